Background: an optimization exercise with open tools, aiming at small area, a short achievable clock period and few clock cycles per item. Do not read the settings as production practice.
Where RTL was checked, it was by simulation tests only, not by an equivalence proof against the original.
The runs stand in the order in which they began. Some may have run side by side, so a run need not build on the results above it, and the first need not be the original design.
The series may have gaps, and a smaller design here may also do less where the tests do not look.
Function not checked in runs 3 and 5: the RTL went through the layout flow alone.

--- flow/config.mk ---
export PLATFORM = sky130hd
export DESIGN_NAME = burst_mem_ctrl
export DESIGN_NICKNAME = burst_mem_ctrl
export VERILOG_FILES = /design/flow/design.v
export SDC_FILE = /design/flow/constraint.sdc
export NUM_CORES = 4
export LEC_CHECK = 0
export CAP_MARGIN = 20
export CORE_MARGIN = 2
export CORE_UTILIZATION = 50
export SLEW_MARGIN = 20
--- flow/constraint.sdc ---
create_clock -name core_clock -period 5.6 [get_ports {clk}]
set_input_delay 1.1200 -clock core_clock [delete_from_list [all_inputs] [get_ports {clk}]]
set_output_delay 1.1200 -clock core_clock [all_outputs]
set_load 0.01 [all_outputs]
--- flow/design.v ---
module burst_mem_ctrl #(
  parameter int unsigned DATA_W    = 8,
  parameter int unsigned ADDR_W    = 8,
  parameter int unsigned BURST_LEN = 4,
  parameter int unsigned MEM_DEPTH = 512
) (
  input  logic              clk,
  input  logic              rst,
  input  logic              req_valid,
  output logic              req_ready,
  input  logic              req_write,
  input  logic [ADDR_W-1:0] req_addr,
  input  logic              wr_valid,
  output logic              wr_ready,
  input  logic [DATA_W-1:0] wr_data,
  output logic              rd_valid,
  input  logic              rd_ready,
  output logic [DATA_W-1:0] rd_data,
  output logic              rd_last,
  output logic              busy
);
  localparam int unsigned BEAT_W = $clog2(BURST_LEN);
  localparam int unsigned CNT_W  = BEAT_W + 1;
  localparam int unsigned MEM_AW = $clog2(MEM_DEPTH);
  typedef enum logic [1:0] {
    S_IDLE  = 2'd0,
    S_WRITE = 2'd1,
    S_READ  = 2'd2
  } state_e;
  logic [DATA_W-1:0] mem [MEM_DEPTH];
  state_e            state_q, state_d;
  logic [CNT_W-1:0]  beat_q, beat_d;
  logic [ADDR_W-1:0] addr_q, addr_d;
  logic              req_ready_q, req_ready_d;
  logic              wr_ready_q, wr_ready_d;
  logic              rd_valid_q, rd_valid_d;
  logic [DATA_W-1:0] rd_data_q, rd_data_d;
  logic              rd_last_q, rd_last_d;
  logic              busy_q, busy_d;
  logic              err_q, err_d;
  logic [MEM_AW-1:0] word_addr;
  logic              req_fire;
  logic              wr_fire;
  logic              rd_fire;
  logic              rd_load;
  logic              addr_oor;
  assign word_addr = MEM_AW'({addr_q, beat_q[BEAT_W-1:0]});
  assign req_fire = (state_q == S_IDLE)  && req_valid && req_ready_q;
  assign wr_fire  = (state_q == S_WRITE) && wr_valid  && wr_ready_q;
  assign rd_fire  = (state_q == S_READ)  && rd_valid_q && rd_ready;
  assign rd_load  = (state_q == S_READ) && (!rd_valid_q || rd_ready) &&
                    (beat_q < CNT_W'(BURST_LEN));
  assign addr_oor = 1'b0;
  always_comb begin
    state_d   = state_q;
    beat_d    = beat_q;
    addr_d    = addr_q;
    rd_valid_d = rd_valid_q;
    rd_data_d = rd_data_q;
    rd_last_d = rd_last_q;
    err_d     = 1'b0;
    case (state_q)
      S_IDLE: begin
        if (req_fire) begin
          addr_d = req_addr;
          beat_d = '0;
          if (addr_oor) begin
            err_d = 1'b1;
          end else if (req_write) begin
            state_d = S_WRITE;
          end else begin
            state_d = S_READ;
          end
        end
      end
      S_WRITE: begin
        if (wr_fire) begin
          beat_d = beat_q + CNT_W'(1);
          if (beat_q == CNT_W'(BURST_LEN - 1)) begin
            state_d = S_IDLE;
          end
        end
      end
      S_READ: begin
        if (rd_load) begin
          rd_data_d  = mem[word_addr];
          rd_valid_d = 1'b1;
          rd_last_d  = (beat_q == CNT_W'(BURST_LEN - 1));
          beat_d     = beat_q + CNT_W'(1);
        end else if (rd_fire) begin
          rd_valid_d = 1'b0;
          rd_last_d  = 1'b0;
          if (rd_last_q) begin
            state_d = S_IDLE;
          end
        end
      end
      default: begin
        state_d = S_IDLE;
      end
    endcase
    req_ready_d = (state_d == S_IDLE) && !err_d;
    wr_ready_d  = (state_d == S_WRITE);
    busy_d      = (state_d != S_IDLE);
  end
  always_ff @(posedge clk) begin
    if (rst) begin
      state_q     <= S_IDLE;
      beat_q      <= '0;
      addr_q      <= '0;
      req_ready_q <= 1'b0;
      wr_ready_q  <= 1'b0;
      rd_valid_q  <= 1'b0;
      rd_data_q   <= '0;
      rd_last_q   <= 1'b0;
      busy_q      <= 1'b0;
      err_q       <= 1'b0;
    end else begin
      state_q     <= state_d;
      beat_q      <= beat_d;
      addr_q      <= addr_d;
      req_ready_q <= req_ready_d;
      wr_ready_q  <= wr_ready_d;
      rd_valid_q  <= rd_valid_d;
      rd_data_q   <= rd_data_d;
      rd_last_q   <= rd_last_d;
      busy_q      <= busy_d;
      err_q       <= err_d;
    end
  end
  always_ff @(posedge clk) begin
    if (!rst && wr_fire) begin
      mem[word_addr] <= wr_data;
    end
  end
  assign req_ready = req_ready_q;
  assign wr_ready  = wr_ready_q;
  assign rd_valid  = rd_valid_q;
  assign rd_data   = rd_data_q;
  assign rd_last   = rd_last_q;
  assign busy      = busy_q;
  logic unused_err;
  assign unused_err = err_q;
endmodule
--- flow/run.sh ---
#!/bin/bash
# synth_recipe.tcl (not shown) runs the flow's synth.tcl, then flattens the netlist and writes it again
# the make line also repeats each setting of config.mk as NAME=value (left out here)
make -C /OpenROAD-flow-scripts/flow DESIGN_CONFIG=/design/flow/config.mk WORK_HOME=/design/flow/orfs CLKGATE_MAP_FILE= SYNTH_SCRIPT=/design/flow/synth_recipe.tcl finish
==> flow_summary.ini, run 1 <==
[setup_path]
crit_path_cell_trace = buf_12, buf_4, mux4_2, nand2_1, a21oi_1, a2111oi_0, o221ai_1, nor4_1, a41oi_1
crit_family = compound AO/OA/AOI/OAI gates
arrival_ps = 5630
worstPathMaxFanout = 43
slowest_delay_ps = 1000
cpMaxStageDelayCell = dfxtp_4
end_kind = flop
r2r-start = beat_q[0]$_SDFFE_PP0P_
start_kind = flop
crit_type = flop to flop
cp_num_buf_inv = 2
cp-startpoint = beat_q[0]$_SDFFE_PP0P_
required_ps = 6410

[die]
dieArea_um2 = 324000
io_pins = 35
start_util_pct = 50.2
die_x_um = 569
fp.dieH_um = 569
design.core.area_um2 = 318000
rows = 207

[global_routing]
overflow = 0
grt_max_degree = 180
gr-usage-all-layers_pct = 28.5
antenna_found_initial = 21
grt_pass1_wl_um = 638000
grt_pass1_vias = 79500

[clock_tree]
clock-root-buffer = clkbuf_16
cts_setup_buffers = 0
path_clk_slew_ps = 60
clk_latency_ps = 1000
cts_max_level = 5
cts.path.max_buffers = 4
numCtsBuffers = 419
cts_sinks = 4121
cts_tree = done
cts_resized = 0
postCtsHoldBufs = 0

[routing]
vias = 80000
wire_per_inst_um = 37.7
routed.top_layer = met5
wl_um = 462000
met2_length_um = 217000
drt_iter0_drc = 11100
firstDrtPassIters = 6
route.met3.wl_um = 44000
wl_met1_um = 178000
drc = 0
vias_per_cell = 6.52
antenna_left = 0

[logic_synthesis]
synth_edf_count = 4096
synth_cells = 7392
synth_cell_types = 63
synth_top_area_cell = edfxtp_1
ys.flop_type = edfxtp_1
syn_area_per_cell_um2 = 21.6
ys_seq_elements = 4121
yosysSeqAreaShare_pct = 77.4
synthTopCellsByArea = edfxtp_1 77%, mux4_2 15%, mux2i_1 1.4%, nor2_1 1.3%, a22oi_1 0.63%
synth_area_um2 = 160000
synth_top_area_share_pct = 77.1
yosysWarnings = 1
synthesis.nets = 7423
synthArstFlopShare_pct = 0

[run_status]
status = no timing/DRC/antenna violations

[timing]
final-max-slew-violation-count = 0
hold_viol = 0
finalSetupViolCount = 0
finalCritPeriodShare_pct = 86.1
max_freq_ghz = 0.207
layout_min_cycle_time_ps = 4820
worst_slew_pin_slew_ps = 1290
slew-limit-headroom_pct = 13.7
skew_ps = 77.0
fin_setup_tns_ps = 0
rsz0062_at_grt = no

[hold_path]
hold_path_class = flop to flop
hp-start = rd_valid_q$_SDFFE_PP0P_

[cells_and_area]
fin_area_um2 = 180000
nets = 7763
layout_common_cells = 4,096 x edfxtp_1, 1,042 x mux4_2, 561 x nor2_1, 426 x clkbuf_16, 285 x buf_4
syn2layout_area_growth_pct = 12.8
layout_commonest_cell = edfxtp_1
drive_gt1_share_pct = 25.5

[placement]
io_buffers = 33
place.gp.congestion = 0.926
dpl_cell_area_um2 = 167000
dpl.hpwl_um = 288000

[job]
maxCapViolCount = 0
==> cell usage after synthesis, types with 39 or more instances <==
| cell type | count |
|---|---|
| nand2_1 | 231 |
| clkbuf_1 | 196 |
| nand3_1 | 72 |
| buf_2 | 132 |
| nor2_1 | 567 |
| a21oi_1 | 88 |
| edfxtp_1 | 4096 |
| mux4_2 | 1042 |
| buf_1 | 39 |
| mux2i_1 | 219 |
| buf_4 | 74 |
| a22oi_1 | 133 |
| o22ai_1 | 42 |
==> stage by stage <==
| stage | hold WS, ps | instances | util (%) | setup slack [ps] |
|---|---|---|---|---|
| after floorplan | 513 | 7392 | - | 2640 |
| after global placement | 561 | 11500 | 52.4 | 617 |
| after detailed placement | 557 | 11500 | 52.4 | 643 |
| final | 569 | 12300 | 56.7 | 780 |
| after global routing | 585 | 12300 | 56.7 | 686 |
| after CTS | 568 | 12300 | 56.7 | 784 |
==> cell families after synthesis <==
| group | synth area share, % |
|---|---|
| adders and majority gates | 0.0706 |
| buffers and inverters | 1.53 |
| DFF | 77.4 |
| muxes | 16.2 |
| and+or+nand+nor | 2.80 |
| AOI/OAI and AO/OA | 2.04 |
==> worst min-delay path: stages, from the launching register on <==
cell and delay (ps):
dfxtp_1 350, a21oi_1 130, nor2_1 40
==> cell type report <==
| cell class | count | area [um^2] |
|---|---|---|
| inverters | 15 | 63.8 |
| repair buffers | 385 | 3860 |
| clock buffers | 512 | 11000 |
| diodes | 10 | 25.0 |
| well taps | 4180 | 5230 |
| multi-input cells | 2790 | 33900 |
| clock inverters | 255 | 2460 |
| fillers | 23300 | 138000 |
| flip-flops and latches | 4121 | 124000 |
==> state kept, by name (all words and copies together), names as in the netlist <==
| name | count |
|---|---|
| beat_q | 3 |
| mem | 4096 |
| rd_data_q | 8 |
| wr_ready_q | 1 |
| req_ready_q | 1 |
| rd_valid_q | 1 |
| state_q | 2 |
| busy_q | 1 |
| addr_q | 7 |
| rd_last_q | 1 |
==> path summary, 6_finish.rpt <==
check | to | slack (ps) | cells after the start
hold / removal | rd_valid_q$_SDFFE_PP0P_ | 570 | 2
hold reg to reg | rd_valid_q$_SDFFE_PP0P_ | 570 | 2
setup reg to reg | rd_data_q[4]$_SDFFE_PP0P_ | 780 | 9
setup / recovery | rd_data_q[4]$_SDFFE_PP0P_ | 780 | 9
==> layer usage <==
metal  vias up  track usage [%]
li1      31700                -
met4        10             12.5
met1     43300             38.9
met3       845             6.74
met2      4105             44.1
met5         -                0
Testbench counts, summed over its fixed seeds: cycles 17,572, bursts 3,200.
Power of run 1 is not shown: the default activity estimate is doubtful for this run.
==> run 2: changes to the inputs <==
==> flow/design.v (replaced) <==
module burst_mem_ctrl #(
  parameter int unsigned DATA_W    = 8,
  parameter int unsigned ADDR_W    = 8,
  parameter int unsigned BURST_LEN = 4,
  parameter int unsigned MEM_DEPTH = 512
) (
  input  logic              clk,
  input  logic              rst,
  input  logic              req_valid,
  output logic              req_ready,
  input  logic              req_write,
  input  logic [ADDR_W-1:0] req_addr,
  input  logic              wr_valid,
  output logic              wr_ready,
  input  logic [DATA_W-1:0] wr_data,
  output logic              rd_valid,
  input  logic              rd_ready,
  output logic [DATA_W-1:0] rd_data,
  output logic              rd_last,
  output logic              busy
);
  localparam int unsigned BEAT_W = $clog2(BURST_LEN);
  localparam int unsigned MEM_AW = $clog2(MEM_DEPTH);
  localparam int unsigned LINE_W = MEM_AW - BEAT_W;
  localparam int unsigned RQN = 8;               
  localparam int unsigned RQW = $clog2(RQN);
  localparam int unsigned WQN = 2;               
  localparam int unsigned WQW = $clog2(WQN);
  localparam int unsigned WSW = WQW + 1;         
  logic [DATA_W-1:0] mem [MEM_DEPTH];
  logic [RQN-1:0][LINE_W-1:0] rq_line_q;
  logic [RQN-1:0][LINE_W-1:0] rq_line_d;
  logic [RQN-1:0][WSW-1:0]    rq_pend_q;
  logic [RQN-1:0][WSW-1:0]    rq_pend_d;
  logic [RQN-1:0]    rq_v_q, rq_v_d;
  logic [RQW-1:0]    rq_rd_q, rq_rd_d;
  logic [RQW-1:0]    rq_wr_q, rq_wr_d;
  logic [BEAT_W-1:0] rbeat_q, rbeat_d;           
  logic [LINE_W-1:0] cur_line_q, cur_line_d;     
  logic [WSW-1:0]    cur_pend_q, cur_pend_d;     
  logic [WQN-1:0][LINE_W-1:0] wq_line_q;
  logic [WQN-1:0][LINE_W-1:0] wq_line_d;
  logic [WQN-1:0]    wq_v_q, wq_v_d;
  logic [WQW-1:0]    w_acc_q, w_acc_d;           
  logic [WQW-1:0]    w_done_q, w_done_d;         
  logic [BEAT_W-1:0] wbeat_q, wbeat_d;           
  logic              req_ready_q, req_ready_d;
  logic              wr_ready_q, wr_ready_d;
  logic              rd_valid_q, rd_valid_d;
  logic [DATA_W-1:0] rd_data_q;
  logic              rd_last_q, rd_last_d;
  logic              busy_q, busy_d;
  logic              req_fire, wr_fire, rd_fire, rd_load;
  logic              w_ok, w_head, w_blk, w_last;
  logic [WSW-1:0]    w_open_d;
  logic [LINE_W-1:0] wline, wline_d;
  logic [MEM_AW-1:0] raddr, waddr;
  logic [DATA_W-1:0] rdata;
  assign w_head   = wq_v_q[w_done_q];
  assign wline    = wq_line_q[w_done_q];
  assign req_fire = req_valid && req_ready_q;
  assign wr_fire  = wr_valid && wr_ready_q && w_head;
  assign rd_fire  = rd_valid_q && rd_ready;
  assign w_last = wr_fire && (wbeat_q == BEAT_W'(BURST_LEN - 1));
  assign w_ok = (cur_pend_q == '0) || ((cur_pend_q == WSW'(1)) && w_last);
  assign rd_load = rq_v_q[rq_rd_q] && w_ok && (!rd_valid_q || rd_ready);
  assign raddr = {cur_line_q, rbeat_q};
  assign waddr = {wline, wbeat_q};
  assign rdata = mem[raddr];
  always_comb begin
    rq_line_d = rq_line_q;
    rq_pend_d = rq_pend_q;
    rq_v_d    = rq_v_q;
    rq_rd_d   = rq_rd_q;
    rq_wr_d   = rq_wr_q;
    rbeat_d   = rbeat_q;
    wq_line_d = wq_line_q;
    wq_v_d    = wq_v_q;
    w_acc_d   = w_acc_q;
    w_done_d  = w_done_q;
    wbeat_d   = wbeat_q;
    rd_valid_d = rd_valid_q;
    rd_last_d  = rd_last_q;
    if (wr_fire) begin
      wbeat_d = wbeat_q + BEAT_W'(1);
      if (w_last) begin
        wq_v_d[w_done_q] = 1'b0;
        w_done_d = w_done_q + WQW'(1);
        for (int i = 0; i < RQN; i++) begin
          if (rq_pend_q[i] != '0) rq_pend_d[i] = rq_pend_q[i] - WSW'(1);
        end
      end
    end
    if (rd_load) begin
      rd_valid_d = 1'b1;
      rd_last_d  = (rbeat_q == BEAT_W'(BURST_LEN - 1));
      rbeat_d    = rbeat_q + BEAT_W'(1);
      if (rbeat_q == BEAT_W'(BURST_LEN - 1)) begin
        rq_v_d[rq_rd_q] = 1'b0;
        rq_rd_d = rq_rd_q + RQW'(1);
      end
    end else if (rd_fire) begin
      rd_valid_d = 1'b0;
    end
    w_open_d = '0;
    for (int i = 0; i < WQN; i++) w_open_d = w_open_d + WSW'(wq_v_d[i]);
    if (req_fire) begin
      if (req_write) begin
        wq_line_d[w_acc_q] = LINE_W'(req_addr);
        wq_v_d[w_acc_q]    = 1'b1;
        w_acc_d = w_acc_q + WQW'(1);
      end else begin
        rq_line_d[rq_wr_q] = LINE_W'(req_addr);
        rq_pend_d[rq_wr_q] = w_open_d;
        rq_v_d[rq_wr_q]    = 1'b1;
        rq_wr_d = rq_wr_q + RQW'(1);
      end
    end
    cur_line_d = rq_line_d[rq_rd_d];
    cur_pend_d = rq_pend_d[rq_rd_d];
    wline_d    = wq_line_d[w_done_d];
    w_blk = 1'b0;
    for (int i = 0; i < RQN; i++) begin
      if (rq_v_d[i] && (rq_pend_d[i] == '0) && (rq_line_d[i] == wline_d) &&
          !((RQW'(i) == rq_rd_d) && (rbeat_d > wbeat_d))) begin
        w_blk = 1'b1;
      end
    end
    req_ready_d = !rq_v_d[rq_wr_d] && !wq_v_d[w_acc_d];
    wr_ready_d  = !w_blk;
    busy_d      = (|rq_v_d) || (|wq_v_d) || rd_valid_d;
  end
  always_ff @(posedge clk) begin
    if (rst) begin
      rq_v_q      <= '0;
      rq_rd_q     <= '0;
      rq_wr_q     <= '0;
      rbeat_q     <= '0;
      wq_v_q      <= '0;
      w_acc_q     <= '0;
      w_done_q    <= '0;
      wbeat_q     <= '0;
      req_ready_q <= 1'b1;
      wr_ready_q  <= 1'b1;
      rd_valid_q  <= 1'b0;
      rd_last_q   <= 1'b0;
      busy_q      <= 1'b0;
    end else begin
      rq_v_q      <= rq_v_d;
      rq_rd_q     <= rq_rd_d;
      rq_wr_q     <= rq_wr_d;
      rbeat_q     <= rbeat_d;
      wq_v_q      <= wq_v_d;
      w_acc_q     <= w_acc_d;
      w_done_q    <= w_done_d;
      wbeat_q     <= wbeat_d;
      req_ready_q <= req_ready_d;
      wr_ready_q  <= wr_ready_d;
      rd_valid_q  <= rd_valid_d;
      rd_last_q   <= rd_last_d;
      busy_q      <= busy_d;
    end
  end
  always_ff @(posedge clk) begin
    rq_line_q  <= rq_line_d;
    rq_pend_q  <= rq_pend_d;
    wq_line_q  <= wq_line_d;
    cur_line_q <= cur_line_d;
    cur_pend_q <= cur_pend_d;
    if (rd_load) begin
      rd_data_q <= rdata;
    end
  end
  always_ff @(posedge clk) begin
    if (!rst && wr_fire) begin
      mem[waddr] <= wr_data;
    end
  end
  assign req_ready = req_ready_q;
  assign wr_ready  = wr_ready_q;
  assign rd_valid  = rd_valid_q;
  assign rd_data   = rd_data_q;
  assign rd_last   = rd_last_q;
  assign busy      = busy_q;
endmodule
==> flow_summary.ini, run 2 <==
[setup_path]
reg2reg_slack_ps = 1230
cp-endpoint = mem[10][6]$_DFFE_PP_
crit_path_cell_trace = o21ai_0, nor2_1, nand2_1, nor2_1
crit_path_frequent_cell = nor2_1
ff2ff_path_depth = 4
r2r-start = w_done_q$_SDFF_PP0_
r2r_end = mem[10][6]$_DFFE_PP_
slowest_delay_ps = 1010
cpMaxStageDelayCell = nor2_1
worstPathMaxFanout = 21
crit_type = flop to flop
required_ps = 6150
end_kind = flop
arrival_ps = 4910
cp-startpoint = w_done_q$_SDFF_PP0_
start_kind = flop

[logic_synthesis]
yosysWarnings = 1
ys.flop_type = edfxtp_1
synth_top_area_share_pct = 75.0
synth_cell_types = 63
syn_area_per_cell_um2 = 22.6
synthArstFlopShare_pct = 0
ys_seq_elements = 4226
yosysSeqAreaShare_pct = 76.5
synth_top_area_cell = edfxtp_1
yosysMostFrequentCell = edfxtp_1
synthTopCellsByCount = 4,104 x edfxtp_1, 1,329 x mux4_2, 586 x nor2_1
synth_edf_count = 4104
synthTopCellsByArea = edfxtp_1 75%, mux4_2 18%, dfxtp_1 1.5%, nor2_1 1.3%, clkbuf_1 0.53%
synth_cells = 7264
synth_area_um2 = 164000
synthesis.nets = 7308

[routing]
firstDrtPassIters = 5
vias_per_cell = 6.18
wl_um = 391000
vias = 75400
drc = 0
drt_iter0_drc = 8890
antenna_left = 0
wire_per_inst_um = 32.0

[timing]
rsz0062_at_grt = no
max_freq_ghz = 0.229
layout_min_cycle_time_ps = 4370
finalCritPeriodShare_pct = 78.0
worst_slew_pin_slew_ps = 1240
hold_viol = 0
fin_setup_tns_ps = 0
fin_ws_ps = 1230
skew_ps = 42.9
final-max-slew-violation-count = 0
finalSetupViolCount = 0
slew-limit-headroom_pct = 17.5

[clock_tree]
cts.path.max_buffers = 4
cts_resized = 0
postCtsHoldBufs = 0
cts_sinks = 4226
numCtsBuffers = 430
clk_latency_ps = 960
cts_max_level = 5
path_clk_slew_ps = 60
cts_tree = done
cts_setup_buffers = 0
clock-root-buffer = clkbuf_16

[job]
maxCapViolCount = 0

[cells_and_area]
nets = 7532
top_register = mem
syn2layout_area_growth_pct = 12.4
post-route-util_pct = 56.5
multiInputGateArea_um2 = 36900
layout_common_cells = 4,104 x edfxtp_1, 1,329 x mux4_2, 585 x nor2_1, 436 x clkbuf_16, 117 x dfxtp_1
fillCellCount = 23700
reg.largest.list = mem x4096, rq_line_q x56, rq_pend_q x16
seqCellArea_um2 = 126000
fin_area_um2 = 185000
drive_gt1_share_pct = 27.9
layout_commonest_cell = edfxtp_1
largest_reg_flops = 4096

[placement]
io_buffers = 33
place_ws_ps = 803
place.gp.congestion = 0.877
dpl_cell_area_um2 = 171000
dpl.hpwl_um = 235000

[die]
design.core.area_um2 = 327000
fp.dieH_um = 577
rows = 210
die_x_um = 577
start_util_pct = 50.2
io_pins = 35
dieArea_um2 = 333000

[run_status]
status = no timing/DRC/antenna violations

[global_routing]
grt_pass1_vias = 77600
grt_max_degree = 186
antenna_found_initial = 16
grt_pass1_wl_um = 565000
gr-usage-all-layers_pct = 23.6
overflow = 0

[hold_path]
hold_path_class = flop to flop
run 2: changes by cell type in the layout (fill, tap and decap cells not counted), sizes merged, moves of 44 or more:
cell | previous run | this run
mux4 | 1042 | 1329
mux2i | 219 | 45
buf | 360 | 201
nand2 | 231 | 125
a22oi | 133 | 32
dfxtp | 25 | 122
a21oi | 88 | 21
a22o | 11 | 65
nand3 | 72 | 18
xnor2 | 0 | 44
run 2: worst min-delay path by stage:
stage | startpoint | endpoint | slack, ps | cells past startpoint
2_1_floorplan | rq_line_q[32]$_DFF_P_ | rq_line_q[32]$_DFF_P_ | 460 | 2
3_3_place_gp | rq_line_q[32]$_DFF_P_ | rq_line_q[32]$_DFF_P_ | 480 | 2
3_5_place_dp | rq_line_q[32]$_DFF_P_ | rq_line_q[32]$_DFF_P_ | 480 | 2
4_1_cts | rq_line_q[32]$_DFF_P_ | rq_line_q[32]$_DFF_P_ | 500 | 2
5_1_grt | rq_line_q[32]$_DFF_P_ | rq_line_q[32]$_DFF_P_ | 520 | 2
6_report | rq_line_q[32]$_DFF_P_ | rq_line_q[32]$_DFF_P_ | 490 | 2
run 2: routing by layer:
metal  share of wire [%]  track usage, %  wire length [um]  vias to the layer above
met5              0.0033               0                13                        -
met4                 2.9            6.47             11200                        2
met3                 6.2            3.47             24100                      507
met2                  50            38.5            194000                     2527
met1                  41            33.6            162000                    41200
li1                    -               -                 -                    31200
run 2: kinds of logic after synthesis:
kind of cell    after synthesis  synth area share, %
compound gates              273                 1.22
fa+ha+maj                    22                0.167
xor+xnor                     66                0.352
simple gates                817                 2.03
flops                      4226                 76.5
mux                        1387                 18.6
buf+inv                     473                 1.19
run 2: through the flow:
stage / hold slack (ps) / instances
floorplan: 455 / 7264
global placement: 479 / 11400
detailed placement: 483 / 11400
CTS: 495 / 12200
global route: 520 / 12200
finish: 492 / 12200
run 2: cell type report:
cell class / count / area share [%]
diodes: 3 / 0.00406
clock buffers: 525 / 6.09
flip-flops and latches: 4226 / 68.0
well taps: 4346 / 2.94
repair buffers: 226 / 1.50
multi-input cells: 2565 / 20.0
clock inverters: 269 / 1.38
inverters: 39 / 0.0819
run 2: worst max-delay path: cells and delay by family, from the launching register on:
kind            cells  cell delay (ps)
simple gates        3             2740
compound gates      1              360
flops               1              850
Testbench counts for the RTL of run 2, summed over its fixed seeds: cycles 7,712, bursts 3,200.
Power of run 2 is not shown: the default activity estimate is doubtful for this run.
==> run 3: changes to the inputs <==
--- a/flow/design.v
+++ b/flow/design.v
@@ -28,5 +28,7 @@
   localparam int unsigned WQW = $clog2(WQN);
   localparam int unsigned WSW = WQW + 1;         
-  logic [DATA_W-1:0] mem [MEM_DEPTH];
+  localparam int unsigned LA_W = 3;
+  localparam int unsigned LB_W = LINE_W - LA_W;
+  logic [MEM_DEPTH-1:0][DATA_W-1:0] mem;
   logic [RQN-1:0][LINE_W-1:0] rq_line_q;
   logic [RQN-1:0][LINE_W-1:0] rq_line_d;
@@ -37,5 +39,8 @@
   logic [RQW-1:0]    rq_wr_q, rq_wr_d;
   logic [BEAT_W-1:0] rbeat_q, rbeat_d;           
-  logic [LINE_W-1:0] cur_line_q, cur_line_d;     
+  logic [LINE_W-1:0] cur_line_d;                 
+  logic [BURST_LEN-1:0]  rsel_b_q, rsel_b_d;
+  logic [(1<<LA_W)-1:0]  rsel_a_q, rsel_a_d;
+  logic [(1<<LB_W)-1:0]  rsel_c_q, rsel_c_d;
   logic [WSW-1:0]    cur_pend_q, cur_pend_d;     
   logic [WQN-1:0][LINE_W-1:0] wq_line_q;
@@ -55,5 +60,5 @@
   logic [WSW-1:0]    w_open_d;
   logic [LINE_W-1:0] wline, wline_d;
-  logic [MEM_AW-1:0] raddr, waddr;
+  logic [MEM_AW-1:0] waddr;
   logic [DATA_W-1:0] rdata;
   assign w_head   = wq_v_q[w_done_q];
@@ -65,7 +70,14 @@
   assign w_ok = (cur_pend_q == '0) || ((cur_pend_q == WSW'(1)) && w_last);
   assign rd_load = rq_v_q[rq_rd_q] && w_ok && (!rd_valid_q || rd_ready);
-  assign raddr = {cur_line_q, rbeat_q};
   assign waddr = {wline, wbeat_q};
-  assign rdata = mem[raddr];
+  always_comb begin
+    rdata = '0;
+    for (int w = 0; w < MEM_DEPTH; w++) begin
+      if (rsel_b_q[w % BURST_LEN] && rsel_a_q[(w / BURST_LEN) % (1 << LA_W)] &&
+          rsel_c_q[w / (BURST_LEN << LA_W)]) begin
+        rdata = rdata | mem[w];
+      end
+    end
+  end
   always_comb begin
     rq_line_d = rq_line_q;
@@ -119,4 +131,10 @@
     cur_line_d = rq_line_d[rq_rd_d];
     cur_pend_d = rq_pend_d[rq_rd_d];
+    rsel_b_d = '0;
+    rsel_b_d[rbeat_d] = 1'b1;
+    rsel_a_d = '0;
+    rsel_a_d[cur_line_d[LA_W-1:0]] = 1'b1;
+    rsel_c_d = '0;
+    rsel_c_d[cur_line_d[LINE_W-1:LA_W]] = 1'b1;
     wline_d    = wq_line_d[w_done_d];
     w_blk = 1'b0;
@@ -166,5 +184,7 @@
     rq_pend_q  <= rq_pend_d;
     wq_line_q  <= wq_line_d;
-    cur_line_q <= cur_line_d;
+    rsel_b_q   <= rsel_b_d;
+    rsel_a_q   <= rsel_a_d;
+    rsel_c_q   <= rsel_c_d;
     cur_pend_q <= cur_pend_d;
     if (rd_load) begin
@@ -173,6 +193,8 @@
   end
   always_ff @(posedge clk) begin
-    if (!rst && wr_fire) begin
-      mem[waddr] <= wr_data;
+    for (int w = 0; w < MEM_DEPTH; w++) begin
+      if (!rst && wr_fire && (waddr == MEM_AW'(w))) begin
+        mem[w] <= wr_data;
+      end
     end
   end
==> flow_summary.ini, run 3 <==
[logic_synthesis]
yosysSeqAreaShare_pct = 78.5
synthArstFlopShare_pct = 0
synthTopCellsByCount = 4,104 x edfxtp_1, 694 x a22oi_1, 659 x clkbuf_1
synth_area_um2 = 161000
synth_cells = 9680
yosysWarnings = 1
synthesis.nets = 9726
yosysMostFrequentCell = edfxtp_1
synth_top_area_share_pct = 76.7
ys_seq_elements = 4247
ys.flop_type = edfxtp_1
synth_top_area_cell = edfxtp_1
synth_edf_count = 4104
synthTopCellsByArea = edfxtp_1 77%, a22oi_1 3.2%, a22o_1 3.0%, a221oi_1 2.0%, dfxtp_1 1.8%
syn_area_per_cell_um2 = 16.6
synth_cell_types = 84

[placement]
dpl.hpwl_um = 942000
place.gp.congestion = 1.47
place_inst = 14900
dpl_cell_area_um2 = 179000
io_buffers = 33

[clock_tree]
cts_max_level = 5
cts_resized = 0
cts.path.max_buffers = 4
clock-root-buffer = clkbuf_16
postCtsHoldBufs = 0
cts_setup_buffers = 0
numCtsBuffers = 431
cts_sinks = 4247

[die]
fp.dieH_um = 571
rows = 208
start_util_pct = 50.2
die_x_um = 571
io_pins = 35

[global_routing]
grt_pass1_wl_um = 1930000
grt_pass1_vias = 157000
gr-usage-all-layers_pct = 91.0
overflow = 6411
grt_max_degree = 174

[run_status]
firstError = [ERROR GRT-0116] Global routing finished with congestion. Check the congestion regions in the DRC Viewer.
lastStage = global routing (5_1_grt)
status = stopped before the end
## run 3: kinds of logic after synthesis
logic type | share of synthesized area [%]
xor+xnor | 0.360
simple gates | 6.33
flops | 78.5
compound gates | 12.5
fa+ha+maj | 0.187
mux | 0.186
buf+inv | 1.98
## run 3: worst max path at each step
| stage | end | slack, ps | cells after the start | from |
|---|---|---|---|---|
| after CTS | rd_data_q[3]$_DFFE_PP_ | 220 | 14 | rsel_b_q[2]$_DFF_P_ |
| after detailed placement | rd_data_q[3]$_DFFE_PP_ | 270 | 14 | rsel_b_q[2]$_DFF_P_ |
| after global placement | rd_data_q[5]$_DFFE_PP_ | 220 | 12 | rsel_a_q[6]$_DFF_P_ |
| after floorplan | rsel_c_q[10]$_DFF_P_ | 1790 | 17 | rq_wr_q[0]$_SDFF_PP0_ |
## run 3: routing by layer
layer,overflow,global-route usage [%]
met2,2942,97.5
met4,1514,87.1
met1,962,90.8
met5,85,74.4
met3,908,87.1
## run 3: stage by stage
step | worst slack [ps] | utilization (%)
global placement | 216 | 55.7
floorplan | 1790 | -
detailed placement | 269 | 55.8
CTS | 224 | 60.1
==> run 4: changes to the inputs <==
==> flow/design.v: back to that of run 2 <==
--- a/flow/config.mk
+++ b/flow/config.mk
@@ -9,3 +9,5 @@
 export CORE_MARGIN = 2
 export CORE_UTILIZATION = 50
+export CTS_BUF_LIST = sky130_fd_sc_hd__clkbuf_8
+export SETUP_SLACK_MARGIN = 3.0
 export SLEW_MARGIN = 20
==> flow_summary.ini, run 4 <==
[clock_tree]
cts_max_level = 6
numCtsBuffers = 685
path_clk_slew_ps = 60
cts_sinks = 4226
cts.path.max_buffers = 4
postCtsHoldBufs = 0
clock-root-buffer = clkbuf_8
cts_tree = done
clk_latency_ps = 1210

[cells_and_area]
post-route-util_pct = 60.1
nets = 8256
layout_commonest_cell = edfxtp_1
fillCellCount = 22900
drive_gt1_share_pct = 41.0
largest_reg_flops = 4096
layout_common_cells = 4,104 x edfxtp_1, 1,329 x mux4_2, 708 x clkbuf_8, 518 x nor2_4, 279 x inv_1
syn2layout_area_growth_pct = 19.5
top_register = mem
reg.largest.list = mem x4096, rq_line_q x56, rq_pend_q x16

[setup_path]
crit_family = multiplexers
cpMaxStageDelayCell = mux4_2
r2r-start = rbeat_q[0]$_SDFF_PP0_
reg2reg_slack_ps = 1740
ff2ff_path_depth = 11
worstPathMaxFanout = 7
slowest_delay_ps = 600
required_ps = 6470
cp_num_buf_inv = 5
start_kind = flop
crit_path_cell_trace = buf_12, buf_16, buf_16, buf_12, buf_12, mux4_2, mux4_2, mux4_2, nand2b_4, a31oi_4, o21ai_4
crit_type = flop to flop
arrival_ps = 4730
end_kind = flop
r2r_end = rd_data_q[3]$_DFFE_PP_

[logic_synthesis]
synth_cell_types = 63
synthesis.nets = 7308
synth_top_area_share_pct = 75.0
yosysMostFrequentCell = edfxtp_1
syn_area_per_cell_um2 = 22.6
ys.flop_type = edfxtp_1
yosysWarnings = 1
synth_top_area_cell = edfxtp_1
synthTopCellsByCount = 4,104 x edfxtp_1, 1,329 x mux4_2, 586 x nor2_1
synth_area_um2 = 164000
synth_edf_count = 4104
synth_cells = 7264
synthTopCellsByArea = edfxtp_1 75%, mux4_2 18%, dfxtp_1 1.5%, nor2_1 1.3%, clkbuf_1 0.53%
synthArstFlopShare_pct = 0
ys_seq_elements = 4226
yosysSeqAreaShare_pct = 76.5

[timing]
skew_ps = 44.2
finalSetupViolCount = 0
slew-limit-headroom_pct = 5.74
layout_min_cycle_time_ps = 3860
fin_ws_ps = 1740
fin_setup_tns_ps = 0
hold_viol = 0
finalCritPeriodShare_pct = 68.9
worst_slew_pin_slew_ps = 1410
whs_ps = 367
rsz0062_at_grt = yes
max_freq_ghz = 0.259
final-max-slew-violation-count = 0

[routing]
drc = 0
antenna_left = 0
vias_per_cell = 6.10
drt_iter0_drc = 8821
firstDrtPassIters = 6
vias = 79900
wire_per_inst_um = 32.6
wl_um = 427000

[placement]
dpl.hpwl_um = 241000
place_ws_ps = 829
place.gp.congestion = 0.879
io_buffers = 33

[die]
die_x_um = 577
dieArea_um2 = 333000
design.core.area_um2 = 327000
io_pins = 35
rows = 210
start_util_pct = 50.2
fp.dieH_um = 577

[global_routing]
grt_pass1_vias = 82000
gr-usage-all-layers_pct = 25.4
grt_pass1_wl_um = 603000
grt_max_degree = 180
overflow = 0
antenna_found_initial = 7

[hold_path]
hold_path_class = input pin to flop
min_path_cells = 1
hp-start = wr_data[4]
min_to = mem[159][4]$_DFFE_PP_

[job]
maxCapViolCount = 0

[run_status]
status = no timing/DRC/antenna violations
==> run 4: cell types whose count changed after synthesis, moves of 211 or more <==
cell / delta
a221oi_1: -353
a22o_1: -485
a22oi_1: -668
a32oi_1: -274
and3_1: -327
clkbuf_1: -427
mux4_2: +1327
nand2_1: -242
nand3_1: -211
nand4_1: -246
==> run 4: area by class of cell <==
| class | count | area, um^2 | area share [%] |
|---|---|---|---|
| flip-flops and latches | 4226 | 126000 | 64.0 |
| multi-input cells | 2570 | 42600 | 21.7 |
| repair buffers | 690 | 10400 | 5.27 |
| clock buffers | 708 | 9740 | 4.96 |
| well taps | 4346 | 5440 | 2.77 |
| clock inverters | 513 | 2440 | 1.24 |
| inverters | 39 | 165 | 0.0841 |
| diodes | 7 | 17.5 | 0.00892 |
==> run 4: metal layers <==
layer  GRT usage (%)  up-vias  wire length [um]
li1                -    32900                 -
met1            35.8    43300            173000
met2            41.5     3046            214000
met3            3.69      633             27100
met4            7.86        0             12900
met5               0        -                 0
==> run 4: stage by stage <==
step / cell area, um^2 / instances
floorplan: 169000 / 7264
global placement: 175000 / 11400
detailed placement: 175000 / 11400
CTS: 193000 / 12900
global route: 196000 / 13100
finish: 196000 / 13100
==> run 4: worst register-to-register path: stages, from the launching register on <==
cell,delay [ps]
dfxtp_4,350
buf_12,170
buf_16,280
buf_16,180
buf_12,120
buf_12,110
mux4_2,510
mux4_2,530
mux4_2,600
nand2b_4,200
a31oi_4,380
o21ai_4,130
==> run 4: timing repair <==
| action | CTS | global route |
|---|---|---|
| setup endpoints to repair | 4206 | 2612 |
| gates resized for setup | 457 | 179 |
| gates cloned | 34 | 14 |
| setup buffers | 231 | 165 |
| pin swaps | 127 | 209 |
| endpoints found under the hold margin | 0 | 0 |
==> run 4: worst max-delay path by stage <==
stage                               start                     end  cells after the start
floorplan                        wr_valid   wr_ready_q$_SDFF_PP1_                     14
global placement    rbeat_q[0]$_SDFF_PP0_  rd_data_q[3]$_DFFE_PP_                     10
detailed placement  rbeat_q[0]$_SDFF_PP0_  rd_data_q[3]$_DFFE_PP_                     10
CTS                 rbeat_q[0]$_SDFF_PP0_  rd_data_q[5]$_DFFE_PP_                     11
global route        rbeat_q[0]$_SDFF_PP0_  rd_data_q[3]$_DFFE_PP_                     11
finish              rbeat_q[0]$_SDFF_PP0_  rd_data_q[3]$_DFFE_PP_                     11
==> run 4: logic make-up after synthesis <==
family | share of synthesized area (%)
AO/OA/AOI/OAI | 1.22
flip-flops | 76.5
multiplexers | 18.6
buffers and inverters | 1.19
XOR/XNOR | 0.352
AND/OR/NAND/NOR | 2.03
adder cells (fa/ha/maj) | 0.167
Testbench counts for the RTL of run 4, summed over its fixed seeds: cycles 7,712, bursts 3,200.
Power of run 4 is not shown: the default activity estimate is doubtful for this run.
==> run 5: changes to the inputs <==
==> flow/design.v: back to that of run 3 <==
--- a/flow/config.mk
+++ b/flow/config.mk
@@ -8,6 +8,5 @@
 export CAP_MARGIN = 20
 export CORE_MARGIN = 2
-export CORE_UTILIZATION = 50
-export CTS_BUF_LIST = sky130_fd_sc_hd__clkbuf_8
-export SETUP_SLACK_MARGIN = 3.0
+export CORE_UTILIZATION = 40
+export SETUP_SLACK_MARGIN = 2.0
 export SLEW_MARGIN = 20
==> flow_summary.ini, run 5 <==
[global_routing]
overflow = 1334
grt_max_degree = 143
grt_pass1_vias = 155000
gr-usage-all-layers_pct = 79.3
grt_pass1_wl_um = 2070000

[logic_synthesis]
synthesis.nets = 9726
synth_cells = 9680
synthSimpleGateAreaFrac_pct = 6.33
synth_top_area_share_pct = 76.7
yosysMostFrequentCell = edfxtp_1
syn_area_per_cell_um2 = 16.6
synth_edf_count = 4104
synthAdderAreaFrac_pct = 0.187
synth_cell_types = 84
yosysSeqAreaShare_pct = 78.5
ys_seq_elements = 4247
synthTopCellsByArea = edfxtp_1 77%, a22oi_1 3.2%, a22o_1 3.0%, a221oi_1 2.0%, dfxtp_1 1.8%
ys.flop_type = edfxtp_1
synth_top_area_cell = edfxtp_1
synthXorXnorAreaFrac_pct = 0.360
synth_comb_area_leader = compound AO/OA/AOI/OAI gates
synth-compound-area-share_pct = 12.5
synthTopCellsByCount = 4,104 x edfxtp_1, 694 x a22oi_1, 659 x clkbuf_1
synthArstFlopShare_pct = 0
synth_area_um2 = 161000
yosysWarnings = 1
synth.area.mux_share_pct = 0.186

[clock_tree]
postCtsHoldBufs = 0
cts_max_level = 5
clock-root-buffer = clkbuf_16
cts.path.max_buffers = 4
cts_sinks = 4247
numCtsBuffers = 450

[run_status]
status = stopped before the end
firstError = [ERROR GRT-0116] Global routing finished with congestion. Check the congestion regions in the DRC Viewer.
lastStage = global routing (5_1_grt)

[die]
rows = 232
io_pins = 35
fp.dieH_um = 638
die_x_um = 638
start_util_pct = 40.2

[placement]
io_buffers = 33
place.gp.congestion = 1.38
dpl.hpwl_um = 996000
place_ws_ps = -504
run 5: routing by layer:
layer / global-route usage, % / GRT overflow
met5: 62.7 / 15
met4: 73.0 / 432
met3: 74.3 / 158
met2: 86.0 / 585
met1: 80.6 / 144
run 5: what timing repair did:
item | CTS
pin swaps | 114
endpoints found under the setup margin | 2776
setup buffers | 251
gates resized for setup | 597
gates cloned | 19
run 5: worst max path at each step:
stage | from | endpoint | depth (start not counted) | slack (ps)
CTS | rsel_b_q[3]$_DFF_P_ | rd_data_q[2]$_DFFE_PP_ | 16 | 1090
floorplan | wr_valid | rsel_c_q[10]$_DFF_P_ | 14 | 1990
detailed placement | rsel_a_q[1]$_DFF_P_ | rd_data_q[2]$_DFFE_PP_ | 16 | -500
global placement | rsel_a_q[1]$_DFF_P_ | rd_data_q[2]$_DFFE_PP_ | 16 | -490
run 5: cells by family after synthesis:
| family | Yosys count |
|---|---|
| flip-flops | 4247 |
| AO/OA/AOI/OAI | 2419 |
| AND/OR/NAND/NOR | 2067 |
| buffers and inverters | 832 |
| XOR/XNOR | 66 |
| multiplexers | 25 |
| adder cells (fa/ha/maj) | 24 |
run 5: through the flow:
step / instances / setup TNS (ps) / area [um^2]
after global placement: 16100 / -830 / 181000
after detailed placement: 16100 / -818 / 181000
after CTS: 17200 / 0 / 202000
after floorplan: 9680 / 0 / 161000
==> run 6: changes to the inputs <==
==> flow/design.v (replaced) <==
module burst_mem_ctrl #(
  parameter int unsigned DATA_W    = 8,
  parameter int unsigned ADDR_W    = 8,
  parameter int unsigned BURST_LEN = 4,
  parameter int unsigned MEM_DEPTH = 512
) (
  input  logic              clk,
  input  logic              rst,
  input  logic              req_valid,
  output logic              req_ready,
  input  logic              req_write,
  input  logic [ADDR_W-1:0] req_addr,
  input  logic              wr_valid,
  output logic              wr_ready,
  input  logic [DATA_W-1:0] wr_data,
  output logic              rd_valid,
  input  logic              rd_ready,
  output logic [DATA_W-1:0] rd_data,
  output logic              rd_last,
  output logic              busy
);
  localparam int unsigned BEAT_W = $clog2(BURST_LEN);
  localparam int unsigned MEM_AW = $clog2(MEM_DEPTH);
  localparam int unsigned NLINE  = MEM_DEPTH / BURST_LEN;
  localparam int unsigned LINE_W = MEM_AW - BEAT_W;
  localparam int unsigned LA_W   = LINE_W / 2;
  localparam int unsigned LA_N   = 1 << LA_W;
  localparam int unsigned LB_N   = 1 << (LINE_W - LA_W);
  localparam int unsigned RQN = 8;               
  localparam int unsigned WQN = 2;               
  logic [NLINE-1:0][BURST_LEN-1:0][DATA_W-1:0] mem;
  logic [RQN-1:0][LINE_W-1:0] rq_line_q, rq_line_d;
  logic [RQN-1:0][WQN-1:0]    rq_pend_q, rq_pend_d;
  logic [RQN-1:0]             rq_same_q, rq_same_d;
  logic [RQN-1:0]             rq_v_q, rq_v_d;
  logic [NLINE-1:0]           rsel_q, rsel_d;    
  logic [LINE_W-1:0]          lastw_q, lastw_d;  
  logic [BURST_LEN-1:0][DATA_W-1:0] lb_q, lb_d;
  logic                       lb_v_q, lb_v_d;
  logic [BURST_LEN-1:0]       lbb_q, lbb_d;      
  logic [WQN-1:0][LINE_W-1:0] wq_line_q, wq_line_d;
  logic [WQN-1:0]             wq_v_q, wq_v_d;
  logic [BURST_LEN-1:0]       wbb_q, wbb_d;      
  logic [LA_N-1:0]            wsa_q, wsa_d;      
  logic [LB_N-1:0]            wsc_q, wsc_d;      
  logic                       wgo_q, wgo_d;      
  logic                       wgl_q, wgl_d;      
  logic [BURST_LEN-1:0]       wgb_q, wgb_d;      
  logic              req_ready_q, req_ready_d;
  logic              wr_ready_q, wr_ready_d;
  logic              rd_valid_q, rd_valid_d;
  logic [DATA_W-1:0] rd_data_q, rd_data_d;
  logic              rd_last_q, rd_last_d;
  logic              busy_q, busy_d;
  logic              req_fire, wr_fire, w_last, rd_take, lb_load, lb_free;
  logic              w_blk, r_push, w_push;
  logic [LINE_W-1:0] req_line, rline_d;
  logic [BURST_LEN-1:0][DATA_W-1:0] line_rdata;
  function automatic logic [LA_N-1:0] dec_a(input logic [LINE_W-1:0] l);
    for (int i = 0; i < LA_N; i++) dec_a[i] = (l[LA_W-1:0] == LA_W'(i));
  endfunction
  function automatic logic [LB_N-1:0] dec_c(input logic [LINE_W-1:0] l);
    for (int i = 0; i < LB_N; i++) dec_c[i] = (l[LINE_W-1:LA_W] == (LINE_W - LA_W)'(i));
  endfunction
  assign req_line = LINE_W'(req_addr);
  assign req_fire = req_valid && req_ready_q;
  assign r_push   = req_fire && !req_write;
  assign w_push   = req_fire && req_write;
  assign wr_fire  = wr_valid && wgo_q;
  assign w_last   = wr_valid && wgl_q;
  assign rd_take  = lb_v_q && (!rd_valid_q || rd_ready);
  assign lb_free  = !lb_v_q || (lbb_q[BURST_LEN-1] && (!rd_valid_q || rd_ready));
  assign lb_load  = rq_v_q[0] && lb_free &&
                    (!rq_pend_q[0][0] ||
                     (!rq_pend_q[0][WQN-1] && w_last && !rq_same_q[0]));
  always_comb begin
    line_rdata = '0;
    for (int l = 0; l < NLINE; l++) begin
      if (rsel_q[l]) line_rdata = line_rdata | mem[l];
    end
  end
  always_comb begin
    lb_d       = lb_q;
    lb_v_d     = lb_v_q;
    lbb_d      = lbb_q;
    rd_valid_d = rd_valid_q;
    wbb_d      = wbb_q;
    lastw_d    = lastw_q;
    rd_data_d = {DATA_W{!rd_take}} & rd_data_q;
    for (int b = 0; b < BURST_LEN; b++) begin
      rd_data_d = rd_data_d | ({DATA_W{rd_take && lbb_q[b]}} & lb_q[b]);
    end
    rd_last_d = (!rd_take && rd_last_q) || (rd_take && lbb_q[BURST_LEN-1]);
    if (rd_take) begin
      rd_valid_d = 1'b1;
      lbb_d      = {lbb_q[BURST_LEN-2:0], lbb_q[BURST_LEN-1]};
      if (lbb_q[BURST_LEN-1]) lb_v_d = 1'b0;
    end else if (rd_valid_q && rd_ready) begin
      rd_valid_d = 1'b0;
    end
    if (lb_load) begin
      lb_d   = line_rdata;
      lb_v_d = 1'b1;
      lbb_d  = BURST_LEN'(1);
    end
    if (wr_fire) wbb_d = {wbb_q[BURST_LEN-2:0], wbb_q[BURST_LEN-1]};
    for (int i = 0; i < WQN; i++) begin
      if (w_last) begin
        wq_line_d[i] = (i + 1 < WQN) ? wq_line_q[(i + 1) % WQN] : wq_line_q[i];
        wq_v_d[i]    = (i + 1 < WQN) ? wq_v_q[(i + 1) % WQN] : 1'b0;
      end else begin
        wq_line_d[i] = wq_line_q[i];
        wq_v_d[i]    = wq_v_q[i];
      end
    end
    for (int i = 0; i < RQN; i++) rq_pend_d[i] = rq_pend_q[i];
    for (int i = WQN - 1; i >= 0; i--) begin
      if (w_push && !wq_v_d[i] && (i == 0 || wq_v_d[(i + WQN - 1) % WQN])) begin
        wq_line_d[i] = req_line;
        wq_v_d[i]    = 1'b1;
      end
    end
    if (w_push) lastw_d = req_line;
    w_blk = 1'b0;
    for (int i = 0; i < RQN; i++) begin
      logic cand, m_cur, m_nxt;
      cand  = rq_v_q[i] && !(i == 0 && lb_load) &&
              (!rq_pend_q[i][0] || (!rq_pend_q[i][WQN-1] && w_last));
      m_cur = wq_v_q[0] ? (rq_line_q[i] == wq_line_q[0]) : (rq_line_q[i] == req_line);
      m_nxt = wq_v_q[1] ? (rq_line_q[i] == wq_line_q[1]) : (rq_line_q[i] == req_line);
      if (cand && (w_last ? m_nxt : m_cur)) w_blk = 1'b1;
    end
    for (int i = 0; i < RQN; i++) begin
      logic [WQN-1:0] p;
      if (lb_load) begin
        rq_line_d[i] = (i + 1 < RQN) ? rq_line_q[(i + 1) % RQN] : rq_line_q[i];
        p            = (i + 1 < RQN) ? rq_pend_q[(i + 1) % RQN] : rq_pend_q[i];
        rq_same_d[i] = (i + 1 < RQN) ? rq_same_q[(i + 1) % RQN] : rq_same_q[i];
        rq_v_d[i]    = (i + 1 < RQN) ? rq_v_q[(i + 1) % RQN] : 1'b0;
      end else begin
        rq_line_d[i] = rq_line_q[i];
        p            = rq_pend_q[i];
        rq_same_d[i] = rq_same_q[i];
        rq_v_d[i]    = rq_v_q[i];
      end
      rq_pend_d[i] = w_last ? (p >> 1) : p;
    end
    for (int i = RQN - 1; i >= 0; i--) begin
      if (r_push && !rq_v_d[i] && (i == 0 || rq_v_d[(i + RQN - 1) % RQN])) begin
        rq_line_d[i] = req_line;
        rq_pend_d[i] = wq_v_d;
        rq_same_d[i] = (req_line == lastw_q);
        rq_v_d[i]    = 1'b1;
      end
    end
    if (lb_load) rline_d = rq_v_q[1] ? rq_line_q[1] : req_line;
    else         rline_d = rq_v_q[0] ? rq_line_q[0] : req_line;
    for (int l = 0; l < NLINE; l++) rsel_d[l] = (rline_d == LINE_W'(l));
    if (w_last) begin
      wsa_d = wq_v_q[1] ? dec_a(wq_line_q[1]) : dec_a(req_line);
      wsc_d = wq_v_q[1] ? dec_c(wq_line_q[1]) : dec_c(req_line);
    end else begin
      wsa_d = wq_v_q[0] ? wsa_q : dec_a(req_line);
      wsc_d = wq_v_q[0] ? wsc_q : dec_c(req_line);
    end
    req_ready_d = !rq_v_d[RQN-1] && !wq_v_d[WQN-1];
    wr_ready_d  = !w_blk;
    wgo_d       = wr_ready_d && wq_v_d[0];
    wgl_d       = wgo_d && wbb_d[BURST_LEN-1];
    wgb_d       = {BURST_LEN{wgo_d}} & wbb_d;
    busy_d      = (|rq_v_d) || (|wq_v_d) || lb_v_d || rd_valid_d;
  end
  always_ff @(posedge clk) begin
    if (rst) begin
      rq_v_q      <= '0;
      wq_v_q      <= '0;
      wbb_q       <= BURST_LEN'(1);
      lb_v_q      <= 1'b0;
      req_ready_q <= 1'b1;
      wr_ready_q  <= 1'b1;
      wgo_q       <= 1'b0;
      wgl_q       <= 1'b0;
      wgb_q       <= '0;
      rd_valid_q  <= 1'b0;
      rd_last_q   <= 1'b0;
      busy_q      <= 1'b0;
    end else begin
      rq_v_q      <= rq_v_d;
      wq_v_q      <= wq_v_d;
      wbb_q       <= wbb_d;
      lb_v_q      <= lb_v_d;
      req_ready_q <= req_ready_d;
      wr_ready_q  <= wr_ready_d;
      wgo_q       <= wgo_d;
      wgl_q       <= wgl_d;
      wgb_q       <= wgb_d;
      rd_valid_q  <= rd_valid_d;
      rd_last_q   <= rd_last_d;
      busy_q      <= busy_d;
    end
  end
  always_ff @(posedge clk) begin
    rq_line_q  <= rq_line_d;
    rq_pend_q  <= rq_pend_d;
    rq_same_q  <= rq_same_d;
    wq_line_q  <= wq_line_d;
    lastw_q    <= lastw_d;
    rsel_q     <= rsel_d;
    wsa_q      <= wsa_d;
    wsc_q      <= wsc_d;
    lb_q       <= lb_d;
    lbb_q      <= lbb_d;
    rd_data_q  <= rd_data_d;
  end
  always_ff @(posedge clk) begin
    for (int l = 0; l < NLINE; l++) begin
      for (int b = 0; b < BURST_LEN; b++) begin
        if (!rst && wr_valid && wgb_q[b] && wsa_q[l % LA_N] && wsc_q[l / LA_N]) begin
          mem[l][b] <= wr_data;
        end
      end
    end
  end
  assign req_ready = req_ready_q;
  assign wr_ready  = wr_ready_q;
  assign rd_valid  = rd_valid_q;
  assign rd_data   = rd_data_q;
  assign rd_last   = rd_last_q;
  assign busy      = busy_q;
endmodule
==> flow/flow/run.sh (new file) <==
#!/bin/bash
set -euo pipefail
echo "export BUFFER_PORTS_ARGS = -buffer_cell sky130_fd_sc_hd__buf_4" >> config.mk
bash standard.sh > standard.log 2>&1
==> flow/standard.sh (new file) <==
#!/bin/bash
# synth_recipe.tcl (not shown) runs the flow's synth.tcl, then flattens the netlist and writes it again
# the make line also repeats each setting of config.mk as NAME=value (left out here)
make -C /OpenROAD-flow-scripts/flow DESIGN_CONFIG=/design/flow/config.mk WORK_HOME=/design/flow/orfs CLKGATE_MAP_FILE= SYNTH_SCRIPT=/design/flow/synth_recipe.tcl "${@:-finish}"
--- a/flow/config.mk
+++ b/flow/config.mk
@@ -8,5 +8,9 @@
 export CAP_MARGIN = 20
 export CORE_MARGIN = 2
-export CORE_UTILIZATION = 40
-export SETUP_SLACK_MARGIN = 2.0
+export CORE_UTILIZATION = 50
+export CTS_CLUSTER_DIAMETER = 80
+export CTS_CLUSTER_SIZE = 20
+export SETUP_SLACK_MARGIN = 2.9
 export SLEW_MARGIN = 20
+export TNS_END_PERCENT = 5
+export BUFFER_PORTS_ARGS = -buffer_cell sky130_fd_sc_hd__buf_4
removed: flow/run.sh
==> flow_summary.ini, run 6 <==
[logic_synthesis]
yosysMostFrequentCell = edfxtp_1
syn_area_per_cell_um2 = 18.2
yosysSeqAreaShare_pct = 80.9
synth_area_um2 = 162000
synth_top_area_cell = edfxtp_1
synthArstFlopShare_pct = 0
synthesis.nets = 8924
synthTopCellsByCount = 4,246 x edfxtp_1, 704 x a221oi_1, 704 x a22o_1
synth_edf_count = 4246
yosysWarnings = 1
synth_cell_types = 56
synth_top_area_share_pct = 78.8
synthTopCellsByArea = edfxtp_1 79%, a221oi_1 3.8%, a22o_1 3.8%, a22oi_1 3.1%, dfxtp_1 2.1%
synth_cells = 8902
ys_seq_elements = 4418
ys.flop_type = edfxtp_1

[clock_tree]
clock-root-buffer = clkbuf_16
numCtsBuffers = 263
cts_max_level = 5
cts_tree = done
postCtsHoldBufs = 0
clk_latency_ps = 980
path_clk_slew_ps = 80
cts_sinks = 4418
cts.path.max_buffers = 4

[setup_path]
required_ps = 6210
end_kind = flop
start_kind = flop
arrival_ps = 3790
slowest_delay_ps = 560
worstPathMaxFanout = 15
crit_path_cell_trace = buf_6, a22o_1, a221oi_1, nand4_1, nor4_2, nand3_2
cpMaxStageDelayCell = nand4_1
crit_type = flop to flop

[cells_and_area]
fillCellCount = 24300
syn2layout_area_growth_pct = 12.5
top_register = mem
largest_reg_flops = 4096
nets = 9174
layout_commonest_cell = edfxtp_1
layout_common_cells = 4,246 x edfxtp_1, 701 x a22o_1, 648 x a22oi_1, 513 x a221oi_1, 485 x and3_1
reg.largest.list = mem x4096, rsel_q x128, rq_line_q x56
drive_gt1_share_pct = 16.0
finalNonFillerCells = 13800

[global_routing]
grt_max_degree = 162
gr-usage-all-layers_pct = 48.1
grt_pass1_vias = 99500
antenna_found_initial = 112
grt_pass1_wl_um = 1020000
overflow = 0

[timing]
layout_min_cycle_time_ps = 3180
finalCritPeriodShare_pct = 56.8
skew_ps = 54.8
finalSetupViolCount = 0
worst_slew_pin_slew_ps = 1410
final-max-slew-violation-count = 0
rsz0062_at_grt = yes
hold_viol = 0
slew-limit-headroom_pct = 5.95
max_freq_ghz = 0.315
fin_setup_tns_ps = 0

[die]
rows = 208
design.core.area_um2 = 322000
io_pins = 35
start_util_pct = 50.3
fp.dieH_um = 573
dieArea_um2 = 328000
die_x_um = 573

[run_status]
check-failures = antenna violations
status = complete, but fails checks

[routing]
vias = 115000
wire_per_inst_um = 59.1
drt_iter0_drc = 28900
drc = 0
wl_um = 814000
firstDrtPassIters = 8
vias_per_cell = 8.36
antenna_left = 11

[placement]
io_buffers = 33
dpl.hpwl_um = 500000
place.gp.congestion = 1.04
place_inst = 13100

[hold_path]
hold_path_class = flop to flop

[job]
maxCapViolCount = 0
==> run 6: changes by cell type after synthesis, moves of 89 or more <==
| cell | previous run | this run |
|---|---|---|
| nand2_1 | 367 | 82 |
| nor2_1 | 637 | 181 |
| nand3_1 | 229 | 118 |
| a22o_1 | 550 | 704 |
| a222oi_1 | 95 | 6 |
| and3_1 | 344 | 516 |
| a32o_1 | 140 | 0 |
| a221oi_1 | 361 | 704 |
| edfxtp_1 | 4104 | 4246 |
| a32oi_1 | 282 | 1 |
| clkbuf_1 | 659 | 527 |
==> run 6: through the flow <==
step	setup slack (ps)	util, %	hold WS [ps]	area, um^2
after floorplan	2680	-	418	162000
after global placement	1120	52.7	450	169000
after detailed placement	1130	52.7	455	170000
after CTS	2600	55.9	481	180000
after global routing	2640	56.4	508	182000
final	2420	56.6	482	182000
==> run 6: kinds of logic (layout without fill, tap and decap cells) <==
family | count (synthesis) | count (layout) | share of synthesized area, %
flops | 4418 | 4418 | 80.9
compound gates | 2202 | 2202 | 11.2
simple gates | 1406 | 1408 | 4.93
buf+inv | 633 | 968 | 1.50
xor+xnor | 175 | 175 | 0.947
mux | 68 | 68 | 0.464
other cells | 0 | 237 | 0
==> run 6: worst paths after layout <==
path / start / to / slack [ps] / depth (start not counted)
max reg2reg: rsel_q[98]$_DFF_P_ / lb_q[7]$_DFFE_PP_ / 2420 / 6
min reg2reg: wbb_q[1]$_SDFF_PP0_ / wbb_q[1]$_SDFF_PP0_ / 480 / 2
max: rsel_q[98]$_DFF_P_ / lb_q[7]$_DFFE_PP_ / 2420 / 6
min: wbb_q[1]$_SDFF_PP0_ / wbb_q[1]$_SDFF_PP0_ / 480 / 2
==> run 6: worst max-delay path, delay by kind of cell, from the launching register on <==
kind	cells	cell delay [ps]
AO/OA/AOI/OAI	2	640
buffers and inverters	1	340
flip-flops	1	490
AND/OR/NAND/NOR	3	1340
==> run 6: per-layer routing <==
metal	vias to the layer above	wire (um)	track usage, %
met5	-	1370	1.06
met3	4128	162000	26.8
met1	57100	246000	57.2
li1	38200	-	-
met4	66	83800	38.4
met2	15800	321000	63.6
==> run 6: cell type report <==
type | instances | area, um^2 | area share (%)
antenna | 237 | 593 | 0.326
clock buffer | 331 | 7090 | 3.90
clock inverter | 21 | 215 | 0.118
inverter | 10 | 41.3 | 0.0227
multi-input combinational | 3853 | 31200 | 17.1
sequential | 4418 | 131000 | 72.1
tap | 4305 | 5390 | 2.96
timing repair buffer | 606 | 6270 | 3.45
==> run 6: what timing repair did <==
item / 4_1_cts / 5_1_grt
setup endpoints to repair: 3149 / 733
setup buffers: 27 / 73
gates resized for setup: 490 / 183
pin swaps: 83 / 35
cloned: 4 / 4
Testbench counts for the RTL of run 6, summed over its fixed seeds: cycles 7,710, bursts 3,200.
Power of run 6 is not shown: the default activity estimate is doubtful for this run.
==> run 7: changes to the inputs <==
--- a/flow/design.v
+++ b/flow/design.v
@@ -34,5 +34,5 @@
   logic [RQN-1:0]             rq_same_q, rq_same_d;
   logic [RQN-1:0]             rq_v_q, rq_v_d;
-  logic [NLINE-1:0]           rsel_q, rsel_d;    
+  logic [LINE_W-1:0]          rline_q;           
   logic [LINE_W-1:0]          lastw_q, lastw_d;  
   logic [BURST_LEN-1:0][DATA_W-1:0] lb_q, lb_d;
@@ -74,10 +74,5 @@
                     (!rq_pend_q[0][0] ||
                      (!rq_pend_q[0][WQN-1] && w_last && !rq_same_q[0]));
-  always_comb begin
-    line_rdata = '0;
-    for (int l = 0; l < NLINE; l++) begin
-      if (rsel_q[l]) line_rdata = line_rdata | mem[l];
-    end
-  end
+  assign line_rdata = mem[rline_q];
   always_comb begin
     lb_d       = lb_q;
@@ -156,5 +151,4 @@
     if (lb_load) rline_d = rq_v_q[1] ? rq_line_q[1] : req_line;
     else         rline_d = rq_v_q[0] ? rq_line_q[0] : req_line;
-    for (int l = 0; l < NLINE; l++) rsel_d[l] = (rline_d == LINE_W'(l));
     if (w_last) begin
       wsa_d = wq_v_q[1] ? dec_a(wq_line_q[1]) : dec_a(req_line);
@@ -206,5 +200,5 @@
     wq_line_q  <= wq_line_d;
     lastw_q    <= lastw_d;
-    rsel_q     <= rsel_d;
+    rline_q    <= rline_d;
     wsa_q      <= wsa_d;
     wsc_q      <= wsc_d;
==> flow_summary.ini, run 7 <==
[timing]
layout_min_cycle_time_ps = 3160
max_freq_ghz = 0.316
finalCritPeriodShare_pct = 56.5
slew-limit-headroom_pct = 15.1
fin_setup_tns_ps = 0
rsz0062_at_grt = yes
fin_ws_ps = 2440
hold_viol = 0
whs_ps = 501
finalSetupViolCount = 0
worst_slew_pin_slew_ps = 1270
final-max-slew-violation-count = 0
skew_ps = 49.5

[die]
fp.dieH_um = 585
die_x_um = 585
io_pins = 35
dieArea_um2 = 342000
start_util_pct = 50.2
rows = 213
design.core.area_um2 = 336000

[logic_synthesis]
synthTopCellsByCount = 4,246 x edfxtp_1, 1,024 x mux4_2, 513 x and3_1
yosysWarnings = 1
synthAdderAreaFrac_pct = 0
synth_cells = 7914
synthXorXnorAreaFrac_pct = 0.909
synth-compound-area-share_pct = 3.55
synthTopCellsByArea = edfxtp_1 76%, mux4_2 14%, and3_1 1.9%, mux2_2 1.1%, a221oi_1 1.0%
ys.flop_type = edfxtp_1
synth_comb_area_leader = multiplexers
yosysMostFrequentCell = edfxtp_1
synth_area_um2 = 169000
synth_top_area_share_pct = 75.6
ys_seq_elements = 4297
syn_area_per_cell_um2 = 21.3
synthesis.nets = 7936
synth_edf_count = 4246
synth_top_area_cell = edfxtp_1
synth_cell_types = 55
yosysSeqAreaShare_pct = 76.2
synth.area.mux_share_pct = 14.9
synthSimpleGateAreaFrac_pct = 2.76
synthArstFlopShare_pct = 0

[clock_tree]
postCtsHoldBufs = 0
cts_tree = done
cts_max_level = 4
cts_sinks = 4297
numCtsBuffers = 240
cts.path.max_buffers = 4
clk_latency_ps = 960
path_clk_slew_ps = 90
clock-root-buffer = clkbuf_16

[cells_and_area]
layout_commonest_cell = edfxtp_1
post-route-util_pct = 55.1
syn2layout_area_growth_pct = 9.81
layout_common_cells = 4,246 x edfxtp_1, 1,024 x mux4_2, 512 x and3_1, 257 x clkbuf_16, 167 x mux2_2
drive_gt1_share_pct = 26.2
top_register = mem
reg.largest.list = mem x4096, rq_line_q x56, lb_q x32
nets = 7905
largest_reg_flops = 4096

[routing]
drt_iter0_drc = 9418
vias_per_cell = 6.46
wl_um = 413000
drc = 0
wire_per_inst_um = 33.1
antenna_left = 0
vias = 80600
firstDrtPassIters = 6

[global_routing]
grt_pass1_vias = 81700
gr-usage-all-layers_pct = 23.9
grt_max_degree = 181
antenna_found_initial = 13
grt_pass1_wl_um = 593000
overflow = 0

[setup_path]
worstPathMaxFanout = 12
slowest_delay_ps = 540
r2r-start = rline_q[0]$_DFF_P_
crit_path_cell_trace = buf_16, buf_4, clkbuf_16, mux4_2, mux2_2, o22ai_2, a21oi_1, a21oi_4, nand2_1, o31a_1
crit_family = compound AO/OA/AOI/OAI gates
crit_type = flop to flop
required_ps = 6310
cp-startpoint = rline_q[0]$_DFF_P_
arrival_ps = 3870
end_kind = flop
cp_num_buf_inv = 3
cpMaxStageDelayCell = mux4_2
start_kind = flop

[placement]
io_buffers = 33
place_ws_ps = 1420
dpl.hpwl_um = 229000
place.gp.congestion = 0.838

[hold_path]
hp-start = wbb_q[2]$_SDFF_PP0_
hold_path_class = flop to flop

[job]
maxCapViolCount = 0

[run_status]
status = no timing/DRC/antenna violations
==> run 7: changes by cell type after synthesis, sizes merged, moves of 66 or more <==
cell    previous run  this run
dfxtp            172        51
a22o             704       136
nand4            315        29
o22ai             13       149
nor4              87        21
a221oi           704       201
a22oi            658        65
clkbuf           527       386
nor2             190        46
mux2              56       169
nand3            118        20
buf               96       220
mux4               0      1024
==> run 7: layout make-up <==
cell class                 instances  area, um^2
antenna                           22        55.1
multi-input combinational       2998       39300
sequential                      4297      129000
clock buffer                     283        6280
timing repair buffer             332        5030
fill                           25200      151000
clock inverter                    20         308
tap                             4515        5650
timing repair inverter             1        5.00
inverter                          13        53.8
==> run 7: cell families after synthesis <==
family | after synthesis
DFF | 4297
and+or+nand+nor | 807
xor gates and xnor gates | 175
muxes | 1208
buffers and inverters | 619
AOI/OAI and AO/OA | 808
==> run 7: worst reg2reg max path: stages (launching register included) <==
cell and delay (ps):
dfxtp_4 440, buf_16 200, buf_4 260, clkbuf_16 210
mux4_2 550, mux2_2 290, o22ai_2 240, a21oi_1 160
a21oi_4 330, nand2_1 110, o31a_1 150
==> run 7: through the flow <==
stage | cell area [um^2] | instances
after floorplan | 169000 | 7914
after global placement | 174000 | 12000
after detailed placement | 174000 | 12000
after CTS | 184000 | 12400
after global routing | 185000 | 12500
final | 185000 | 12500
==> run 7: final timing paths <==
| check | depth (start not counted) | to | slack [ps] |
|---|---|---|---|
| worst min-delay path | 2 | wbb_q[2]$_SDFF_PP0_ | 500 |
| worst max register to register | 10 | lb_q[12]$_DFFE_PN_ | 2440 |
| worst max-delay path | 10 | lb_q[12]$_DFFE_PN_ | 2440 |
| worst min register to register | 2 | wbb_q[2]$_SDFF_PP0_ | 500 |
==> run 7: repair_timing <==
item	in CTS	in global routing
setup endpoints to repair	540	1691
setup buffers	49	23
pin swaps	64	15
cloned	29	13
gates resized for setup	336	83
==> run 7: per-layer routing <==
metal,part of all wire [%],track usage [%],vias up
met5,0,0,-
met4,2.3,6.06,0
met3,6.8,2.42,449
met2,50,39.4,3240
met1,41,34.8,43700
li1,-,-,33300
Testbench counts for the RTL of run 7, summed over its fixed seeds: cycles 7,710, bursts 3,200.
Power of run 7 is not shown: the default activity estimate is doubtful for this run.
==> run 8: changes to the inputs <==
--- a/flow/config.mk
+++ b/flow/config.mk
@@ -11,5 +11,5 @@
 export CTS_CLUSTER_DIAMETER = 80
 export CTS_CLUSTER_SIZE = 20
-export SETUP_SLACK_MARGIN = 2.9
+export SETUP_SLACK_MARGIN = 3.1
 export SLEW_MARGIN = 20
 export TNS_END_PERCENT = 5
==> flow_summary.ini, run 8 <==
[logic_synthesis]
yosysSeqAreaShare_pct = 76.2
synthXorXnorAreaFrac_pct = 0.909
synth.area.mux_share_pct = 14.9
yosysMostFrequentCell = edfxtp_1
ys.flop_type = edfxtp_1
synth_top_area_share_pct = 75.6
yosysWarnings = 1
synth_cell_types = 55
syn_area_per_cell_um2 = 21.3
synthArstFlopShare_pct = 0
synth-compound-area-share_pct = 3.55
synthTopCellsByCount = 4,246 x edfxtp_1, 1,024 x mux4_2, 513 x and3_1
synthTopCellsByArea = edfxtp_1 76%, mux4_2 14%, and3_1 1.9%, mux2_2 1.1%, a221oi_1 1.0%
synth_comb_area_leader = multiplexers
synthesis.nets = 7936
synthAdderAreaFrac_pct = 0
synth_area_um2 = 169000
synth_edf_count = 4246
synthSimpleGateAreaFrac_pct = 2.76
ys_seq_elements = 4297
synth_cells = 7914
synth_top_area_cell = edfxtp_1

[placement]
dpl.hpwl_um = 232000
place.gp.congestion = 0.812
dpl_cell_area_um2 = 174000
io_buffers = 33

[timing]
layout_min_cycle_time_ps = 3190
worst_slew_pin_slew_ps = 1240
slew-limit-headroom_pct = 17.7
hold_viol = 0
finalCritPeriodShare_pct = 56.9
rsz0062_at_grt = yes
finalSetupViolCount = 0
max_freq_ghz = 0.314
final-max-slew-violation-count = 0
fin_setup_tns_ps = 0
skew_ps = 33.2

[setup_path]
arrival_ps = 3900
r2r_end = lb_q[30]$_DFFE_PN_
crit_type = flop to flop
crit_path_cell_trace = buf_4, buf_16, mux4_2, a22o_1, a221oi_1, o22ai_1, o31a_1
ff2ff_path_depth = 7
end_kind = flop
start_kind = flop
crit_family = compound AO/OA/AOI/OAI gates
required_ps = 6310
r2r-start = rline_q[0]$_DFF_P_
worstPathMaxFanout = 21
slowest_delay_ps = 570
reg2reg_slack_ps = 2410
cpMaxStageDelayCell = mux4_2
cp_num_buf_inv = 2

[cells_and_area]
fin_area_um2 = 186000
largest_reg_flops = 4096
seqCellArea_um2 = 129000
layout_commonest_cell = edfxtp_1
drive_gt1_share_pct = 26.8
layout_common_cells = 4,246 x edfxtp_1, 1,024 x mux4_2, 500 x and3_1, 254 x clkbuf_16, 197 x buf_4
nets = 7952
post-route-util_pct = 55.2
multiInputGateArea_um2 = 39600
top_register = mem
reg.largest.list = mem x4096, rq_line_q x56, lb_q x32
fillCellCount = 25300
syn2layout_area_growth_pct = 10.1

[die]
dieArea_um2 = 342000
die_x_um = 585
design.core.area_um2 = 336000
fp.dieH_um = 585
start_util_pct = 50.2
io_pins = 35
rows = 213

[global_routing]
gr-usage-all-layers_pct = 24.0
antenna_found_initial = 15
overflow = 0
grt_pass1_wl_um = 592000
grt_max_degree = 182
grt_pass1_vias = 81600

[clock_tree]
cts_max_level = 4
numCtsBuffers = 241
clk_latency_ps = 960
path_clk_slew_ps = 90
cts.path.max_buffers = 4
cts_sinks = 4297
cts_tree = done
clock-root-buffer = clkbuf_16

[routing]
vias = 81100
vias_per_cell = 6.47
wl_um = 418000
antenna_left = 0
firstDrtPassIters = 9
wire_per_inst_um = 33.3
drt_iter0_drc = 10100
drc = 0

[hold_path]
min_path_cells = 2
hold_path_class = flop to flop
min_to = wbb_q[1]$_SDFF_PP0_
hp-start = wbb_q[1]$_SDFF_PP0_

[job]
maxCapViolCount = 0

[run_status]
status = no timing/DRC/antenna violations
-- run 8: cell counts after synthesis --
No cell type changed its count.
-- run 8: worst min-delay path: cells and delay by family (launching register included) --
family           cells  cell delay [ps]
flip-flops           1              320
AND/OR/NAND/NOR      1               50
AO/OA/AOI/OAI        1               70
-- run 8: worst max-delay path by stage --
| stage | startpoint | end | slack [ps] | cells after the start |
|---|---|---|---|---|
| global route | rline_q[0]$_DFF_P_ | lb_q[13]$_DFFE_PN_ | 2370 | 11 |
| detailed placement | rline_q[0]$_DFF_P_ | lb_q[4]$_DFFE_PN_ | 1460 | 7 |
| finish | rline_q[0]$_DFF_P_ | lb_q[30]$_DFFE_PN_ | 2410 | 7 |
| CTS | rline_q[0]$_DFF_P_ | lb_q[0]$_DFFE_PN_ | 2380 | 11 |
| global placement | rline_q[0]$_DFF_P_ | lb_q[4]$_DFFE_PN_ | 1460 | 7 |
| floorplan | wr_valid | rq_line_q[6]$_DFFE_PP_ | 2670 | 9 |
-- run 8: timing repair --
item / in CTS / in global routing
pin swaps: 32 / 30
gates cloned: 33 / 13
setup buffers: 47 / 62
gates resized for setup: 346 / 122
hold buffers: 0 / 0
endpoints found under the setup margin: 2385 / 2307
-- run 8: routing by layer --
layer  global-route usage [%]  wire (um)
met1                     34.9     172000
met2                     39.4     206000
met4                     5.63      11300
met5                        0          0
met3                     2.64      28600
-- run 8: layout make-up --
class | instances | area share, %
antenna | 14 | 0.0189
clock buffer | 300 | 3.42
clock inverter | 21 | 0.132
inverter | 13 | 0.0303
multi-input combinational | 3009 | 21.3
sequential | 4297 | 69.2
tap | 4515 | 3.04
timing repair buffer | 367 | 2.84
timing repair inverter | 1 | 0.00337
-- run 8: cells by family after synthesis --
group	Yosys count
DFF	4297
muxes	1208
AOI/OAI and AO/OA	808
and+or+nand+nor	807
buffers and inverters	619
xor gates and xnor gates	175
-- run 8: through the flow --
stage	setup slack, ps	instances	hold WS (ps)
floorplan	2670	7914	440
global placement	1460	12000	460
detailed placement	1460	12000	463
CTS	2380	12400	436
global route	2370	12500	467
finish	2410	12500	480
Power of run 8 is not shown: the default activity estimate is doubtful for this run.
==> run 9: changes to the inputs <==
==> flow/flow/run.sh (replaced) <==
#!/bin/bash
set -euo pipefail
echo "export BUFFER_PORTS_ARGS = -buffer_cell sky130_fd_sc_hd__buf_4" >> config.mk
bash standard.sh MATCH_CELL_FOOTPRINT=0 finish > standard.log 2>&1
--- a/flow/config.mk
+++ b/flow/config.mk
@@ -11,5 +11,5 @@
 export CTS_CLUSTER_DIAMETER = 80
 export CTS_CLUSTER_SIZE = 20
-export SETUP_SLACK_MARGIN = 3.1
+export SETUP_SLACK_MARGIN = 3.0
 export SLEW_MARGIN = 20
 export TNS_END_PERCENT = 5
==> flow_summary.ini, run 9 <==
[logic_synthesis]
syn_area_per_cell_um2 = 21.3
synthTopCellsByCount = 4,246 x edfxtp_1, 1,024 x mux4_2, 513 x and3_1
yosysWarnings = 1
synth_cells = 7914
synth_area_um2 = 169000
synth_edf_count = 4246
synth_top_area_share_pct = 75.6
synthTopCellsByArea = edfxtp_1 76%, mux4_2 14%, and3_1 1.9%, mux2_2 1.1%, a221oi_1 1.0%
ys.flop_type = edfxtp_1
yosysMostFrequentCell = edfxtp_1
synth_top_area_cell = edfxtp_1
synth_cell_types = 55
synthArstFlopShare_pct = 0
yosysSeqAreaShare_pct = 76.2
ys_seq_elements = 4297
synthesis.nets = 7936

[setup_path]
slowest_delay_ps = 530
worstPathMaxFanout = 11
cpMaxStageDelayCell = mux4_2
crit_path_cell_trace = buf_12, buf_16, buf_12, buf_4, clkbuf_16, mux4_2, a22o_1, a221oi_4, o22ai_1, o31a_1
cp_num_buf_inv = 5
required_ps = 6310
cp-startpoint = rline_q[0]$_DFF_P_
end_kind = flop
crit_path_frequent_cell = buf_12
start_kind = flop
crit_family = compound AO/OA/AOI/OAI gates
crit_type = flop to flop
r2r-start = rline_q[0]$_DFF_P_
arrival_ps = 3850

[cells_and_area]
layout_common_cells = 4,246 x edfxtp_1, 1,024 x mux4_2, 512 x and3_1, 295 x clkbuf_16, 214 x buf_4
drive_gt1_share_pct = 27.8
reg.largest.list = mem x4096, rq_line_q x56, lb_q x32
largest_reg_flops = 4096
nets = 8010
top_register = mem
syn2layout_area_growth_pct = 10.7
post-route-util_pct = 55.5
layout_commonest_cell = edfxtp_1
finalNonFillerCells = 12600

[die]
io_pins = 35
rows = 213
fp.dieH_um = 585
design.core.area_um2 = 336000
start_util_pct = 50.2
die_x_um = 585
dieArea_um2 = 342000

[timing]
fin_setup_tns_ps = 0
slew-limit-headroom_pct = 22.1
finalSetupViolCount = 0
hold_viol = 0
whs_ps = 467
rsz0062_at_grt = yes
skew_ps = 60.9
worst_slew_pin_slew_ps = 1160
finalCritPeriodShare_pct = 56.0
final-max-slew-violation-count = 0
max_freq_ghz = 0.319
layout_min_cycle_time_ps = 3140

[routing]
drc = 0
wire_per_inst_um = 33.2
wl_um = 419000
drt_iter0_drc = 9935
vias = 81200
vias_per_cell = 6.45
firstDrtPassIters = 6
antenna_left = 0

[clock_tree]
clk_latency_ps = 970
cts.path.max_buffers = 4
clock-root-buffer = clkbuf_16
numCtsBuffers = 242
path_clk_slew_ps = 90
postCtsHoldBufs = 0
cts_max_level = 4
cts_tree = done
cts_sinks = 4297

[placement]
dpl.hpwl_um = 230000
place_inst = 12100
place.gp.congestion = 0.827
io_buffers = 33

[job]
maxCapViolCount = 0

[global_routing]
grt_pass1_vias = 81700
overflow = 0
grt_pass1_wl_um = 597000
grt_max_degree = 185
antenna_found_initial = 16
gr-usage-all-layers_pct = 24.2

[run_status]
status = no timing/DRC/antenna violations

[hold_path]
hp-start = rd_data_q[0]$_DFF_P_
hold_path_class = flop to flop
## run 9: logic make-up after synthesis
logic type | Yosys count | share of synthesized area, %
DFF | 4297 | 76.2
muxes | 1208 | 14.9
AOI/OAI and AO/OA | 808 | 3.55
and+or+nand+nor | 807 | 2.76
buffers and inverters | 619 | 1.70
xor gates and xnor gates | 175 | 0.909
## run 9: metrics by stage
stage	worst slack (ps)	cell area (um^2)
5_1_grt	2420	187000
2_1_floorplan	2670	169000
3_3_place_gp	1530	174000
6_report	2460	187000
3_5_place_dp	1540	174000
4_1_cts	2510	185000
## run 9: metal layers
layer  up-vias  track usage (%)  share of wire (%)
met1     44000             34.7                 41
li1      33500                -                  -
met4         0             5.72                2.4
met2      3220             39.9                 50
met3       487             2.84                7.0
met5         -                0                  0
## run 9: timing repair
item / in CTS / in global routing
gates cloned: 59 / 20
gates resized for setup: 389 / 76
setup buffers: 58 / 62
pin swaps: 69 / 35
setup endpoints to repair: 1350 / 1989
## run 9: area by class of cell
| type | count | area (um^2) |
|---|---|---|
| Multi-Input combinational cell | 3002 | 39900 |
| Clock buffer | 307 | 6370 |
| Fill cell | 25100 | 150000 |
| Inverter | 13 | 53.8 |
| Timing Repair Buffer | 432 | 6080 |
| Sequential cell | 4297 | 129000 |
| Tap cell | 4515 | 5650 |
| Antenna cell | 9 | 22.5 |
| Clock inverter | 21 | 226 |
## run 9: final timing paths
kind                          endpoint  slack, ps  depth (start not counted)
setup / recovery     lb_q[5]$_DFFE_PN_       2460                         10
hold / removal    rd_data_q[0]$_DFF_P_        470                          2
setup reg to reg     lb_q[5]$_DFFE_PN_       2460                         10
hold reg to reg   rd_data_q[0]$_DFF_P_        470                          2
## run 9: tightest hold or removal path, cell delays in order (launching register included)
cell,delay (ps)
dfxtp_1,340
nand2_1,50
o21ai_0,50
Power of run 9 is not shown: the default activity estimate is doubtful for this run.
==> run 10: changes to the inputs <==
--- a/flow/config.mk
+++ b/flow/config.mk
@@ -11,6 +11,6 @@
 export CTS_CLUSTER_DIAMETER = 80
 export CTS_CLUSTER_SIZE = 20
-export SETUP_SLACK_MARGIN = 3.0
+export SETUP_SLACK_MARGIN = 3.3
 export SLEW_MARGIN = 20
-export TNS_END_PERCENT = 5
+export TNS_END_PERCENT = 10
 export BUFFER_PORTS_ARGS = -buffer_cell sky130_fd_sc_hd__buf_4
==> flow_summary.ini, run 10 <==
[routing]
firstDrtPassIters = 6
vias = 82000
drt_iter0_drc = 9748
wire_per_inst_um = 33.8
wl_um = 429000
drc = 0
vias_per_cell = 6.46
antenna_left = 0

[timing]
worst_slew_pin_slew_ps = 1170
hold_viol = 0
skew_ps = 59.2
finalSetupViolCount = 0
layout_min_cycle_time_ps = 3160
fin_setup_tns_ps = 0
rsz0062_at_grt = yes
final-max-slew-violation-count = 0
finalCritPeriodShare_pct = 56.4
slew-limit-headroom_pct = 21.9
max_freq_ghz = 0.317

[cells_and_area]
drive_gt1_share_pct = 30.4
reg.largest.list = mem x4096, rq_line_q x56, lb_q x32
layout_commonest_cell = edfxtp_1
syn2layout_area_growth_pct = 12.0
finalNonFillerCells = 12700
largest_reg_flops = 4096
nets = 8091
layout_common_cells = 4,246 x edfxtp_1, 1,024 x mux4_2, 439 x and3_1, 296 x clkbuf_16, 252 x buf_4
top_register = mem
fillCellCount = 24800

[die]
design.core.area_um2 = 336000
dieArea_um2 = 342000
start_util_pct = 50.2
rows = 213
fp.dieH_um = 585
io_pins = 35
die_x_um = 585

[clock_tree]
path_clk_slew_ps = 90
clock-root-buffer = clkbuf_16
numCtsBuffers = 240
clk_latency_ps = 970
postCtsHoldBufs = 0
cts_max_level = 4
cts_sinks = 4297
cts.path.max_buffers = 4
cts_tree = done

[logic_synthesis]
synth_top_area_share_pct = 75.6
yosysSeqAreaShare_pct = 76.2
synth_area_um2 = 169000
synth_cell_types = 55
yosysMostFrequentCell = edfxtp_1
ys_seq_elements = 4297
syn_area_per_cell_um2 = 21.3
synth_cells = 7914
synthArstFlopShare_pct = 0
synthTopCellsByArea = edfxtp_1 76%, mux4_2 14%, and3_1 1.9%, mux2_2 1.1%, a221oi_1 1.0%
yosysWarnings = 1
ys.flop_type = edfxtp_1
synth_edf_count = 4246
synth_top_area_cell = edfxtp_1
synthTopCellsByCount = 4,246 x edfxtp_1, 1,024 x mux4_2, 513 x and3_1
synthesis.nets = 7936

[placement]
place.gp.congestion = 0.815
dpl.hpwl_um = 234000
io_buffers = 33
place_inst = 12100

[setup_path]
crit_path_cell_trace = buf_12, buf_16, buf_12, buf_16, buf_16, clkbuf_16, mux4_2, a22o_4, a221oi_4, o22ai_2, o31a_1
crit_type = flop to flop
arrival_ps = 3870
crit_path_frequent_cell = buf_16
worstPathMaxFanout = 8
crit_family = buffers and inverters
end_kind = flop
cp_num_buf_inv = 6
start_kind = flop
slowest_delay_ps = 530
required_ps = 6310
cpMaxStageDelayCell = mux4_2

[global_routing]
gr-usage-all-layers_pct = 24.7
grt_pass1_vias = 82700
grt_max_degree = 161
grt_pass1_wl_um = 606000
overflow = 0
antenna_found_initial = 21

[job]
maxCapViolCount = 0

[hold_path]
hold_path_class = flop to flop

[run_status]
status = no timing/DRC/antenna violations
[run 10: cell types whose count changed in the layout (fill, tap and decap cells not counted), sizes merged]
cell,previous run,this run
buf,382,455
clkbuf,357,337
nand2,121,122
inv,27,22
diode,9,36
nand2b,17,16
clkinvlp,0,1
and2,7,13
nor2b,7,8
bufinv,0,2
[run 10: path summary, 6_finish.rpt]
kind	start	endpoint	slack, ps	depth (start not counted)
worst min register to register	rd_data_q[3]$_DFF_P_	rd_data_q[3]$_DFF_P_	470	2
worst min-delay path	rd_data_q[3]$_DFF_P_	rd_data_q[3]$_DFF_P_	470	2
worst max register to register	rline_q[0]$_DFF_P_	lb_q[15]$_DFFE_PN_	2440	11
worst max-delay path	rline_q[0]$_DFF_P_	lb_q[15]$_DFFE_PN_	2440	11
[run 10: worst reg2reg max path, cell delays in order, from the launching register on]
cell,delay [ps]
dfxtp_4,390
buf_12,180
buf_16,160
buf_12,140
buf_16,180
buf_16,160
clkbuf_16,210
mux4_2,530
a22o_4,260
a221oi_4,240
o22ai_2,170
o31a_1,290
[run 10: cells by family after synthesis]
group	share of synthesized area, %
multiplexers	14.9
buffers and inverters	1.70
XOR/XNOR	0.909
AO/OA/AOI/OAI	3.55
AND/OR/NAND/NOR	2.76
flip-flops	76.2
[run 10: timing repair]
item | 4_1_cts | 5_1_grt
cloned | 60 | 16
pin swaps | 111 | 49
setup buffers | 164 | 32
resized for setup | 563 | 113
endpoints found under the setup margin | 3215 | 2226
endpoints found under the hold margin | 0 | 0
[run 10: per-stage QoR]
stage	hold WS [ps]	utilization, %	worst slack (ps)	instance area (um^2)
floorplan	440	-	2670	169000
detailed placement	452	52.0	1630	175000
CTS	418	55.8	2450	188000
global route	484	56.2	2430	189000
global placement	449	52.0	1650	175000
finish	474	56.2	2440	189000
[run 10: layer usage]
layer / global-route usage, % / vias up / share of wire, %
met4: 6.29 / 0 / 2.9
met5: 0 / - / 0
met3: 2.86 / 489 / 6.9
met1: 35.4 / 44500 / 41
met2: 40.7 / 3230 / 49
li1: - / 33700 / -
[run 10: area by class of cell]
| cell class | count | area [um^2] | share of cell area, % |
|---|---|---|---|
| flip-flops and latches | 4297 | 129000 | 68.0 |
| repair inverters | 1 | 8.76 | 0.00463 |
| clock buffers | 285 | 6260 | 3.31 |
| well taps | 4515 | 5650 | 2.99 |
| diodes | 36 | 90.1 | 0.0477 |
| repair buffers | 507 | 7170 | 3.79 |
| multi-input cells | 3009 | 40900 | 21.7 |
| inverters | 13 | 65.1 | 0.0344 |
| clock inverters | 18 | 231 | 0.122 |
Power of run 10 is not shown: the default activity estimate is doubtful for this run.
==> run 11: changes to the inputs <==
--- a/flow/config.mk
+++ b/flow/config.mk
@@ -9,8 +9,8 @@
 export CORE_MARGIN = 2
 export CORE_UTILIZATION = 50
-export CTS_CLUSTER_DIAMETER = 80
-export CTS_CLUSTER_SIZE = 20
-export SETUP_SLACK_MARGIN = 3.3
+export CTS_CLUSTER_DIAMETER = 70
+export CTS_CLUSTER_SIZE = 25
+export SETUP_SLACK_MARGIN = 3.1
 export SLEW_MARGIN = 20
-export TNS_END_PERCENT = 10
+export TNS_END_PERCENT = 5
 export BUFFER_PORTS_ARGS = -buffer_cell sky130_fd_sc_hd__buf_4
==> flow_summary.ini, run 11 <==
[logic_synthesis]
synth.area.mux_share_pct = 14.9
yosysMostFrequentCell = edfxtp_1
synthXorXnorAreaFrac_pct = 0.909
synth_comb_area_leader = multiplexers
yosysWarnings = 1
synth_top_area_cell = edfxtp_1
synthTopCellsByArea = edfxtp_1 76%, mux4_2 14%, and3_1 1.9%, mux2_2 1.1%, a221oi_1 1.0%
synth_area_um2 = 169000
synth_top_area_share_pct = 75.6
ys.flop_type = edfxtp_1
yosysSeqAreaShare_pct = 76.2
synthSimpleGateAreaFrac_pct = 2.76
synth_cells = 7914
synthArstFlopShare_pct = 0
synthTopCellsByCount = 4,246 x edfxtp_1, 1,024 x mux4_2, 513 x and3_1
ys_seq_elements = 4297
syn_area_per_cell_um2 = 21.3
synth_cell_types = 55
synthAdderAreaFrac_pct = 0
synth-compound-area-share_pct = 3.55
synth_edf_count = 4246
synthesis.nets = 7936

[timing]
fin_setup_tns_ps = 0
fin_ws_ps = 2480
rsz0062_at_grt = yes
skew_ps = 85.2
finalCritPeriodShare_pct = 55.8
layout_min_cycle_time_ps = 3120
slew-limit-headroom_pct = 28.1
final-max-slew-violation-count = 0
finalSetupViolCount = 0
hold_viol = 0
max_freq_ghz = 0.320
worst_slew_pin_slew_ps = 1080

[setup_path]
arrival_ps = 3830
crit_path_cell_trace = buf_16, buf_16, clkbuf_16, mux4_2, mux2_4, o22ai_4, a211oi_2, a21oi_2, nand2_1, o31a_1
start_kind = flop
crit_path_frequent_cell = buf_16
required_ps = 6310
worstPathMaxFanout = 8
crit_type = flop to flop
end_kind = flop
crit_family = compound AO/OA/AOI/OAI gates
cpMaxStageDelayCell = mux4_2
slowest_delay_ps = 500
cp_num_buf_inv = 3

[routing]
drc = 0
drt_iter0_drc = 9874
firstDrtPassIters = 8
wire_per_inst_um = 33.4
wl_um = 420000
vias = 80900
vias_per_cell = 6.44
antenna_left = 0

[global_routing]
gr-usage-all-layers_pct = 24.2
overflow = 0
antenna_found_initial = 24
grt_max_degree = 180
grt_pass1_wl_um = 597000
grt_pass1_vias = 81900

[placement]
place.gp.congestion = 0.798
place_ws_ps = 1550
dpl.hpwl_um = 230000
dpl_cell_area_um2 = 174000
io_buffers = 33

[cells_and_area]
largest_reg_flops = 4096
nets = 7934
fin_area_um2 = 187000
layout_common_cells = 4,246 x edfxtp_1, 1,024 x mux4_2, 511 x and3_1, 264 x clkbuf_16, 166 x buf_4
fillCellCount = 25200
reg.largest.list = mem x4096, rq_line_q x56, lb_q x32
drive_gt1_share_pct = 28.1
syn2layout_area_growth_pct = 10.6
layout_commonest_cell = edfxtp_1
seqCellArea_um2 = 129000
top_register = mem
multiInputGateArea_um2 = 40100

[clock_tree]
cts_sinks = 4297
clock-root-buffer = clkbuf_16
postCtsHoldBufs = 0
clk_latency_ps = 980
cts_max_level = 4
path_clk_slew_ps = 90
numCtsBuffers = 214
cts.path.max_buffers = 4
cts_tree = done

[hold_path]
hold_path_class = flop to flop

[die]
start_util_pct = 50.2
io_pins = 35
dieArea_um2 = 342000
design.core.area_um2 = 336000
die_x_um = 585
fp.dieH_um = 585
rows = 213

[job]
maxCapViolCount = 0

[run_status]
status = no timing/DRC/antenna violations
==> run 11: changes by cell type in the layout (fill, tap and decap cells not counted), sizes merged, moves of 8 or more <==
cell / delta
bufinv: +8
clkbuf: -41
inv: +16
diode: -21
clkinv: +39
buf: -120
==> run 11: cell type report <==
| cell class | instances | area share [%] |
|---|---|---|
| repair buffers | 382 | 3.02 |
| multi-input cells | 3004 | 21.5 |
| inverters | 13 | 0.0288 |
| clock inverters | 86 | 0.544 |
| clock buffers | 249 | 2.98 |
| well taps | 4515 | 3.03 |
| diodes | 15 | 0.0201 |
| flip-flops and latches | 4297 | 68.9 |
==> run 11: timing repair <==
| item | 4_1_cts | 5_1_grt |
|---|---|---|
| setup endpoints to repair | 2666 | 2736 |
| gates resized for setup | 495 | 76 |
| gates cloned | 63 | 7 |
| setup buffers | 73 | 23 |
| pin swaps | 74 | 28 |
==> run 11: path summary, 6_finish.rpt <==
check	startpoint	endpoint	slack [ps]	depth (start not counted)
setup / recovery	rline_q[0]$_DFF_P_	lb_q[9]$_DFFE_PN_	2480	10
setup reg to reg	rline_q[0]$_DFF_P_	lb_q[9]$_DFFE_PN_	2480	10
hold reg to reg	wbb_q[3]$_SDFF_PP0_	wbb_q[3]$_SDFF_PP0_	480	2
hold / removal	wbb_q[3]$_SDFF_PP0_	wbb_q[3]$_SDFF_PP0_	480	2
==> run 11: cell families after synthesis <==
kind of cell / count (synthesis)
and+or+nand+nor: 807
xor gates and xnor gates: 175
muxes: 1208
DFF: 4297
AOI/OAI and AO/OA: 808
buffers and inverters: 619
==> run 11: tightest hold or removal path, delay by kind of cell (launching register included) <==
| kind | cells | cell delay [ps] |
|---|---|---|
| flops | 1 | 320 |
| compound gates | 1 | 60 |
| simple gates | 1 | 50 |
==> run 11: layer usage <==
layer,GRT usage [%],vias to the layer above,part of all wire (%)
met5,0,-,0
met4,6.42,0,2.7
met1,34.8,43700,41
met3,3.24,504,7.5
met2,39.6,3260,49
li1,-,33400,-
==> run 11: per-stage QoR <==
stage / util [%] / hold WS (ps) / cells
floorplan: - / 440 / 7914
global placement: 51.8 / 451 / 12000
detailed placement: 51.8 / 462 / 12000
CTS: 55.3 / 422 / 12500
global route: 55.5 / 486 / 12600
finish: 55.5 / 476 / 12600
Power of run 11 is not shown: the default activity estimate is doubtful for this run.
==> run 12: changes to the inputs <==
--- a/flow/config.mk
+++ b/flow/config.mk
@@ -8,8 +8,8 @@
 export CAP_MARGIN = 20
 export CORE_MARGIN = 2
-export CORE_UTILIZATION = 50
-export CTS_CLUSTER_DIAMETER = 70
-export CTS_CLUSTER_SIZE = 25
-export SETUP_SLACK_MARGIN = 3.1
+export CORE_UTILIZATION = 65
+export CTS_CLUSTER_DIAMETER = 80
+export CTS_CLUSTER_SIZE = 20
+export SETUP_SLACK_MARGIN = 3.0
 export SLEW_MARGIN = 20
 export TNS_END_PERCENT = 5
==> flow_summary.ini, run 12 <==
[timing]
skew_ps = 36.2
max_freq_ghz = 0.306
whs_ps = 473
finalCritPeriodShare_pct = 58.3
hold_viol = 0
fin_setup_tns_ps = 0
rsz0062_at_grt = yes
final-max-slew-violation-count = 0
worst_slew_pin_slew_ps = 1160
finalSetupViolCount = 0
layout_min_cycle_time_ps = 3270
slew-limit-headroom_pct = 22.7
fin_ws_ps = 2330

[clock_tree]
postCtsHoldBufs = 0
clk_latency_ps = 930
path_clk_slew_ps = 90
cts.path.max_buffers = 4
cts_max_level = 4
cts_sinks = 4297
clock-root-buffer = clkbuf_16
numCtsBuffers = 242
cts_tree = done

[logic_synthesis]
yosysSeqAreaShare_pct = 76.2
synthArstFlopShare_pct = 0
synthesis.nets = 7936
syn_area_per_cell_um2 = 21.3
synth_cell_types = 55
yosysMostFrequentCell = edfxtp_1
synth_edf_count = 4246
synthSimpleGateAreaFrac_pct = 2.76
ys_seq_elements = 4297
synthTopCellsByArea = edfxtp_1 76%, mux4_2 14%, and3_1 1.9%, mux2_2 1.1%, a221oi_1 1.0%
synthTopCellsByCount = 4,246 x edfxtp_1, 1,024 x mux4_2, 513 x and3_1
ys.flop_type = edfxtp_1
yosysWarnings = 1
synth-compound-area-share_pct = 3.55
synth_cells = 7914
synth.area.mux_share_pct = 14.9
synth_comb_area_leader = multiplexers
synth_area_um2 = 169000
synth_top_area_share_pct = 75.6
synthAdderAreaFrac_pct = 0
synth_top_area_cell = edfxtp_1
synthXorXnorAreaFrac_pct = 0.909

[routing]
drt_iter0_drc = 11100
vias = 81400
wire_per_inst_um = 35.5
wl_um = 404000
vias_per_cell = 7.16
antenna_left = 0
firstDrtPassIters = 6
drc = 0

[global_routing]
grt_pass1_vias = 80800
grt_pass1_wl_um = 574000
grt_max_degree = 177
gr-usage-all-layers_pct = 30.5
overflow = 0
antenna_found_initial = 16

[die]
die_x_um = 513
design.core.area_um2 = 259000
io_pins = 35
rows = 187
dieArea_um2 = 264000
fp.dieH_um = 513
start_util_pct = 65.2

[job]
maxCapViolCount = 0

[setup_path]
cpMaxStageDelayCell = mux4_2
end_kind = flop
slowest_delay_ps = 570
crit_type = flop to flop
r2r-start = rline_q[0]$_DFF_P_
cp_num_buf_inv = 2
crit_path_cell_trace = buf_16, clkbuf_16, mux4_2, mux2_2, o22ai_1, a21oi_1, a21oi_2, nand2_2, o31a_1
crit_family = compound AO/OA/AOI/OAI gates
start_kind = flop
arrival_ps = 3940
required_ps = 6270
cp-startpoint = rline_q[0]$_DFF_P_
worstPathMaxFanout = 20

[placement]
dpl.hpwl_um = 228000
io_buffers = 33
place_ws_ps = 1100
place.gp.congestion = 0.873

[cells_and_area]
largest_reg_flops = 4096
reg.largest.list = mem x4096, rq_line_q x56, lb_q x32
fillCellCount = 15300
nets = 7923
multiInputGateArea_um2 = 38800
syn2layout_area_growth_pct = 8.35
post-route-util_pct = 70.6
layout_common_cells = 4,246 x edfxtp_1, 1,024 x mux4_2, 511 x and3_1, 277 x clkbuf_16, 190 x buf_4
drive_gt1_share_pct = 25.8
seqCellArea_um2 = 129000
layout_commonest_cell = edfxtp_1
top_register = mem

[hold_path]
hold_path_class = flop to flop

[run_status]
status = no timing/DRC/antenna violations
-- run 12: cell count changes in the layout (fill, tap and decap cells not counted), sizes merged --
cell | previous run | this run
and2 | 10 | 9
buf | 335 | 313
bufinv | 10 | 0
clkbuf | 296 | 321
clkinv | 46 | 3
clkinvlp | 5 | 0
diode | 15 | 9
inv | 38 | 18
nand2 | 120 | 119
nor2b | 7 | 8
-- run 12: logic make-up after synthesis --
kind of cell,count (synthesis)
XOR/XNOR,175
AO/OA/AOI/OAI,808
flip-flops,4297
AND/OR/NAND/NOR,807
buffers and inverters,619
multiplexers,1208
-- run 12: worst paths after layout --
check                            end  slack [ps]  depth (start not counted)
hold reg to reg                 flop         470                          2
setup / recovery  lb_q[18]$_DFFE_PN_        2330                          9
hold / removal                  flop         470                          2
setup reg to reg  lb_q[18]$_DFFE_PN_        2330                          9
-- run 12: worst register-to-register path: stages, from the launching register on --
cell       delay (ps)
dfxtp_4           380
buf_16            210
clkbuf_16         380
mux4_2            590
mux2_2            320
o22ai_1           190
a21oi_1           150
a21oi_2           390
nand2_2           230
o31a_1            200
-- run 12: per-stage QoR --
step           cells  cell area (um^2)
2_1_floorplan   7914            169000
3_3_place_gp   10900            173000
3_5_place_dp   10900            173000
4_1_cts        11300            182000
5_1_grt        11400            183000
6_report       11400            183000
-- run 12: cell type report --
cell class                      instances  area share, %
Sequential cell                      4297           70.3
Multi-Input combinational cell       3003           21.3
Clock buffer                          290           3.46
Timing Repair Buffer                  344           2.54
Tap cell                             3402           2.33
Clock inverter                          8         0.0438
Inverter                               13         0.0308
Antenna cell                            9         0.0123
-- run 12: metal layers --
layer	share of wire [%]	GRT usage, %	vias up	wire (um)
met5	0	0	-	0
met1	39	45.7	43500	158000
met3	9.0	4.06	541	36200
met4	3.1	9.30	0	12400
li1	-	-	33300	-
met2	49	48.0	4092	197000
-- run 12: timing repair --
item	in CTS	in global routing
pin swaps	17	12
endpoints found under the setup margin	1804	2511
resized for setup	259	56
gates cloned	37	5
setup buffers	40	49
Power of run 12 is not shown: the default activity estimate is doubtful for this run.
==> run 13: changes to the inputs <==
--- a/flow/config.mk
+++ b/flow/config.mk
@@ -8,5 +8,5 @@
 export CAP_MARGIN = 20
 export CORE_MARGIN = 2
-export CORE_UTILIZATION = 65
+export CORE_UTILIZATION = 58
 export CTS_CLUSTER_DIAMETER = 80
 export CTS_CLUSTER_SIZE = 20
==> flow_summary.ini, run 13 <==
[logic_synthesis]
synth_area_um2 = 169000
yosysSeqAreaShare_pct = 76.2
ys.flop_type = edfxtp_1
synthesis.nets = 7936
synth_edf_count = 4246
yosysWarnings = 1
syn_area_per_cell_um2 = 21.3
synth_top_area_cell = edfxtp_1
ys_seq_elements = 4297
synth_cells = 7914
synthArstFlopShare_pct = 0
yosysMostFrequentCell = edfxtp_1
synthTopCellsByCount = 4,246 x edfxtp_1, 1,024 x mux4_2, 513 x and3_1
synth_top_area_share_pct = 75.6
synth_cell_types = 55
synthTopCellsByArea = edfxtp_1 76%, mux4_2 14%, and3_1 1.9%, mux2_2 1.1%, a221oi_1 1.0%

[cells_and_area]
layout_common_cells = 4,246 x edfxtp_1, 1,024 x mux4_2, 511 x and3_1, 283 x clkbuf_16, 200 x buf_4
nets = 7980
reg.largest.list = mem x4096, rq_line_q x56, lb_q x32
largest_reg_flops = 4096
top_register = mem
syn2layout_area_growth_pct = 9.88
layout_commonest_cell = edfxtp_1
drive_gt1_share_pct = 27.5

[routing]
antenna_left = 0
firstDrtPassIters = 6
drt_iter0_drc = 10300
drc = 0
vias = 81700
wl_um = 422000
vias_per_cell = 6.85
wire_per_inst_um = 35.3

[timing]
max_freq_ghz = 0.317
skew_ps = 37.0
fin_setup_tns_ps = 0
rsz0062_at_grt = yes
finalCritPeriodShare_pct = 56.3
hold_viol = 0
layout_min_cycle_time_ps = 3150
worst_slew_pin_slew_ps = 1270
final-max-slew-violation-count = 0
slew-limit-headroom_pct = 15.3
finalSetupViolCount = 0

[setup_path]
arrival_ps = 3850
crit_type = flop to flop
cpMaxStageDelayCell = mux4_2
reg2reg_slack_ps = 2450
r2r-start = rline_q[0]$_DFF_P_
ff2ff_path_depth = 11
worstPathMaxFanout = 12
slowest_delay_ps = 540
crit_path_frequent_cell = buf_16
start_kind = flop
end_kind = flop
required_ps = 6300
crit_path_cell_trace = buf_16, buf_4, clkbuf_16, buf_16, mux4_2, mux2_2, o22ai_1, a211oi_1, a21oi_2, nand2_1, o31a_1
r2r_end = lb_q[22]$_DFFE_PN_

[clock_tree]
path_clk_slew_ps = 90
clk_latency_ps = 950
cts.path.max_buffers = 4
cts_sinks = 4297
cts_max_level = 4
cts_tree = done
numCtsBuffers = 238
clock-root-buffer = clkbuf_16

[die]
io_pins = 35
rows = 198
start_util_pct = 58.1
dieArea_um2 = 295000
die_x_um = 543
design.core.area_um2 = 290000
fp.dieH_um = 543

[placement]
place.gp.congestion = 0.827
dpl.hpwl_um = 231000
io_buffers = 33

[hold_path]
min_to = rd_data_q[1]$_DFF_P_
hold_path_class = flop to flop
hp-start = rd_data_q[1]$_DFF_P_
min_path_cells = 2

[global_routing]
grt_max_degree = 202
overflow = 0
grt_pass1_wl_um = 589000
antenna_found_initial = 16
grt_pass1_vias = 81000
gr-usage-all-layers_pct = 28.0

[run_status]
status = no timing/DRC/antenna violations

[job]
maxCapViolCount = 0
## run 13: cell counts after synthesis
Identical to the previous run, type by type.
## run 13: per-layer routing
| layer | wire length (um) | vias up | global-route usage (%) |
|---|---|---|---|
| met3 | 32800 | 488 | 3.96 |
| met5 | 9 | - | 0 |
| met2 | 205000 | 3477 | 44.5 |
| met4 | 10600 | 2 | 6.65 |
| met1 | 173000 | 44300 | 41.8 |
| li1 | - | 33500 | - |
## run 13: final cells by class
type                            count  area (um^2)
Antenna cell                       18         45.0
Clock buffer                      286         6290
Clock inverter                     10          114
Fill cell                       19400       105000
Inverter                           13         53.8
Multi-Input combinational cell   3005        39800
Sequential cell                  4297       129000
Tap cell                         3900         4880
Timing Repair Buffer              403         5630
## run 13: kinds of logic (layout without fill, tap and decap cells)
group           Yosys count  in the layout  synth area share [%]
other cells               0             18                     0
mux                    1208           1208                  14.9
xor+xnor                175            175                 0.909
buf+inv                 619            712                  1.70
flops                  4297           4297                  76.2
compound gates          808            809                  3.55
simple gates            807            813                  2.76
## run 13: worst max-delay path: cells and delay by family, from the launching register on
kind | cells | cell delay (ps)
buffers and inverters | 4 | 750
and+or+nand+nor | 1 | 100
AOI/OAI and AO/OA | 4 | 840
muxes | 2 | 820
DFF | 1 | 390
## run 13: stage by stage
stage	setup slack, ps	util (%)	hold slack [ps]	instance area (um^2)	std cells
final	2450	63.9	465	185000	11900
after global routing	2430	63.9	497	185000	11900
after CTS	2370	63.1	450	183000	11800
after detailed placement	1430	59.8	445	174000	11400
after global placement	1440	59.8	444	174000	11400
after floorplan	2670	-	440	169000	7914
## run 13: how the worst max path moves through the flow
stage	from	endpoint	cells past startpoint
global placement	rline_q[0]$_DFF_P_	lb_q[16]$_DFFE_PN_	9
detailed placement	rline_q[0]$_DFF_P_	lb_q[28]$_DFFE_PN_	7
CTS	rline_q[0]$_DFF_P_	lb_q[22]$_DFFE_PN_	11
finish	rline_q[0]$_DFF_P_	lb_q[22]$_DFFE_PN_	11
floorplan	wr_valid	rq_line_q[6]$_DFFE_PP_	9
global route	rline_q[0]$_DFF_P_	lb_q[6]$_DFFE_PN_	11
## run 13: repair_timing
item	4_1_cts	5_1_grt
setup buffers	70	62
gates cloned	31	25
pin swaps	23	53
setup endpoints to repair	1239	2493
hold buffers	0	0
resized for setup	307	222
Power of run 13 is not shown: the default activity estimate is doubtful for this run.

what the ideal ports hide:
The flow's constraints put no driver on any port. The routed layouts listed below were extracted and timed again, unchanged, in two steps. Step 1 sets driving cells, clkbuf_16 on the clock port and buf_2 on the other inputs (assumed; they add their load-dependent delay and slew). Step 2, shift: input delay + t, output delay - t, t = (earliest + latest rising clock arrival at the registers) / 2. This alone moves slack from input paths to output paths. Slacks: ideal ports / drivers / drivers and shift; pairs: ideal ports / drivers.
run	t (ns)	setup slack, ns	clock arrival spread, ns	slew at the worst register clock pin (ns)
run 1	1.049	0.780 / 0.780 / 0.614	0.078 / 0.078	0.07 / 0.07
run 2	1.038	1.235 / 1.235 / 0.692	0.060 / 0.061	0.06 / 0.06
run 4	1.284	1.741 / 1.741 / 1.299	0.061 / 0.061	0.07 / 0.07
run 6	1.079	2.422 / 2.422 / 1.678	0.068 / 0.069	0.10 / 0.10
run 7	1.040	2.439 / 2.439 / 1.695	0.058 / 0.057	0.09 / 0.09
run 8	1.046	2.413 / 2.413 / 1.570	0.041 / 0.041	0.09 / 0.09
run 9	1.043	2.464 / 2.464 / 1.704	0.061 / 0.061	0.09 / 0.09
run 10	1.047	2.444 / 2.444 / 2.074	0.071 / 0.071	0.09 / 0.09
run 11	1.039	2.476 / 2.476 / 1.550	0.091 / 0.091	0.11 / 0.11
run 12	1.012	2.334 / 2.334 / 1.894	0.041 / 0.041	0.09 / 0.09
run 13	1.036	2.450 / 2.450 / 2.045	0.046 / 0.046	0.09 / 0.09
The setup slack of run 11, which loses most, moves by 0.000 ns with the drivers and by -0.926 ns with both steps.
